Background: an optimization exercise with open tools, aiming at small area, a short achievable clock period and few clock cycles. Do not read the settings as production practice. The RTL was checked by simulation tests, not by an equivalence proof against the original design. Order is by start time. A run may have started before the one above it ended, and the first run may already hold edits. Some runs may be left out. An edit can pass the tests and still lose a function that they never use. Power is estimated from default activity; no workload was simulated.

## flow/run.sh

```bash
#!/bin/bash
# synth_recipe.tcl (not shown) runs the flow's synth.tcl, then flattens the netlist and writes it again
# the make line also repeats each setting of config.mk as NAME=value (left out here)
make -C /OpenROAD-flow-scripts/flow DESIGN_CONFIG=/design/flow/config.mk WORK_HOME=/design/flow/orfs CLKGATE_MAP_FILE= SYNTH_SCRIPT=/design/flow/synth_recipe.tcl finish
```

## flow/design.v

```verilog
package conv_pkg;
  localparam int CONV_H_W    = 6;
  localparam int CONV_CH_W   = 7;
  localparam int CONV_HK_W   = 3;
  localparam int CONV_ADDR_W = 20;
  typedef enum logic [1:0] {
    ST_IDLE  = 2'd0,
    ST_SETUP = 2'd1,
    ST_RUN   = 2'd2,
    ST_DONE  = 2'd3
  } state_e;
  localparam logic STRIDE_1 = 1'b0;
  localparam logic STRIDE_2 = 1'b1;
  localparam logic PAD_OFF  = 1'b0;
  localparam logic PAD_SAME = 1'b1;
  function automatic logic [15:0] out_dim(input logic [15:0] n, input logic [15:0] k,
                                          input logic [15:0] p, input logic s2);
    logic [15:0] span;
    span = n + p + p - k;
    out_dim = (span >> s2) + 16'd1;
  endfunction
endpackage
module conv_loop_ctr #(
  parameter int W = 8
) (
  input  logic         clk,
  input  logic         rst_n,
  input  logic         clr,
  input  logic         step,
  input  logic         cin,
  input  logic [W-1:0] limit,
  output logic [W-1:0] cnt,
  output logic         cout
);
  logic [W-1:0] cnt_q, cnt_d;
  logic         wrap;
  assign wrap = (cnt_q == limit);
  assign cout = cin & wrap;
  assign cnt  = cnt_q;
  always_comb begin
    cnt_d = cnt_q;
    if (clr) begin
      cnt_d = '0;
    end else if (step && cin) begin
      cnt_d = wrap ? '0 : cnt_q + 1'b1;
    end
  end
  always_ff @(posedge clk or negedge rst_n) begin
    if (!rst_n) cnt_q <= '0;
    else        cnt_q <= cnt_d;
  end
endmodule
module conv_loop_sequencer #(
  parameter int H_W    = conv_pkg::CONV_H_W,
  parameter int CH_W   = conv_pkg::CONV_CH_W,
  parameter int HK_W   = conv_pkg::CONV_HK_W,
  parameter int ADDR_W = conv_pkg::CONV_ADDR_W
) (
  input  logic              clk,
  input  logic              rst_n,
  input  logic              en,
  input  logic              start,
  input  logic [H_W-1:0]    H,
  input  logic [H_W-1:0]    W,
  input  logic [CH_W-1:0]   C,
  input  logic [CH_W-1:0]   K,
  input  logic [HK_W-1:0]   hk,
  input  logic              stride2,
  input  logic              pad_en,
  output logic              busy,
  output logic              cfg_err,
  output logic              m_valid,
  input  logic              m_ready,
  output logic [ADDR_W-1:0] act_addr,
  output logic [ADDR_W-1:0] wgt_addr,
  output logic [ADDR_W-1:0] out_addr,
  output logic              pad_zero,
  output logic              acc_first,
  output logic              acc_last,
  output logic              done
);
  localparam int IW = H_W + 3;
  conv_pkg::state_e            state_q, state_d;
  logic [H_W-1:0]    h_q, h_d, w_q, w_d, ho_q, ho_d, wo_q, wo_d;
  logic [CH_W-1:0]   c_q, c_d, k_q, k_d;
  logic [HK_W-1:0]   hk_q, hk_d, p_w;
  logic              s2_q, s2_d, pad_q, pad_d, cfg_err_q, cfg_err_d;
  logic [ADDR_W-1:0] hw_q, hw_d, hk2_q, hk2_d, howo_q, howo_d;
  logic [H_W-1:0]    ho_c, wo_c;
  logic [15:0]       h_span, w_span;
  logic              cfg_bad, run, hs, clr;
  logic [5:0]        carry_v;
  logic [HK_W-1:0]   kx_cnt, ky_cnt;
  logic [CH_W-1:0]   c_cnt, k_cnt;
  logic [H_W-1:0]    ox_cnt, oy_cnt;
  logic [IW-1:0]     iy_u, ix_u;
  logic              iy_out, ix_out, pz_c;
  logic [ADDR_W-1:0] act_c, wgt_c, out_c;
  assign p_w     = (pad_q == conv_pkg::PAD_SAME) ? ((hk_q - 1'b1) >> 1) : '0;
  assign h_span  = 16'(h_q) + 16'(p_w) + 16'(p_w);
  assign w_span  = 16'(w_q) + 16'(p_w) + 16'(p_w);
  assign ho_c    = H_W'(conv_pkg::out_dim(16'(h_q), 16'(hk_q), 16'(p_w), s2_q));
  assign wo_c    = H_W'(conv_pkg::out_dim(16'(w_q), 16'(hk_q), 16'(p_w), s2_q));
  assign cfg_bad = ~hk_q[0] | (h_q == '0) | (w_q == '0) | (c_q == '0) | (k_q == '0) |
                   (h_span < 16'(hk_q)) | (w_span < 16'(hk_q));
  assign run = (state_q == conv_pkg::ST_RUN);
  assign hs  = en & run & m_ready;
  assign clr = en & (state_q == conv_pkg::ST_SETUP);
  conv_loop_ctr #(.W(HK_W)) u_kx (.clk(clk), .rst_n(rst_n), .clr(clr), .step(hs), .cin(1'b1),
    .limit(hk_q - 1'b1), .cnt(kx_cnt), .cout(carry_v[0]));
  conv_loop_ctr #(.W(HK_W)) u_ky (.clk(clk), .rst_n(rst_n), .clr(clr), .step(hs), .cin(carry_v[0]),
    .limit(hk_q - 1'b1), .cnt(ky_cnt), .cout(carry_v[1]));
  conv_loop_ctr #(.W(CH_W)) u_c  (.clk(clk), .rst_n(rst_n), .clr(clr), .step(hs), .cin(carry_v[1]),
    .limit(c_q - 1'b1), .cnt(c_cnt), .cout(carry_v[2]));
  conv_loop_ctr #(.W(H_W))  u_ox (.clk(clk), .rst_n(rst_n), .clr(clr), .step(hs), .cin(carry_v[2]),
    .limit(wo_q - 1'b1), .cnt(ox_cnt), .cout(carry_v[3]));
  conv_loop_ctr #(.W(H_W))  u_oy (.clk(clk), .rst_n(rst_n), .clr(clr), .step(hs), .cin(carry_v[3]),
    .limit(ho_q - 1'b1), .cnt(oy_cnt), .cout(carry_v[4]));
  conv_loop_ctr #(.W(CH_W)) u_k  (.clk(clk), .rst_n(rst_n), .clr(clr), .step(hs), .cin(carry_v[4]),
    .limit(k_q - 1'b1), .cnt(k_cnt), .cout(carry_v[5]));
  assign iy_u   = (IW'(oy_cnt) << s2_q) + IW'(ky_cnt) - IW'(p_w);
  assign ix_u   = (IW'(ox_cnt) << s2_q) + IW'(kx_cnt) - IW'(p_w);
  assign iy_out = iy_u[IW-1] | (iy_u >= IW'(h_q));
  assign ix_out = ix_u[IW-1] | (ix_u >= IW'(w_q));
  assign pz_c   = iy_out | ix_out;
  assign act_c = ADDR_W'(c_cnt) * hw_q + ADDR_W'(iy_u[H_W-1:0]) * ADDR_W'(w_q)
               + ADDR_W'(ix_u[H_W-1:0]);
  assign wgt_c = ADDR_W'(k_cnt) * ADDR_W'(c_q) * hk2_q + ADDR_W'(c_cnt) * hk2_q
               + ADDR_W'(ky_cnt) * ADDR_W'(hk_q) + ADDR_W'(kx_cnt);
  assign out_c = ADDR_W'(k_cnt) * howo_q + ADDR_W'(oy_cnt) * ADDR_W'(wo_q) + ADDR_W'(ox_cnt);
  assign busy      = (state_q != conv_pkg::ST_IDLE);
  assign cfg_err   = cfg_err_q;
  assign m_valid   = run;
  assign done      = (state_q == conv_pkg::ST_DONE);
  assign pad_zero  = run & pz_c;
  assign act_addr  = (run && !pz_c) ? act_c : '0;
  assign wgt_addr  = run ? wgt_c : '0;
  assign out_addr  = run ? out_c : '0;
  assign acc_first = run & (c_cnt == '0) & (ky_cnt == '0) & (kx_cnt == '0);
  assign acc_last  = run & carry_v[2];
  always_comb begin
    state_d   = state_q;
    h_d       = h_q;
    w_d       = w_q;
    c_d       = c_q;
    k_d       = k_q;
    hk_d      = hk_q;
    s2_d      = s2_q;
    pad_d     = pad_q;
    cfg_err_d = cfg_err_q;
    ho_d      = ho_q;
    wo_d      = wo_q;
    hw_d      = hw_q;
    hk2_d     = hk2_q;
    howo_d    = howo_q;
    if (en) begin
      case (state_q)
        conv_pkg::ST_IDLE: begin
          if (start) begin
            h_d       = H;
            w_d       = W;
            c_d       = C;
            k_d       = K;
            hk_d      = hk;
            s2_d      = stride2;
            pad_d     = pad_en;
            cfg_err_d = 1'b0;
            state_d   = conv_pkg::ST_SETUP;
          end
        end
        conv_pkg::ST_SETUP: begin
          ho_d   = ho_c;
          wo_d   = wo_c;
          hw_d   = ADDR_W'(h_q) * ADDR_W'(w_q);
          hk2_d  = ADDR_W'(hk_q) * ADDR_W'(hk_q);
          howo_d = ADDR_W'(ho_c) * ADDR_W'(wo_c);
          if (cfg_bad) begin
            cfg_err_d = 1'b1;
            state_d   = conv_pkg::ST_IDLE;
          end else begin
            state_d   = conv_pkg::ST_RUN;
          end
        end
        conv_pkg::ST_RUN:  if (hs && carry_v[5]) state_d = conv_pkg::ST_DONE;
        conv_pkg::ST_DONE: state_d = conv_pkg::ST_IDLE;
        default: state_d = conv_pkg::ST_IDLE;
      endcase
    end
  end
  always_ff @(posedge clk or negedge rst_n) begin
    if (!rst_n) begin
      state_q   <= conv_pkg::ST_IDLE;
      h_q       <= '0;
      w_q       <= '0;
      c_q       <= '0;
      k_q       <= '0;
      hk_q      <= '0;
      s2_q      <= conv_pkg::STRIDE_1;
      pad_q     <= conv_pkg::PAD_OFF;
      cfg_err_q <= 1'b0;
      ho_q      <= '0;
      wo_q      <= '0;
      hw_q      <= '0;
      hk2_q     <= '0;
      howo_q    <= '0;
    end else begin
      state_q   <= state_d;
      h_q       <= h_d;
      w_q       <= w_d;
      c_q       <= c_d;
      k_q       <= k_d;
      hk_q      <= hk_d;
      s2_q      <= s2_d;
      pad_q     <= pad_d;
      cfg_err_q <= cfg_err_d;
      ho_q      <= ho_d;
      wo_q      <= wo_d;
      hw_q      <= hw_d;
      hk2_q     <= hk2_d;
      howo_q    <= howo_d;
    end
  end
endmodule
```

## flow/constraint.sdc

```tcl
create_clock -name core_clock -period 13.0 [get_ports {clk}]
set_input_delay 2.6000 -clock core_clock [delete_from_list [all_inputs] [get_ports {clk}]]
set_output_delay 2.6000 -clock core_clock [all_outputs]
set_load 0.01 [all_outputs]
```

## flow/config.mk

```make
export PLATFORM = sky130hd
export DESIGN_NAME = conv_loop_sequencer
export DESIGN_NICKNAME = conv_loop_sequencer
export VERILOG_FILES = /design/flow/design.v
export SDC_FILE = /design/flow/constraint.sdc
export NUM_CORES = 4
export LEC_CHECK = 0
export CAP_MARGIN = 20
export CORE_MARGIN = 2
export CORE_UTILIZATION = 40
export SLEW_MARGIN = 20
```

==> run summary, run 1 <==
Crit path top cell by count fa_1; hold path start ho_q[5]; CTS tree done; Mapped Cells 3,081; Worst Reg2Reg Path Length in Cells 26; run status no timing/DRC/antenna violations; cts bufs inserted 9; I/O Buffers between 100 and 150; CTS Sinks between 100 and 150; maximum clock frequency between 80 and 90 MHz; share of cells above drive strength 1 about 3.3%; R2R Path End howo_q[9]; Post-synth ARST share between 90% and 100%; diode count 0; hold crit path type flop to flop; Top FF cell, synth dfrtp_1; first-pass GRT wire length 105,000 um; largest net degree at the start of global routing 74; Reg area between 0.002 and 0.003 sq mm; number of enable flip-flop cells after synthesis 0; Worst path slowest cell fa_1; Max FO, Critical Path 7; Warnings, synthesis 4; # IOs a little over 100; crit path capture type primary output; drt pass-1 iters 5; Setup Viol. Count Final 0; vias in the first global route 20.1k; Avg Inst Size Synth around 8.4 sq um; GR Layer Usage met3 under 10%; WL/cell ~16 um; Initial Utilization between 40 and 50%; Slew Viols, Final 0; root buffer cell clkbuf_16; RSZ-0062 raised after global routing false; Antenna Nets Post-Route 0; most numerous cell in the Yosys netlist inv_1; hold_buf cts 0; post-synth top area share about a quarter; H-Tree Depth 3; Global Route met1 Usage roughly 27%; WP data arrival 9.80 ns; hold path cells 2; Critical Path Start Type flop; Tot GR Track Use slightly below 20%; busiest layer in global routing met2; pre-CTS setup slack between 0.1 and 0.15 ns; drt initial violations approximately 1.1k; Slew @ Worst Pin around 0.99 ns; Max Clock Skew about 0.018 ns; maximum clock insertion buffer count 2; initial antenna violation count 0; Hold EP ho_q[5]; CP max stage delay between 0.5 and 0.6 ns; Final period util 95.4%; clock latency (worst-skew pair) approximately 0.38 ns; Max-Cap Viols 0; Yosys top cell by area fa_1; TNS Setup 0 ns; synth-to-layout area growth 8.82%; Vias between 20k and 25k; die width between 200 and 300 um; Worst-path clk slew roughly 0.080 ns; WHS approximately 0.51 ns; Synth area leaders fa_1 (26%), ha_1 (20%), dfrtp_1 (10%); met2 usage between 30% and 40%; final hold vios 0; final setup margin ~0.6 ns; Tmin final 12.40 ns; Die Area 0.0669 sq mm; Final Wtd Congestion slightly below 0.9; Worst Path Required approximately 10 ns; Final #Nets around 3.9k; slew margin rel. between 30% and 40%; RR Startpoint hk_q[1]; Setup CP Type flop to primary output; FP Rows 93; synth unique cells 74; vias per cell 5.04; post-synthesis register bit count between 100 and 150; sequential share of the synthesized area about a tenth; Detailed Place HPWL about 52,000 um; area of the mapped netlist about 0.026 sq mm; Worst R2R Setup Slack between 5 and 6 ns; drt drc 0; die height about 260 um; GRT overflow 0; Fillers 6,441; multi-input logic area 0.0206 sq mm; Commonest cells post-synth inv_1 (593), ha_1 (412), nand2_1 (379); Core Area around 0.064 sq mm; Post-Route WL 63,600 um
==> sequential cells by signal (all words and copies together) (netlist names) <==
signal      cells
u_c.cnt_q       7
state_q         2
hw_q           12
u_ox.cnt_q      6
c_q             7
howo_q         12
u_k.cnt_q       7
cfg_err_q       1
hk2_q           5
u_ky.cnt_q      3
u_oy.cnt_q      6
h_q             6
w_q             6
pad_q           1
ho_q            6
s2_q            1
k_q             7
wo_q            6
u_kx.cnt_q      3
hk_q            3
==> per-layer routing <==
| metal | routed length [um] | up-vias |
|---|---|---|
| met4 | 1400 | 0 |
| met5 | 0 | - |
| met3 | 2370 | 55 |
| li1 | - | 9867 |
| met1 | 30400 | 9761 |
| met2 | 29400 | 347 |
==> critical path, delay by kind of cell, from the launching register on <==
family	cells	cell delay [ns]
compound gates	5	0.93
fa+ha+maj	13	5.90
flops	1	0.48
simple gates	5	1.03
xor+xnor	1	0.16
buf+inv	9	0.94
==> stage by stage <==
| step | util [%] | instances | area, sq um |
|---|---|---|---|
| 4_1_cts | 43.8 | 3970 | 28200 |
| 2_1_floorplan | - | 3089 | 26000 |
| 5_1_grt | 43.9 | 3973 | 28200 |
| 6_report | 43.9 | 3973 | 28200 |
| 3_5_place_dp | 43.3 | 3955 | 27900 |
| 3_3_place_gp | 43.3 | 3955 | 27900 |
==> layout make-up <==
cell class / instances / share of cell area [%]
clock buffer: 10 / 0.811
clock inverter: 5 / 0.222
inverter: 594 / 7.89
multi-input combinational: 2259 / 73.1
sequential: 107 / 9.49
tap: 855 / 3.79
timing repair buffer: 143 / 4.71
==> logic make-up (layout without fill, tap and decap cells) <==
family                   after synthesis  count (layout)  synth area share (%)
AO/OA/AOI/OAI                        380             380                  9.53
flip-flops                           107             107                  10.3
AND/OR/NAND/NOR                      975             975                  18.4
other                                  2              10                0.0289
buffers and inverters                723             752                  10.5
adder cells (fa/ha/maj)              750             750                  45.9
multiplexers                          35              35                  1.44
XOR/XNOR                             109             109                  3.84
==> placed cells by master (no fill, tap or decap), drive strengths merged, types with 8 or more instances in the layout <==
cell,n
nor2,143
or3,11
and2,191
nor2b,25
o211ai,23
nand4,14
nand2b,25
a31oi,19
conb,10
o31ai,12
dfrtp,107
fa,338
a211oi,24
xor2,43
clkbuf,10
xnor2,63
a21oi,74
nor3b,10
nand3,62
a21boi,8
o21ai,105
clkdlybuf4s50,99
ha,412
or4,8
nor3,37
mux2,19
mux2i,16
o21bai,8
a21o,39
inv,595
nor4,9
and3,29
o21a,11
buf,42
nand2,379
==> how the worst max path moves through the flow <==
| stage | from | to | cells after the start |
|---|---|---|---|
| 2_1_floorplan | u_k.cnt_q[1] | wgt_addr[19] | 35 |
| 3_3_place_gp | u_k.cnt_q[1] | wgt_addr[19] | 34 |
| 3_5_place_dp | c_q[1] | wgt_addr[19] | 35 |
| 4_1_cts | c_q[1] | wgt_addr[19] | 35 |
| 5_1_grt | c_q[1] | wgt_addr[18] | 36 |
| 6_report | u_k.cnt_q[1] | wgt_addr[15] | 33 |
==> timing repair <==
| item | 4_1_cts | 5_1_grt |
|---|---|---|
| gates cloned | 0 | 0 |
| gates resized for setup | 5 | 13 |
| endpoints found under the setup margin | 2 | 7 |
| pin swaps | 0 | 3 |
| setup buffers | 0 | 3 |
Testbench counts, summed over its fixed seeds: cycles 1,323,164.
Power of run 1 is left out: the tool's default activity adds up to more than one toggle a clock period on the data nets, which glitch-free logic cannot reach.
==> run 2, diff against run 1 <==
==> flow/design.v (replaced) <==
package conv_pkg;
  localparam int CONV_H_W    = 6;
  localparam int CONV_CH_W   = 7;
  localparam int CONV_HK_W   = 3;
  localparam int CONV_ADDR_W = 20;
  typedef enum logic [1:0] {
    ST_IDLE  = 2'd0,
    ST_SETUP = 2'd1,
    ST_RUN   = 2'd2,
    ST_DONE  = 2'd3
  } state_e;
  localparam logic STRIDE_1 = 1'b0;
  localparam logic STRIDE_2 = 1'b1;
  localparam logic PAD_OFF  = 1'b0;
  localparam logic PAD_SAME = 1'b1;
  function automatic logic [15:0] out_dim(input logic [15:0] n, input logic [15:0] k,
                                          input logic [15:0] p, input logic s2);
    logic [15:0] span;
    span = n + p + p - k;
    out_dim = (span >> s2) + 16'd1;
  endfunction
endpackage
module conv_loop_ctr #(
  parameter int W = 8
) (
  input  logic         clk,
  input  logic         rst_n,
  input  logic         clr,
  input  logic         step,
  input  logic         cin,
  input  logic [W-1:0] limit,
  output logic [W-1:0] cnt,
  output logic         cout
);
  logic [W-1:0] cnt_q, cnt_d;
  logic         wrap;
  assign wrap = (cnt_q == limit);
  assign cout = cin & wrap;
  assign cnt  = cnt_q;
  always_comb begin
    cnt_d = cnt_q;
    if (clr) begin
      cnt_d = '0;
    end else if (step && cin) begin
      cnt_d = wrap ? '0 : cnt_q + 1'b1;
    end
  end
  always_ff @(posedge clk or negedge rst_n) begin
    if (!rst_n) cnt_q <= '0;
    else        cnt_q <= cnt_d;
  end
endmodule
module conv_loop_sequencer #(
  parameter int H_W    = conv_pkg::CONV_H_W,
  parameter int CH_W   = conv_pkg::CONV_CH_W,
  parameter int HK_W   = conv_pkg::CONV_HK_W,
  parameter int ADDR_W = conv_pkg::CONV_ADDR_W
) (
  input  logic              clk,
  input  logic              rst_n,
  input  logic              en,
  input  logic              start,
  input  logic [H_W-1:0]    H,
  input  logic [H_W-1:0]    W,
  input  logic [CH_W-1:0]   C,
  input  logic [CH_W-1:0]   K,
  input  logic [HK_W-1:0]   hk,
  input  logic              stride2,
  input  logic              pad_en,
  output logic              busy,
  output logic              cfg_err,
  output logic              m_valid,
  input  logic              m_ready,
  output logic [ADDR_W-1:0] act_addr,
  output logic [ADDR_W-1:0] wgt_addr,
  output logic [ADDR_W-1:0] out_addr,
  output logic              pad_zero,
  output logic              acc_first,
  output logic              acc_last,
  output logic              done
);
  localparam logic [1:0] S_IDLE = 2'd0, S_SETUP = 2'd1, S_RUN = 2'd2, S_DONE = 2'd3;
  logic [1:0]  st_q;
  logic        cfg_err_q;
  logic [5:0]  h_q, w_q;
  logic [6:0]  cm_q;                
  logic [6:0]  kd_q;                
  logic [1:0]  h2_q;                
  logic        hk0_q, s2_q, pad_q;
  logic [2:0]  ss_q;
  logic [12:0] dc_q;                
  logic [18:0] a_q;
  logic [12:0] p_q;
  logic [19:0] wgt_q, wb_q;
  logic [18:0] out_q;
  logic [2:0]  kx_q, ky_q;
  logic [6:0]  c_q;
  logic [7:0]  ix_q, iy_q;
  logic [1:0]  pp;
  logic [2:0]  hkm1;
  logic [7:0]  wq1, q_mul;
  logic [12:0] p0, dy, doy, ds;
  logic [7:0]  xlast, ylast, pneg;
  logic        bx, by, cfg_bad;
  assign pp    = pad_q ? h2_q : 2'd0;
  assign hkm1  = {h2_q, 1'b0};
  assign wq1   = {2'b00, w_q} + 8'd1;
  assign q_mul = (h2_q[0] ? wq1 : 8'd0) + (h2_q[1] ? {wq1[6:0], 1'b0} : 8'd0);    
  assign p0    = -(pad_q ? {5'd0, q_mul} : 13'd0);                                  
  assign dy    = {7'd0, w_q} - {10'd0, hkm1};
  assign bx    = s2_q & ~w_q[0];
  assign by    = s2_q & ~h_q[0];
  assign doy   = (s2_q ? {7'd0, w_q} : 13'd0) + 13'd1 + {12'd0, bx} +
                 (pad_q ? 13'd0 : {10'd0, hkm1});
  assign ds    = s2_q ? 13'd2 : 13'd1;
  assign xlast = {2'b00, w_q} + {6'd0, pp} - 8'd1 - {7'd0, bx};
  assign ylast = {2'b00, h_q} + {6'd0, pp} - 8'd1 - {7'd0, by};
  assign pneg  = -{6'd0, pp};
  assign cfg_bad = ~hk0_q | (h_q == 6'd0) | (w_q == 6'd0) | (cm_q == 7'd0) | (kd_q == 7'd0) |
                   (~pad_q & (({1'b0, h_q} < {4'd0, h2_q, 1'b1}) | ({1'b0, w_q} < {4'd0, h2_q, 1'b1})));
  logic run, hs, kxw, kyw, cw, be, oxw, oyw, kw, lastb, pz;
  assign run   = (st_q == S_RUN);
  assign hs    = en & run & m_ready;
  assign kxw   = (kx_q == hkm1);
  assign kyw   = (ky_q == hkm1);
  assign cw    = (c_q == cm_q);
  assign be    = kxw & kyw & cw;
  assign oxw   = (ix_q == xlast);
  assign oyw   = (iy_q == ylast);
  assign kw    = (kd_q == 7'd1);
  assign lastb = be & oxw & oyw & kw;
  assign pz    = ix_q[7] | (ix_q[6:0] >= {1'b0, w_q}) | iy_q[7] | (iy_q[6:0] >= {1'b0, h_q});
  logic [18:0] a_n, out_n;
  logic [12:0] p_n;
  logic [19:0] wgt_n, wb_n;
  logic [2:0]  kx_n, ky_n;
  logic [6:0]  c_n, kd_n;
  logic [7:0]  ix_n, iy_n;
  logic [12:0] da;
  always_comb begin
    kx_n  = kxw ? 3'd0 : kx_q + 3'd1;
    ky_n  = kxw ? (kyw ? 3'd0 : ky_q + 3'd1) : ky_q;
    c_n   = (kxw & kyw) ? (cw ? 7'd0 : c_q + 7'd1) : c_q;
    if (!kxw)      ix_n = ix_q + 8'd1;
    else if (!be)  ix_n = ix_q - {5'd0, hkm1};
    else if (!oxw) ix_n = ix_q - {5'd0, hkm1} + {6'd0, ds[1:0]};
    else           ix_n = pneg;
    if (!kxw)                    iy_n = iy_q;
    else if (!kyw)               iy_n = iy_q + 8'd1;
    else if (!be || !oxw)        iy_n = iy_q - {5'd0, hkm1};
    else if (!oyw)               iy_n = iy_q - {5'd0, hkm1} + {6'd0, ds[1:0]};
    else                         iy_n = pneg;
    if (!be)       p_n = p_q;
    else if (!oxw) p_n = p_q + ds;
    else if (!oyw) p_n = p_q + doy;
    else           p_n = p0;
    da = !kxw ? 13'd1 : (!kyw ? dy : dc_q);
    a_n   = be ? {{6{p_n[12]}}, p_n} : a_q + {{6{da[12]}}, da};
    wgt_n = (be & !(oxw & oyw)) ? wb_q : wgt_q + 20'd1;
    wb_n  = (be & oxw & oyw) ? wgt_q + 20'd1 : wb_q;
    out_n = be ? out_q + 19'd1 : out_q;
    kd_n  = (be & oxw & oyw) ? kd_q - 7'd1 : kd_q;
  end
  logic [12:0] ms_a, ms_b;
  assign ms_a = (ss_q == 3'd0) ? 13'd0 : (ss_q == 3'd6) ? dc_q : {dc_q[11:0], 1'b0};
  assign ms_b = (ss_q == 3'd6) ? -{4'd0, q_mul, 1'b0} :
                (h_q[3'd5 - ss_q] ? {7'd0, w_q} : 13'd0);
  always_ff @(posedge clk or negedge rst_n) begin
    if (!rst_n) begin
      st_q      <= S_IDLE;
      cfg_err_q <= 1'b0;
    end else if (en) begin
      case (st_q)
        S_IDLE:  if (start) st_q <= S_SETUP;
        S_SETUP: begin
          if (ss_q == 3'd0) begin
            cfg_err_q <= cfg_bad;
            if (cfg_bad) st_q <= S_IDLE;
          end else if (ss_q == 3'd6) begin
            st_q <= S_RUN;
          end
        end
        S_RUN:   if (m_ready && lastb) st_q <= S_DONE;
        default: st_q <= S_IDLE;
      endcase
    end
  end
  always_ff @(posedge clk) begin
    if (st_q == S_IDLE) begin
      h_q   <= H;
      w_q   <= W;
      cm_q  <= C;
      kd_q  <= K;
      h2_q  <= hk[2:1];
      hk0_q <= hk[0];
      s2_q  <= stride2;
      pad_q <= pad_en;
    end else if (en && st_q == S_SETUP && ss_q == 3'd0) begin
      cm_q  <= cm_q - 7'd1;
    end else if (hs) begin
      kd_q  <= kd_n;
    end
  end
  always_ff @(posedge clk) begin
    if (st_q == S_IDLE) begin
      ss_q <= 3'd0;
    end else if (en && st_q == S_SETUP) begin
      ss_q  <= ss_q + 3'd1;
      dc_q  <= ms_a + ms_b;
      a_q   <= {{6{p0[12]}}, p0};
      p_q   <= p0;
      wgt_q <= 20'd0;
      wb_q  <= 20'd0;
      out_q <= 19'd0;
      kx_q  <= 3'd0;
      ky_q  <= 3'd0;
      c_q   <= 7'd0;
      ix_q  <= pneg;
      iy_q  <= pneg;
    end else if (hs) begin
      a_q   <= a_n;
      p_q   <= p_n;
      wgt_q <= wgt_n;
      wb_q  <= wb_n;
      out_q <= out_n;
      kx_q  <= kx_n;
      ky_q  <= ky_n;
      c_q   <= c_n;
      ix_q  <= ix_n;
      iy_q  <= iy_n;
    end
  end
  assign busy      = (st_q != S_IDLE);
  assign cfg_err   = cfg_err_q;
  assign m_valid   = run;
  assign done      = (st_q == S_DONE);
  assign pad_zero  = pz;
  assign act_addr  = pz ? 20'd0 : {1'b0, a_q};
  assign wgt_addr  = wgt_q;
  assign out_addr  = {1'b0, out_q};
  assign acc_first = (c_q == 7'd0) & (ky_q == 3'd0) & (kx_q == 3'd0);
  assign acc_last  = be;
endmodule
==> run summary, run 2 <==
root buffer cell clkbuf_16; Switching Share 45.7%; Hold EP ss_q[1]; H-Tree Depth 4; adder-cell share of the synthesized area roughly an eighth; most frequent cells in the layout edfxtp_1 (164), nor2_1 (152), nand2_1 (139); Final period util approximately 49%; Initial Utilization 40.6%; Max-Cap Viols 0; GRT overflow 0; Compound-Gate Fraction of Synth Area between 10% and 20%; Vias approximately 12k; WL/cell around 19 um; clock network fraction of total power approximately 15%; Post-Route WL a little under 40,000 um; simple-gate share of the synthesized area roughly a fifth; RSZ-0062 raised after global routing false; Pwr Density approximately 230 mW/mm^2; Largest regs wb_q x20, wgt_q x20; clock latency (worst-skew pair) 0.46 ns; Critical Path Start Type input port; net load switching power about 1.7 mW; initial antenna violation count 0; Slew Viols, Final 0; most numerous cell in the Yosys netlist edfxtp_1; Top FF cell, synth edfxtp_1; die width between 150 and 200 um; sequential share of the synthesized area between 30 and 40%; FP Rows between 60 and 70; hold_buf cts 0; Post-synth ARST share between 1.5 and 2%; Final Util between 40% and 50%; Slew @ Worst Pin 1.04 ns; TNS Setup 0 ns; Worst R2R Setup Slack around 7.5 ns; Tmin final about 6.3 ns; commonest non-fill, non-tap cell in the layout edfxtp_1; RR Startpoint h2_q[0]; post-synthesis xor/xnor area fraction about a tenth; hold path cells 2; CTS tree done; Pint a little under 2 mW; setup bufs post-CTS 0; post-synthesis register bit count 170; Resized cells post-CTS 0; Setup CP Type input port to flop; Final #Nets around 1.8k; Setup Viol. Count Final 0; Fillers around 3.3k; slew margin rel. 30.8%; Logic pwr share a little under three fifths; hold crit path type flop to flop; main combinational cell family by area after synthesis simple AND/OR/NAND/NOR gates; area of the mapped netlist between 0.01 and 0.015 sq mm; final hold vios 0; hold path start ss_q[1]; CTS Sinks 170; die height 191 um; crit path capture type flop; maximum VDD drop 151 uV; Commonest cells post-synth edfxtp_1 (164), nor2_1 (152), nand2_1 (139); Flop pwr share 30.1%; mux contribution to synthesized area between 1 and 1.5%; maximum clock frequency about 160 MHz; Worst Path Required roughly 13 ns; Detailed Place HPWL 28,500 um; Core Area around 0.034 sq mm; WP data arrival roughly 6.6 ns; Tot GR Track Use about 22%; number of enable flip-flop cells after synthesis 164; first-pass GRT wire length about 62,000 um; Antenna Nets Post-Route 0; post-synth top area share 35.2%; vias in the first global route roughly 11k; Worst-path clk slew approximately 0.080 ns; Final Wtd Congestion just under 0.9; Avg Inst Size Synth 9.18 sq um; vias per cell around 5.7; cts bufs inserted 17; Synth area leaders edfxtp_1 (35%), ha_1 (11%), xnor2_1 (5.2%); Die Area roughly 0.036 sq mm; run status no timing/DRC/antenna violations; drt pass-1 iters 5; R2R Path End wb_q[3]; # IOs 103; Yosys top cell by area edfxtp_1; Max FO, Critical Path 63; drt initial violations 1,027; diode count 0; Mapped Cells 1,523; Warnings, synthesis 1; largest net degree at the start of global routing 64; maximum clock insertion buffer count 2; drt drc 0; I/O Buffers 100; P_leak 6.40 nW; synth unique cells 81; share of cells above drive strength 1 between 4 and 5%; Worst Reg2Reg Path Length in Cells 16; Max Clock Skew 0.0125 ns; synth-to-layout area growth 14.2%
-- run 2: changes by cell type after synthesis, moves of 155 or more --
cell and delta:
and2_1 -155, edfxtp_1 +164, fa_1 -324, ha_1 -291
inv_1 -499, nand2_1 -240
-- run 2: power by group through the flow --
stage / logic [mW] / clock network, mW / registers (mW)
3_3_place_gp: 1.93 / 0 / 1.09
4_1_cts: 1.98 / 0.542 / 1.08
3_5_place_dp: 1.96 / 0 / 1.09
2_1_floorplan: 1.48 / 0 / 1.01
5_1_grt: 2.22 / 0.559 / 1.11
6_report: 1.99 / 0.533 / 1.09
-- run 2: per-layer routing --
| layer | vias up | share of wire [%] | GRT usage (%) |
|---|---|---|---|
| met2 | 367 | 45 | 34.2 |
| met3 | 52 | 6.0 | 3.25 |
| met4 | 0 | 2.1 | 6.62 |
| met1 | 5589 | 47 | 31.4 |
| li1 | 5638 | - | - |
| met5 | - | 0 | 0 |
-- run 2: worst max path at each step --
stage	start	endpoint
final	en	a_q[10]
after global routing	en	a_q[10]
after CTS	w_q[0]	act_addr[5]
after detailed placement	en	a_q[10]
after global placement	en	a_q[10]
after floorplan	m_ready	ix_q[0]
-- run 2: worst max-delay path, stage by stage --
cell and delay (ns):
clkdlybuf4s50_1 0.49, nand2_1 0.49, buf_4 0.36, clkinv_2 0.69, nor2_1 1.05, nand4b_1 0.21, and2_1 0.27, o32ai_1 0.30
a21o_1 0.12
-- run 2: per-stage QoR --
stage               total power, mW  area, sq um  worst slack (ns)  hold WS, ns  cells
floorplan                      2.49        14000              5.53        0.469   1524
global placement               3.02        15400              6.30        0.480   2026
detailed placement             3.05        15400              6.20        0.495   2026
CTS                            3.60        16000              6.62        0.506   2058
global route                   3.89        16000              6.35        0.549   2058
finish                         3.61        16000              6.69        0.503   2058
-- run 2: area by class of cell --
type	count	area [sq um]	area share (%)
well taps	455	569	3.56
repair buffers	112	1090	6.83
inverters	94	354	2.22
clock buffers	17	425	2.66
multi-input cells	1195	8280	51.8
clock inverters	15	191	1.20
flip-flops and latches	170	5060	31.7
-- run 2: cell families (layout without fill, tap and decap cells) --
kind of cell	after synthesis	count (layout)
AOI/OAI and AO/OA	346	346
xor gates and xnor gates	153	153
adders and majority gates	135	135
buffers and inverters	159	238
DFF	170	170
muxes	14	14
other	1	2
and+or+nand+nor	545	545
Testbench counts for the RTL of run 2, summed over its fixed seeds: cycles 1,324,316.
==> run 3, diff against run 2 <==
==> flow/design.v (replaced) <==
package conv_pkg;
  localparam int CONV_H_W    = 6;
  localparam int CONV_CH_W   = 7;
  localparam int CONV_HK_W   = 3;
  localparam int CONV_ADDR_W = 20;
  typedef enum logic [1:0] {
    ST_IDLE  = 2'd0,
    ST_SETUP = 2'd1,
    ST_RUN   = 2'd2,
    ST_DONE  = 2'd3
  } state_e;
  localparam logic STRIDE_1 = 1'b0;
  localparam logic STRIDE_2 = 1'b1;
  localparam logic PAD_OFF  = 1'b0;
  localparam logic PAD_SAME = 1'b1;
  function automatic logic [15:0] out_dim(input logic [15:0] n, input logic [15:0] k,
                                          input logic [15:0] p, input logic s2);
    logic [15:0] span;
    span = n + p + p - k;
    out_dim = (span >> s2) + 16'd1;
  endfunction
endpackage
module conv_loop_ctr #(
  parameter int W = 8
) (
  input  logic         clk,
  input  logic         rst_n,
  input  logic         clr,
  input  logic         step,
  input  logic         cin,
  input  logic [W-1:0] limit,
  output logic [W-1:0] cnt,
  output logic         cout
);
  logic [W-1:0] cnt_q, cnt_d;
  logic         wrap;
  assign wrap = (cnt_q == limit);
  assign cout = cin & wrap;
  assign cnt  = cnt_q;
  always_comb begin
    cnt_d = cnt_q;
    if (clr) begin
      cnt_d = '0;
    end else if (step && cin) begin
      cnt_d = wrap ? '0 : cnt_q + 1'b1;
    end
  end
  always_ff @(posedge clk or negedge rst_n) begin
    if (!rst_n) cnt_q <= '0;
    else        cnt_q <= cnt_d;
  end
endmodule
module conv_loop_sequencer #(
  parameter int H_W    = conv_pkg::CONV_H_W,
  parameter int CH_W   = conv_pkg::CONV_CH_W,
  parameter int HK_W   = conv_pkg::CONV_HK_W,
  parameter int ADDR_W = conv_pkg::CONV_ADDR_W
) (
  input  logic              clk,
  input  logic              rst_n,
  input  logic              en,
  input  logic              start,
  input  logic [H_W-1:0]    H,
  input  logic [H_W-1:0]    W,
  input  logic [CH_W-1:0]   C,
  input  logic [CH_W-1:0]   K,
  input  logic [HK_W-1:0]   hk,
  input  logic              stride2,
  input  logic              pad_en,
  output logic              busy,
  output logic              cfg_err,
  output logic              m_valid,
  input  logic              m_ready,
  output logic [ADDR_W-1:0] act_addr,
  output logic [ADDR_W-1:0] wgt_addr,
  output logic [ADDR_W-1:0] out_addr,
  output logic              pad_zero,
  output logic              acc_first,
  output logic              acc_last,
  output logic              done
);
  logic        busy_q, setup_q, run_q, done_q, cfg_err_q;
  logic [5:0]  h_q, w_q;
  logic [6:0]  cm_q;                
  logic [6:0]  kd_q;                
  logic [1:0]  h2_q;                
  logic        hk0_q, s2_q, pad_q;
  logic [2:0]  ss_q;
  logic [12:0] dc_q;                
  logic [18:0] a_q;
  logic [12:0] p_q;
  logic [19:0] wgt_q, wb_q;
  logic [18:0] out_q;
  logic [2:0]  kx_q, ky_q;
  logic [6:0]  c_q;
  logic [7:0]  ix_q, iy_q;
  logic        pz_q, af_q, al_q;
  logic        kxw_q, kyw_q, cw_q, oxw_q, oyw_q, kw_q;
  logic ld;
  assign ld = en & (setup_q | (run_q & m_ready));
  logic [1:0]  pp;
  logic [2:0]  hkm1;
  logic [12:0] nw1, nw2;
  logic [12:0] p0, dy, doy, ds;
  logic [7:0]  pneg, dwrap, dstep, tx, ty, wy, toy;
  logic        bx, by, cfg_bad, h_lt, w_lt;
  assign pp    = pad_q ? h2_q : 2'd0;
  assign hkm1  = {h2_q, 1'b0};
  assign bx    = s2_q & ~w_q[0];
  assign by    = s2_q & ~h_q[0];
  assign ds    = s2_q ? 13'd2 : 13'd1;
  always_comb begin
    case (h2_q)                                    
      2'd0:    dwrap = 8'd0;
      2'd1:    dwrap = 8'hFE;
      2'd2:    dwrap = 8'hFC;
      default: dwrap = 8'hFA;
    endcase
    case ({h2_q, s2_q})                            
      3'd0:    dstep = 8'd1;
      3'd1:    dstep = 8'd2;
      3'd2:    dstep = 8'hFF;
      3'd3:    dstep = 8'd0;
      3'd4:    dstep = 8'hFD;
      3'd5:    dstep = 8'hFE;
      3'd6:    dstep = 8'hFB;
      default: dstep = 8'hFC;
    endcase
    case (pp)                                      
      2'd0:    pneg = 8'd0;
      2'd1:    pneg = 8'hFF;
      2'd2:    pneg = 8'hFE;
      default: pneg = 8'hFD;
    endcase
    case ({pp, bx})                                
      3'd0:    tx = 8'hFF;
      3'd1:    tx = 8'hFE;
      3'd2:    tx = 8'd0;
      3'd3:    tx = 8'hFF;
      3'd4:    tx = 8'd1;
      3'd5:    tx = 8'd0;
      3'd6:    tx = 8'd2;
      default: tx = 8'd1;
    endcase
    case ({pp, by})
      3'd0:    ty = 8'hFF;
      3'd1:    ty = 8'hFE;
      3'd2:    ty = 8'd0;
      3'd3:    ty = 8'hFF;
      3'd4:    ty = 8'd1;
      3'd5:    ty = 8'd0;
      3'd6:    ty = 8'd2;
      default: ty = 8'd1;
    endcase
  end
  assign nw1   = {7'h7F, ~w_q};                                        
  assign nw2   = {6'h3F, ~w_q, 1'b0};                                  
  assign p0    = (pad_q & h2_q[0] ? nw1 : 13'd0) + (pad_q & h2_q[1] ? nw2 : 13'd0);   
  assign wy    = {2'b00, w_q} + dwrap;                                 
  assign dy    = {{5{wy[7]}}, wy};
  assign toy   = {5'd0, (pad_q ? 2'd0 : h2_q), bx} + 8'd1;
  assign doy   = {5'd0, (s2_q ? {2'b00, w_q} : 8'd0) + toy};
  assign h_lt    = (h_q[5:3] == 3'd0) & (h_q[2:0] <= hkm1);            
  assign w_lt    = (w_q[5:3] == 3'd0) & (w_q[2:0] <= hkm1);
  assign cfg_bad = ~hk0_q | (h_q == 6'd0) | (w_q == 6'd0) | (cm_q == 7'd0) | (kd_q == 7'd0) |
                   (~pad_q & (h_lt | w_lt));
  logic be, kstep, lastb, fkx, fky, fc, fox, foy, acc_end;
  assign fkx   = kxw_q | setup_q;
  assign fky   = kyw_q | setup_q;
  assign fc    = cw_q  | setup_q;
  assign fox   = oxw_q | setup_q;
  assign foy   = oyw_q | setup_q;
  assign be    = al_q  | setup_q;
  assign kstep = be & fox & foy;
  assign lastb = al_q & oxw_q & oyw_q & kw_q;
  assign acc_end = setup_q & (ss_q == 3'd7);
  logic [18:0] a_n, out_n;
  logic [12:0] p_n;
  logic [19:0] wgt_n, wb_n, wgt_inc;
  logic [2:0]  kx_n, ky_n;
  logic [6:0]  c_n, kd_n;
  logic [7:0]  ix_n, iy_n;
  logic [12:0] da;
  logic [18:0] a_sum, op1;
  logic        kxw_n, kyw_n, cw_n;
  logic [7:0]  ex, ey, ixd, iyd;
  always_comb begin
    kx_n  = fkx ? 3'd0 : kx_q + 3'd1;
    ky_n  = fkx ? (fky ? 3'd0 : ky_q + 3'd1) : ky_q;
    c_n   = (fkx & fky) ? (fc ? 7'd0 : c_q + 7'd1) : c_q;
    kxw_n = (kx_n == hkm1);
    kyw_n = (ky_n == hkm1);
    cw_n  = (c_n == cm_q);
    ixd   = !fkx ? 8'd1 : (!be ? dwrap : dstep);
    ix_n  = (be & fox) ? pneg : ix_q + ixd;
    iyd   = !fky ? 8'd1 : ((!be | !fox) ? dwrap : dstep);
    iy_n  = !fkx ? iy_q : (kstep ? pneg : iy_q + iyd);
    if (setup_q) begin
      op1 = (ss_q == 3'd0) ? 19'd0 : (ss_q[2] & ss_q[1]) ? a_q : {a_q[17:0], 1'b0};
      da  = ms_b;
    end else if (be) begin
      op1 = {{6{p_q[12]}}, p_q};
      da  = oxw_q ? doy : ds;
    end else begin
      op1 = a_q;
      da  = !kxw_q ? 13'd1 : (!kyw_q ? dy : dc_q);
    end
    a_sum = op1 + {{6{da[12]}}, da};
    a_n   = (setup_q ? acc_end : kstep) ? {{6{p0[12]}}, p0} : a_sum;
    p_n   = be ? a_n[12:0] : p_q;
    wgt_inc = wgt_q + 20'd1;
    wgt_n = setup_q ? 20'd0 : (be & !kstep) ? wb_q : wgt_inc;
    wb_n  = setup_q ? 20'd0 : kstep ? wgt_inc : wb_q;
    out_n = setup_q ? 19'd0 : be ? out_q + 19'd1 : out_q;
    ex    = ix_n - {2'b00, w_q};       
    ey    = iy_n - {2'b00, h_q};
    kd_n  = (~setup_q & al_q & oxw_q & oyw_q) ? kd_q - 7'd1 : kd_q;
  end
  logic [12:0] ms_b;
  always_comb begin
    if (ss_q == 3'd6)      ms_b = h2_q[0] ? nw2 : 13'd0;
    else if (ss_q == 3'd7) ms_b = h2_q[1] ? {nw2[11:0], 1'b0} : 13'd0;
    else                   ms_b = h_q[3'd5 - ss_q] ? {7'd0, w_q} : 13'd0;
  end
  always_ff @(posedge clk or negedge rst_n) begin
    if (!rst_n) begin
      busy_q    <= 1'b0;
      setup_q   <= 1'b0;
      run_q     <= 1'b0;
      done_q    <= 1'b0;
      cfg_err_q <= 1'b0;
    end else if (en) begin
      if (!busy_q) begin
        if (start) begin
          busy_q  <= 1'b1;
          setup_q <= 1'b1;
        end
      end else if (setup_q) begin
        if (ss_q == 3'd0) begin
          cfg_err_q <= cfg_bad;
          if (cfg_bad) begin
            busy_q  <= 1'b0;
            setup_q <= 1'b0;
          end
        end else if (ss_q == 3'd7) begin
          setup_q <= 1'b0;
          run_q   <= 1'b1;
        end
      end else if (run_q) begin
        if (m_ready && lastb) begin
          run_q  <= 1'b0;
          done_q <= 1'b1;
        end
      end else begin
        done_q <= 1'b0;
        busy_q <= 1'b0;
      end
    end
  end
  always_ff @(posedge clk) begin
    if (!busy_q) begin
      h_q   <= H;
      w_q   <= W;
      h2_q  <= hk[2:1];
      hk0_q <= hk[0];
      s2_q  <= stride2;
      pad_q <= pad_en;
    end
  end
  always_ff @(posedge clk) begin
    if (!busy_q)
      cm_q <= C;
    else if (en && setup_q && ss_q == 3'd0)
      cm_q <= cm_q - 7'd1;
  end
  always_ff @(posedge clk) begin
    if (!busy_q)
      ss_q <= 3'd0;
    else if (en && setup_q)
      ss_q <= ss_q + 3'd1;
  end
  always_ff @(posedge clk) begin
    if (en && acc_end)
      dc_q <= a_sum[12:0];
  end
  always_ff @(posedge clk) begin
    if (!busy_q)
      kd_q <= K;
    else if (ld)
      kd_q <= kd_n;
  end
  always_ff @(posedge clk) begin
    if (ld) begin
      a_q   <= a_n;
      p_q   <= p_n;
      wgt_q <= wgt_n;
      wb_q  <= wb_n;
      out_q <= out_n;
      kx_q  <= kx_n;
      ky_q  <= ky_n;
      c_q   <= c_n;
      ix_q  <= ix_n;
      iy_q  <= iy_n;
      pz_q  <= ix_n[7] | ~ex[7] | iy_n[7] | ~ey[7];
      af_q  <= be;
      kxw_q <= kxw_n;
      kyw_q <= kyw_n;
      cw_q  <= cw_n;
      al_q  <= kxw_n & kyw_n & cw_n;
      oxw_q <= (ex == tx);
      oyw_q <= (ey == ty);
      kw_q  <= (kd_n == 7'd1);
    end
  end
  assign busy      = busy_q;
  assign cfg_err   = cfg_err_q;
  assign m_valid   = run_q;
  assign done      = done_q;
  assign pad_zero  = pz_q;
  assign act_addr  = {1'b0, a_q & {19{~pz_q}}};
  assign wgt_addr  = wgt_q;
  assign out_addr  = {1'b0, out_q};
  assign acc_first = af_q;
  assign acc_last  = al_q;
endmodule
==> flow/flow/run.sh (new file) <==
#!/bin/bash
set -euo pipefail
bash standard.sh SETUP_SLACK_MARGIN=8.8 finish > standard_finish.log 2>&1
==> flow/standard.sh (new file) <==
#!/bin/bash
# synth_recipe.tcl (not shown) runs the flow's synth.tcl, then flattens the netlist and writes it again
# the make line also repeats each setting of config.mk as NAME=value (left out here)
make -C /OpenROAD-flow-scripts/flow DESIGN_CONFIG=/design/flow/config.mk WORK_HOME=/design/flow/orfs CLKGATE_MAP_FILE= SYNTH_SCRIPT=/design/flow/synth_recipe.tcl "${@:-finish}"
--- a/flow/config.mk
+++ b/flow/config.mk
@@ -8,4 +8,4 @@
 export CAP_MARGIN = 20
 export CORE_MARGIN = 2
-export CORE_UTILIZATION = 40
+export CORE_UTILIZATION = 60
 export SLEW_MARGIN = 20
removed: flow/run.sh
==> run summary, run 3 <==
run status no timing/DRC/antenna violations; Setup CP Type flop to flop; area of the mapped netlist roughly 0.012 sq mm; die width 147 um; Tot GR Track Use between 20 and 30%; Commonest cells post-synth edfxtp_1 (173), nor2_1 (171), nand2_1 (94); hold crit path type flop to flop; Avg Inst Size Synth ~9.7 sq um; synth unique cells 74; TNS Setup 0 ns; share of cells above drive strength 1 16.4%; most numerous cell in the Yosys netlist edfxtp_1; main combinational cell family by area after synthesis simple AND/OR/NAND/NOR gates; drt drc 0; Core Area between 0.02 and 0.025 sq mm; GRT overflow 0; RSZ-0062 raised after global routing true; Slew @ Worst Pin 0.874 ns; Fillers 1,375; diode count 0; most frequent cells in the layout edfxtp_1 (173), nor2_1 (164), nand2_1 (84); root buffer cell clkbuf_16; Final Wtd Congestion about 0.92; # IOs just over 100; sequential share of the synthesized area approximately 44%; clock latency (worst-skew pair) 0.45 ns; drt initial violations 871; Slew Viols, Final 0; post-synth top area share between 40 and 50%; WL/cell around 19 um; Final period util between 30% and 40%; simple-gate share of the synthesized area about 17%; CTS tree done; Detailed Place HPWL about 20,000 um; Max FO, Critical Path 40; Tmin final roughly 4.5 ns; Yosys top cell by area edfxtp_1; Final #Nets about 1.6k; Max-Cap Viols 0; number of enable flip-flop cells after synthesis 173; post-synthesis register bit count 181; crit path capture type flop; cts bufs inserted 17; Max Clock Skew ~0.011 ns; Worst Path Required approximately 13 ns; synth-to-layout area growth 24.8%; I/O Buffers 100; die height around 150 um; Compound-Gate Fraction of Synth Area 14.7%; Post-Route WL roughly 32,000 um; vias in the first global route 9,728; Synth area leaders edfxtp_1 (43%), ha_1 (8.8%), nor2_1 (5.3%); Die Area approximately 0.021 sq mm; commonest non-fill, non-tap cell in the layout edfxtp_1; CTS Sinks ~180; first-pass GRT wire length ~50,000 um; final hold vios 0; Critical Path Start Type flop; maximum clock frequency ~220 MHz; maximum clock insertion buffer count 2; Warnings, synthesis 1; mux contribution to synthesized area 1.32%; Largest regs wb_q x20, wgt_q x20; slew margin rel. around two fifths; FP Rows 52; WP data arrival 4.71 ns; Antenna Nets Post-Route 0; Post-synth ARST share around 2.8%; H-Tree Depth 4; Vias approximately 10k; Setup Viol. Count Final 0; post-synthesis xor/xnor area fraction 8.41%; hold_buf cts 0; Top FF cell, synth edfxtp_1; Worst-path clk slew approximately 0.08 ns; Mapped Cells around 1.3k; drt pass-1 iters 5; largest net degree at the start of global routing 42; vias per cell between 6 and 7; Initial Utilization ~60%; initial antenna violation count 0; adder-cell share of the synthesized area approximately a tenth
-- run 3: per-layer routing --
| layer | vias to the layer above | routed length (um) | GRT usage [%] |
|---|---|---|---|
| met2 | 440 | 15600 | 49.7 |
| met3 | 82 | 2140 | 4.59 |
| met4 | 0 | 976 | 10.6 |
| li1 | 4865 | - | - |
| met5 | - | 0 | 0 |
| met1 | 4926 | 13500 | 38.4 |
-- run 3: path summary, 6_finish.rpt --
path / start / end / slack (ns) / cells after the start
min in group asynchronous: rst_n / busy_q / 2.38 / 1
hold reg to reg: ss_q[2] / ss_q[2] / 0.51 / 2
setup / recovery: setup_q / oxw_q / 8.55 / 18
setup reg to reg: setup_q / oxw_q / 8.55 / 18
max in group asynchronous: rst_n / setup_q / 10.38 / 1
hold / removal: ss_q[2] / ss_q[2] / 0.51 / 2
-- run 3: timing repair --
action / CTS / global route
gates resized for setup: 86 / 60
pin swaps: 37 / 50
gates cloned: 2 / 0
endpoints found under the setup margin: 145 / 69
setup buffers: 70 / 17
-- run 3: final cells by class --
class                      count  area, sq um  area share [%]
multi-input combinational    965         6800            44.7
clock inverter                15          139           0.913
inverter                      63          253            1.66
timing repair buffer         199         1870            12.3
timing repair inverter         1         7.51          0.0493
sequential                   181         5380            35.4
tap                          270          338            2.22
clock buffer                  17          425            2.80
-- run 3: worst max-delay path, stage by stage, from the launching register on --
cell	delay, ns
dfrtp_2	0.44
buf_16	0.21
or2_4	0.33
o21ai_0	0.17
ha_2	0.29
fa_2	0.45
nand2_1	0.08
nand2_2	0.07
ha_1	0.28
nor2b_4	0.13
o21ai_2	0.17
a21oi_2	0.09
o21ai_2	0.14
nand2b_1	0.12
a211oi_2	0.24
ha_2	0.32
and4b_1	0.26
nand3_1	0.10
a2111oi_2	0.37
-- run 3: metrics by stage --
| step | hold slack (ns) | util [%] | area [sq um] | cells | worst slack [ns] |
|---|---|---|---|---|---|
| after global routing | 0.534 | 75.7 | 15200 | 1711 | 8.39 |
| after CTS | 0.510 | 73.8 | 14800 | 1694 | 8.80 |
| after global placement | 0.494 | 66.9 | 13400 | 1590 | 7.72 |
| after floorplan | 0.473 | - | 12300 | 1262 | 8.68 |
| final | 0.512 | 75.7 | 15200 | 1711 | 8.55 |
| after detailed placement | 0.500 | 66.9 | 13400 | 1590 | 7.58 |
-- run 3: cell families after synthesis --
| family | after synthesis |
|---|---|
| AOI/OAI and AO/OA | 286 |
| other | 1 |
| xor gates and xnor gates | 117 |
| adders and majority gates | 94 |
| DFF | 181 |
| buffers and inverters | 116 |
| and+or+nand+nor | 452 |
| muxes | 14 |
Testbench counts for the RTL of run 3, summed over its fixed seeds: cycles 1,324,508.
Power of run 3 is not shown: the default activity estimate is doubtful for this run.
==> run 4, diff against run 3 <==
==> flow/flow/run.sh (replaced) <==
#!/bin/bash
set -euo pipefail
bash standard.sh SETUP_SLACK_MARGIN=8.4 "BUFFER_PORTS_ARGS=-buffer_cell sky130_fd_sc_hd__buf_4" finish > standard_finish.log 2>&1
--- a/flow/config.mk
+++ b/flow/config.mk
@@ -8,4 +8,6 @@
 export CAP_MARGIN = 20
 export CORE_MARGIN = 2
-export CORE_UTILIZATION = 60
+export CORE_UTILIZATION = 70
+export CTS_BUF_LIST = sky130_fd_sc_hd__clkbuf_8
+export CTS_CLUSTER_SIZE = 40
 export SLEW_MARGIN = 20
==> run summary, run 4 <==
GRT overflow 0; hold crit path type flop to flop; vias in the first global route approximately 9.5k; vias per cell 6.28; FP Rows 48; synth-to-layout area growth 15.7%; Slew @ Worst Pin between 1 and 1.5 ns; WP data arrival about 4.8 ns; initial antenna violation count 0; H-Tree Depth 4; drt initial violations approximately 1.2k; final hold vios 0; crit path launch s2_q; CTS Sinks roughly 180; maximum clock insertion buffer count 2; Avg Inst Size Synth 9.66 sq um; Initial Utilization 70.9%; Final period util a little over a third; die width ~140 um; Antenna Nets Post-Route 0; most numerous cell in the Yosys netlist edfxtp_1; first-pass GRT wire length approximately 47,000 um; I/O Buffers 100; RR Startpoint s2_q; Yosys top cell by area edfxtp_1; Largest regs wb_q x20, wgt_q x20; met2 usage 53.1%; Tmin final approximately 4.5 ns; Mapped Cells 1,261; Crit path top cell by count a21o_1; Tot GR Track Use 32.6%; Worst-path clk slew ~0.10 ns; run status no timing/DRC/antenna violations; Final #Nets between 1.5k and 2k; Detailed Place HPWL ~21,000 um; sequential share of the synthesized area ~44%; drt pass-1 iters 6; critical-path cell list nand2b_1 > ha_1 > fa_1 > inv_1 > a21oi_1 > nor3_1 > o22ai_1 > a21oi_2 > ha_4 > a21o_1 > a21o_1 > a21o_1 > or4_1 > o211ai_1 > buf_4 > xor2_1 > o21ai_0; share of cells above drive strength 1 18.0%; Top FF cell, synth edfxtp_1; die height 136 um; Warnings, synthesis 1; Core Area 0.0172 sq mm; commonest non-fill, non-tap cell in the layout edfxtp_1; Setup Viol. Count Final 0; Worst Path Required 13.22 ns; Max Clock Skew ~0.014 ns; hold_buf cts 0; Slew Viols, Final 0; Vias between 10k and 15k; TNS Setup 0 ns; number of enable flip-flop cells after synthesis about 170; WHS ~0.52 ns; Post-synth ARST share 2.76%; Worst path slowest cell edfxtp_1; CTS tree done; hold path start cfg_err_q; Synth area leaders edfxtp_1 (43%), ha_1 (8.8%), nor2_1 (5.3%); post-synthesis register bit count about 180; root buffer cell clkbuf_8; drt drc 0; # IOs 103; crit path capture type flop; largest net degree at the start of global routing 73; GR Layer Usage met3 ~4.3%; cts bufs inserted 17; diode count 0; slew margin rel. between 30% and 40%; Setup CP Type flop to flop; Post-Route WL roughly 31,000 um; area of the mapped netlist 0.0122 sq mm; Max-Cap Viols 0; Final Wtd Congestion approximately 0.93; clock latency (worst-skew pair) ~0.48 ns; Die Area about 0.018 sq mm; synth unique cells 74; post-synth top area share roughly 43%; RSZ-0062 raised after global routing false; Global Route met1 Usage between 40 and 50%; Max FO, Critical Path 8; CP max stage delay ~0.60 ns; most frequent cells in the layout edfxtp_1 (173), nor2_1 (166), buf_4 (151); busiest layer in global routing met2; Commonest cells post-synth edfxtp_1 (173), nor2_1 (171), nand2_1 (94); maximum clock frequency between 200 and 250 MHz; WL/cell about 19 um; Critical Path Start Type flop
run 4: cell types whose count changed in the layout (fill, tap and decap cells not counted), sizes merged, moves of 2 or more:
cell	delta
clkinvlp	-2
buf	+58
clkdlybuf4s50	-81
clkdlybuf4s15	-3
inv	-2
dlygate4sd2	-15
bufinv	+2
run 4: path summary, 6_finish.rpt:
path                              to  slack [ns]  depth (start not counted)
setup / recovery             a_q[15]        8.47                         17
hold / removal             cfg_err_q        0.52                          1
setup reg to reg             a_q[15]        8.47                         17
hold reg to reg            cfg_err_q        0.52                          1
max in group asynchronous    setup_q       10.98                          1
min in group asynchronous  cfg_err_q        1.91                          1
run 4: routing by layer:
metal,part of all wire (%),vias to the layer above
li1,-,4777
met1,41,4827
met2,48,521
met3,7.8,70
met4,3.0,0
met5,0,-
run 4: cells by family after synthesis:
group	after synthesis	share of synthesized area, %
buffers and inverters	116	3.84
flip-flops	181	44.1
AO/OA/AOI/OAI	286	14.7
XOR/XNOR	117	8.41
other	1	0.0308
adder cells (fa/ha/maj)	94	10.1
AND/OR/NAND/NOR	452	17.4
multiplexers	14	1.32
run 4: critical path: cells and delay by family (launching register included):
kind,cells,cell delay [ns]
flip-flops,1,0.60
buffers and inverters,2,0.25
AO/OA/AOI/OAI,8,1.41
adder cells (fa/ha/maj),3,0.95
XOR/XNOR,1,0.14
AND/OR/NAND/NOR,3,0.92
run 4: per-stage QoR:
stage | cells | cell area (sq um) | util [%] | setup WS [ns]
after floorplan | 1262 | 12200 | - | 8.50
after global placement | 1544 | 13100 | 76.1 | 7.76
after detailed placement | 1544 | 13100 | 76.1 | 7.56
after CTS | 1581 | 13600 | 79.0 | 8.33
after global routing | 1623 | 14100 | 82.1 | 8.33
final | 1623 | 14100 | 82.1 | 8.47
run 4: cell type report:
cell class	instances	area [sq um]
well taps	225	282
inverters	63	255
fillers	1070	3080
multi-input cells	965	6540
flip-flops and latches	181	5380
repair buffers	157	1230
clock buffers	17	234
clock inverters	15	165
run 4: repair_timing:
action                     4_1_cts  5_1_grt
setup endpoints to repair       30       13
resized for setup               14       44
setup buffers                    5       40
cloned                           0        2
pin swaps                        2       12
Power of run 4 is not shown: the default activity estimate is doubtful for this run.
==> run 5, diff against run 4 <==
--- a/flow/design.v
+++ b/flow/design.v
@@ -95,13 +95,16 @@
   logic [6:0]  c_q;
   logic [7:0]  ix_q, iy_q;
+  logic [7:0]  dy_q;
   logic        pz_q, af_q, al_q;
   logic        kxw_q, kyw_q, cw_q, oxw_q, oyw_q, kw_q;
-  logic ld;
-  assign ld = en & (setup_q | (run_q & m_ready));
+  logic accept, acc_end, ld;
+  assign accept  = en & start & ~busy_q;
+  assign acc_end = setup_q & (ss_q == 3'd7);
+  assign ld      = en & (acc_end | (run_q & m_ready));
   logic [1:0]  pp;
   logic [2:0]  hkm1;
   logic [12:0] nw1, nw2;
   logic [12:0] p0, dy, doy, ds;
-  logic [7:0]  pneg, dwrap, dstep, tx, ty, wy, toy;
+  logic [7:0]  pneg, dwrap, dstep, tx, ty, wy, toy, xlast, ylast;
   logic        bx, by, cfg_bad, h_lt, w_lt;
   assign pp    = pad_q ? h2_q : 2'd0;
@@ -161,39 +164,34 @@
   assign toy   = {5'd0, (pad_q ? 2'd0 : h2_q), bx} + 8'd1;
   assign doy   = {5'd0, (s2_q ? {2'b00, w_q} : 8'd0) + toy};
+  assign xlast = {2'b00, w_q} + tx;                                    
+  assign ylast = {2'b00, h_q} + ty;
   assign h_lt    = (h_q[5:3] == 3'd0) & (h_q[2:0] <= hkm1);            
   assign w_lt    = (w_q[5:3] == 3'd0) & (w_q[2:0] <= hkm1);
   assign cfg_bad = ~hk0_q | (h_q == 6'd0) | (w_q == 6'd0) | (cm_q == 7'd0) | (kd_q == 7'd0) |
                    (~pad_q & (h_lt | w_lt));
-  logic be, kstep, lastb, fkx, fky, fc, fox, foy, acc_end;
-  assign fkx   = kxw_q | setup_q;
-  assign fky   = kyw_q | setup_q;
-  assign fc    = cw_q  | setup_q;
-  assign fox   = oxw_q | setup_q;
-  assign foy   = oyw_q | setup_q;
-  assign be    = al_q  | setup_q;
-  assign kstep = be & fox & foy;
-  assign lastb = al_q & oxw_q & oyw_q & kw_q;
-  assign acc_end = setup_q & (ss_q == 3'd7);
-  logic [18:0] a_n, out_n;
-  logic [12:0] p_n;
-  logic [19:0] wgt_n, wb_n, wgt_inc;
+  logic be, kstep, lastb;
+  assign be    = al_q;
+  assign kstep = al_q & oxw_q & oyw_q;
+  assign lastb = kstep & kw_q;
+  logic [18:0] a_n, a_sum, op1;
+  logic [19:0] wgt_inc;
   logic [2:0]  kx_n, ky_n;
-  logic [6:0]  c_n, kd_n;
-  logic [7:0]  ix_n, iy_n;
+  logic [6:0]  c_n;
+  logic [7:0]  ix_n, iy_n, ex_n, ey_n, ixd, iyd;
   logic [12:0] da;
-  logic [18:0] a_sum, op1;
   logic        kxw_n, kyw_n, cw_n;
-  logic [7:0]  ex, ey, ixd, iyd;
   always_comb begin
-    kx_n  = fkx ? 3'd0 : kx_q + 3'd1;
-    ky_n  = fkx ? (fky ? 3'd0 : ky_q + 3'd1) : ky_q;
-    c_n   = (fkx & fky) ? (fc ? 7'd0 : c_q + 7'd1) : c_q;
+    kx_n  = kxw_q ? 3'd0 : kx_q + 3'd1;
+    ky_n  = kxw_q ? (kyw_q ? 3'd0 : ky_q + 3'd1) : ky_q;
+    c_n   = (kxw_q & kyw_q) ? (cw_q ? 7'd0 : c_q + 7'd1) : c_q;
     kxw_n = (kx_n == hkm1);
     kyw_n = (ky_n == hkm1);
     cw_n  = (c_n == cm_q);
-    ixd   = !fkx ? 8'd1 : (!be ? dwrap : dstep);
-    ix_n  = (be & fox) ? pneg : ix_q + ixd;
-    iyd   = !fky ? 8'd1 : ((!be | !fox) ? dwrap : dstep);
-    iy_n  = !fkx ? iy_q : (kstep ? pneg : iy_q + iyd);
+    ixd   = !kxw_q ? 8'd1 : (!be ? dwrap : dstep);
+    ix_n  = (be & oxw_q) ? pneg : ix_q + ixd;
+    iyd   = !kyw_q ? 8'd1 : ((!be | !oxw_q) ? dwrap : dstep);
+    iy_n  = !kxw_q ? iy_q : (kstep ? pneg : iy_q + iyd);
+    ex_n  = ix_n - {2'b00, w_q};       
+    ey_n  = iy_n - {2'b00, h_q};
     if (setup_q) begin
       op1 = (ss_q == 3'd0) ? 19'd0 : (ss_q[2] & ss_q[1]) ? a_q : {a_q[17:0], 1'b0};
@@ -204,16 +202,9 @@
     end else begin
       op1 = a_q;
-      da  = !kxw_q ? 13'd1 : (!kyw_q ? dy : dc_q);
+      da  = !kxw_q ? 13'd1 : (!kyw_q ? {{5{dy_q[7]}}, dy_q} : dc_q);
     end
     a_sum = op1 + {{6{da[12]}}, da};
     a_n   = (setup_q ? acc_end : kstep) ? {{6{p0[12]}}, p0} : a_sum;
-    p_n   = be ? a_n[12:0] : p_q;
     wgt_inc = wgt_q + 20'd1;
-    wgt_n = setup_q ? 20'd0 : (be & !kstep) ? wb_q : wgt_inc;
-    wb_n  = setup_q ? 20'd0 : kstep ? wgt_inc : wb_q;
-    out_n = setup_q ? 19'd0 : be ? out_q + 19'd1 : out_q;
-    ex    = ix_n - {2'b00, w_q};       
-    ey    = iy_n - {2'b00, h_q};
-    kd_n  = (~setup_q & al_q & oxw_q & oyw_q) ? kd_q - 7'd1 : kd_q;
   end
   logic [12:0] ms_b;
@@ -285,16 +276,45 @@
   end
   always_ff @(posedge clk) begin
+    if (setup_q)
+      dy_q <= wy;
+  end
+  always_ff @(posedge clk) begin
     if (!busy_q)
       kd_q <= K;
-    else if (ld)
-      kd_q <= kd_n;
+    else if (ld && kstep && !setup_q)
+      kd_q <= kd_q - 7'd1;
+  end
+  always_ff @(posedge clk) begin
+    if (accept) begin
+      kxw_q <= 1'b1;
+      kyw_q <= 1'b1;
+      cw_q  <= 1'b1;
+      oxw_q <= 1'b1;
+      oyw_q <= 1'b1;
+      al_q  <= 1'b1;
+    end else if (ld) begin
+      kxw_q <= kxw_n;
+      kyw_q <= kyw_n;
+      cw_q  <= cw_n;
+      oxw_q <= (ix_n == xlast);
+      oyw_q <= (iy_n == ylast);
+      al_q  <= kxw_n & kyw_n & cw_n;
+    end
+  end
+  always_ff @(posedge clk) begin
+    if (en && (setup_q || (run_q && m_ready)))
+      a_q <= a_n;
   end
   always_ff @(posedge clk) begin
     if (ld) begin
-      a_q   <= a_n;
-      p_q   <= p_n;
-      wgt_q <= wgt_n;
-      wb_q  <= wb_n;
-      out_q <= out_n;
+      if (be)
+        p_q <= a_n[12:0];
+      wgt_q <= setup_q ? 20'd0 : (be & ~kstep) ? wb_q : wgt_inc;
+      if (kstep) begin
+        wb_q <= setup_q ? 20'd0 : wgt_inc;
+        kw_q <= setup_q ? (kd_q == 7'd1) : (kd_q == 7'd2);
+      end
+      if (be)
+        out_q <= setup_q ? 19'd0 : out_q + 19'd1;
       kx_q  <= kx_n;
       ky_q  <= ky_n;
@@ -302,13 +322,6 @@
       ix_q  <= ix_n;
       iy_q  <= iy_n;
-      pz_q  <= ix_n[7] | ~ex[7] | iy_n[7] | ~ey[7];
+      pz_q  <= ix_n[7] | ~ex_n[7] | iy_n[7] | ~ey_n[7];
       af_q  <= be;
-      kxw_q <= kxw_n;
-      kyw_q <= kyw_n;
-      cw_q  <= cw_n;
-      al_q  <= kxw_n & kyw_n & cw_n;
-      oxw_q <= (ex == tx);
-      oyw_q <= (ey == ty);
-      kw_q  <= (kd_n == 7'd1);
     end
   end
==> flow/flow/run.sh (replaced) <==
#!/bin/bash
set -euo pipefail
bash standard.sh SETUP_SLACK_MARGIN=8.8 "BUFFER_PORTS_ARGS=-buffer_cell sky130_fd_sc_hd__buf_4" finish > standard_finish.log 2>&1
==> run summary, run 5 <==
run status no timing/DRC/antenna violations; final hold vios 0; Worst-path clk slew approximately 0.10 ns; drt initial violations around 720; Vias 10.2k; vias in the first global route 10.1k; maximum clock frequency between 200 and 250 MHz; main combinational cell family by area after synthesis compound AO/OA/AOI/OAI gates; adder-cell share of the synthesized area 10.8%; cts bufs inserted 17; Final Wtd Congestion 0.979; Final #Nets approximately 1.5k; Top FF cell, synth edfxtp_1; RSZ-0062 raised after global routing true; total chip power ~3.6 mW; Tot GR Track Use 31.9%; Setup CP Type flop to flop; Pwr Density 254 mW/mm^2; # IOs around 100; Final period util roughly 31%; root buffer cell clkbuf_8; P_leak ~5.7 nW; drt pass-1 iters 5; Setup Viol. Count Final 0; Yosys top cell by area edfxtp_1; Final Util slightly below 80%; first-pass GRT wire length 49,900 um; Mapped Cells between 1k and 1.5k; CTS tree done; Commonest cells post-synth edfxtp_1 (175), nor2_1 (151), a21oi_1 (98), ha_1 (98), nand2_1 (92); synth unique cells 84; largest net degree at the start of global routing 86; number of standard cells in the final layout excluding fillers about 1.6k; share of cells above drive strength 1 about 15%; synth-to-layout area growth 11.6%; vias per cell ~6.3; Avg Inst Size Synth ~9.9 sq um; Max Clock Skew 0.0203 ns; die height 139 um; WP data arrival ~4.3 ns; post-synthesis xor/xnor area fraction 8.07%; Die Area between 0.015 and 0.02 sq mm; Worst Path Required 13.23 ns; critical-path cell list ha_1 > mux4_2 > nand2_1 > a21oi_1 > and2_1 > a31o_2 > ha_1 > fa_2 > a21o_1 > a21oi_2 > o21bai_2 > a311oi_2 > buf_4 > o21bai_1 > a21oi_1 > xnor2_1 > o21a_1; Synth area leaders edfxtp_1 (41%), ha_1 (9.6%), xnor2_1 (5.3%); most numerous cell in the Yosys netlist edfxtp_1; Detailed Place HPWL roughly 22,000 um; area of the mapped netlist 0.0128 sq mm; maximum clock insertion buffer count 2; DP Cell Count approximately 1.6k; CP max stage delay 0.45 ns; Post-Route WL between 30,000 and 40,000 um; drt drc 0; hold_buf cts 0; Warnings, synthesis 1; post-synthesis register bit count about 190; Largest regs wb_q x20, wgt_q x20; initial antenna violation count 0; TNS Setup 0 ns; sequential share of the synthesized area around 43%; Final Cell Area between 0.01 and 0.015 sq mm; slew margin rel. between 40% and 50%; H-Tree Depth 4; maximum VDD drop about 260 uV; Slew Viols, Final 0; number of enable flip-flop cells after synthesis ~180; Initial Utilization 71.3%; Tmin final roughly 4.0 ns; Antenna Nets Post-Route 0; GRT overflow 0; pre-CTS setup slack between 8 and 9 ns; placed cell areas around 0.014 sq mm; Core Area roughly 0.018 sq mm; Reg area 0.00557 sq mm; die width about 140 um; mux contribution to synthesized area under 10%; WHS around 0.48 ns; Max-Cap Viols 0; Fillers roughly 1.2k; post-synth top area share 41.0%; diode count 0; Worst path slowest cell dfxtp_1; final setup margin around 9.0 ns; FP Rows 49; simple-gate share of the synthesized area 15.0%; Compound-Gate Fraction of Synth Area 16.3%; crit path capture type flop; multi-input logic area between 0.006 and 0.007 sq mm; Critical Path Start Type flop; Post-synth ARST share about 2.6%; Slew @ Worst Pin 0.886 ns; clock latency (worst-skew pair) 0.48 ns; I/O Buffers 100; CTS Sinks around 190; most frequent cells in the layout edfxtp_1 (175), nor2_1 (148), buf_4 (122); Max FO, Critical Path 7; commonest non-fill, non-tap cell in the layout edfxtp_1; hold crit path type flop to flop; WL/cell between 15 and 20 um
## run 5: cell types whose count changed after synthesis, moves of 14 or more
cell,delta
xnor2_1,+18
mux2i_1,+14
o22ai_1,-15
o21ai_0,-28
xor2_1,-17
o21ai_1,+19
nor2_1,-20
## run 5: cell type report
type / count / area share, %
multi-input combinational: 980 / 48.1
sequential: 189 / 38.9
timing repair buffer: 124 / 6.59
tap: 229 / 2.00
inverter: 66 / 1.76
clock buffer: 18 / 1.73
clock inverter: 14 / 0.875
## run 5: final timing paths
path	end	depth (start not counted)	slack [ns]	start
min reg2reg	kyw_q	2	0.48	kyw_q
max	p_q[12]	17	8.96	ss_q[2]
min in group asynchronous	busy_q	1	1.91	rst_n
max in group asynchronous	setup_q	1	10.97	rst_n
max reg2reg	p_q[12]	17	8.96	ss_q[2]
min	kyw_q	2	0.48	kyw_q
## run 5: power breakdown
part / total (mW) / switching [mW] / internal (mW)
Clock: 0.385 / 0.227 / 0.158
Sequential: 1.13 / 0.145 / 0.983
Combinational: 2.12 / 1.22 / 0.898
Total: 3.64 / 1.60 / 2.04
## run 5: what timing repair did
| item | CTS | global route |
|---|---|---|
| endpoints found under the hold margin | 0 | 0 |
| setup endpoints to repair | 29 | 18 |
| gates cloned | 0 | 0 |
| pin swaps | 1 | 1 |
| setup buffers | 12 | 1 |
| resized for setup | 4 | 17 |
## run 5: cells by family (layout without fill, tap and decap cells)
logic type      Yosys count  in the layout
fa+ha+maj               106            106
compound gates          314            314
mux                      30             30
xor+xnor                118            118
simple gates            410            410
buf+inv                 121            222
flops                   189            189
other cells               1              2
## run 5: metal layers
| metal | part of all wire (%) | vias to the layer above | routed length (um) | GRT usage, % |
|---|---|---|---|---|
| met3 | 6.7 | 68 | 2080 | 3.99 |
| met4 | 3.1 | 0 | 979 | 12.4 |
| met5 | 0 | - | 0 | 0 |
| met2 | 48 | 436 | 15100 | 53.9 |
| li1 | - | 4850 | - | - |
| met1 | 42 | 4860 | 13000 | 42.3 |
## run 5: critical path: cells and delay by family (launching register included)
| family | cells | cell delay, ns |
|---|---|---|
| AO/OA/AOI/OAI | 9 | 1.53 |
| XOR/XNOR | 1 | 0.12 |
| adder cells (fa/ha/maj) | 3 | 0.86 |
| buffers and inverters | 1 | 0.19 |
| flip-flops | 1 | 0.45 |
| multiplexers | 1 | 0.30 |
| AND/OR/NAND/NOR | 2 | 0.33 |
Testbench counts for the RTL of run 5, summed over its fixed seeds: cycles 1,324,508.
==> run 6, diff against run 5 <==
==> flow/flow/run.sh (replaced) <==
#!/bin/bash
set -euo pipefail
bash standard.sh SETUP_SLACK_MARGIN=8.8 "BUFFER_PORTS_ARGS=-buffer_cell sky130_fd_sc_hd__buf_2" finish > standard_finish.log 2>&1
==> run summary, run 6 <==
number of enable flip-flop cells after synthesis 175; GRT overflow 0; CTS Sinks 189; CTS tree done; Worst-path clk slew 0.11 ns; Final Cell Area ~0.014 sq mm; post-synthesis register bit count 189; Post-Route WL 30,200 um; WP data arrival around 4.3 ns; final hold vios 0; CP delay by family, top compound AO/OA/AOI/OAI gates; RSZ-0062 raised after global routing true; Pwr Density around 260 mW/mm^2; Final period util slightly above 30%; CP bufs+invs 3; Avg Inst Size Synth 9.93 sq um; area of the mapped netlist ~0.013 sq mm; TNS Setup 0 ns; Initial Utilization a little over 70%; initial antenna violation count 0; crit path launch h2_q[0]; diode count 0; CP max stage delay ~0.42 ns; commonest non-fill, non-tap cell in the layout edfxtp_1; final setup margin 8.95 ns; Logic pwr share about three fifths; maximum VDD drop between 200 and 300 uV; Slew @ Worst Pin approximately 1.1 ns; placed cell areas ~0.013 sq mm; vias in the first global route roughly 9.7k; Flop pwr share 31.1%; Slew Viols, Final 0; # IOs just over 100; clock network fraction of total power 10.2%; Mapped Cells approximately 1.3k; Max FO, Critical Path 12; Critical Path Start Type flop; slew margin rel. between 20% and 30%; Post-synth ARST share under 10%; pre-CTS setup slack 8.37 ns; vias per cell roughly 6.3; maximum clock insertion buffer count 2; cts bufs inserted 17; Final #Nets between 1.5k and 2k; net load switching power roughly 1.6 mW; R2R Path End a_q[16]; Pint approximately 2.0 mW; total chip power 3.60 mW; DP Cell Count 1,575; H-Tree Depth 4; most numerous cell in the Yosys netlist edfxtp_1; Worst Path Required approximately 13 ns; WHS around 0.48 ns; Top FF cell, synth edfxtp_1; Final Util 78.1%; Antenna Nets Post-Route 0; Fillers between 1k and 1.5k; share of cells above drive strength 1 14.8%; WL/cell about 19 um; Synth area leaders edfxtp_1 (41%), ha_1 (9.6%), xnor2_1 (5.3%); hold_buf cts 0; Tot GR Track Use approximately 31%; most frequent cells in the layout edfxtp_1 (175), nor2_1 (148), buf_2 (100); Tmin final about 4 ns; hold crit path type flop to flop; crit path to a_q[16]; Max Clock Skew 0.0202 ns; Setup CP Type flop to flop; RR Startpoint h2_q[0]; Switching Share approximately 44%; first-pass GRT wire length between 40,000 and 50,000 um; WP depth 17; Detailed Place HPWL about 21,000 um; number of standard cells in the final layout excluding fillers 1,619; largest net degree at the start of global routing 91; Worst Reg2Reg Path Length in Cells 17; die width ~140 um; clock latency (worst-skew pair) a little under 0.5 ns; die height 139 um; run status no timing/DRC/antenna violations; sequential share of the synthesized area a little over two fifths; Largest regs wb_q x20, wgt_q x20; Worst path slowest cell edfxtp_1; drt initial violations 768; P_leak around 5.6 nW; Final Wtd Congestion approximately 0.94; crit path capture type flop; drt drc 0; root buffer cell clkbuf_8; Core Area about 0.018 sq mm; Max-Cap Viols 0; I/O Buffers 100; Setup Viol. Count Final 0; maximum clock frequency roughly 250 MHz; synth unique cells 84; Commonest cells post-synth edfxtp_1 (175), nor2_1 (151), a21oi_1 (98), ha_1 (98), nand2_1 (92); FP Rows 49; synth-to-layout area growth 9.55%; Warnings, synthesis 1; critical-path cell list buf_4 > nand2b_1 > inv_1 > ha_1 > nor2b_1 > o21ai_0 > nand2b_1 > a41o_1 > a211oi_1 > ha_1 > and2_1 > a311oi_2 > buf_4 > o21a_1 > o31ai_1 > xnor2_1 > o21ai_1; post-synth top area share between 40% and 50%; Die Area about 0.019 sq mm; Vias just over 10k; Yosys top cell by area edfxtp_1; Worst R2R Setup Slack approximately 9 ns; drt pass-1 iters 8
==> run 6: kinds of logic (layout without fill, tap and decap cells) <==
group                      after synthesis  in the layout  synth area share (%)
other                                    1              2                0.0293
and+or+nand+nor                        410            410                  15.0
DFF                                    189            189                  43.4
AOI/OAI and AO/OA                      314            314                  16.3
muxes                                   30             30                  2.55
xor gates and xnor gates               118            118                  8.07
adders and majority gates              106            106                  10.8
buffers and inverters                  121            221                  3.79
==> run 6: power by group through the flow <==
stage | clock network (mW) | logic [mW] | registers (mW)
2_1_floorplan | 0 | 1.59 | 1.09
3_3_place_gp | 0 | 1.93 | 1.13
3_5_place_dp | 0 | 2.00 | 1.13
4_1_cts | 0.369 | 2.05 | 1.11
5_1_grt | 0.387 | 2.33 | 1.14
6_report | 0.367 | 2.11 | 1.12
==> run 6: routing by layer <==
layer	share of wire (%)	track usage [%]
met1	43	42.3
met2	48	50.5
met3	6.5	5.20
met4	3.0	12.1
met5	0	0
==> run 6: worst min path at each step <==
stage / start / endpoint / slack [ns] / depth (start not counted)
final: kyw_q / kyw_q / 0.48 / 2
after global routing: kyw_q / kyw_q / 0.52 / 2
after CTS: kyw_q / kyw_q / 0.48 / 2
after detailed placement: kyw_q / kyw_q / 0.46 / 2
after global placement: al_q / al_q / 0.45 / 2
after floorplan: w_q[0] / dy_q[0] / 0.45 / 0
==> run 6: what timing repair did <==
action                     4_1_cts  5_1_grt
resized for setup                6       17
pin swaps                        1        3
gates cloned                     0        0
setup endpoints to repair       33       15
setup buffers                   10        2
==> run 6: worst reg2reg max path, delay by kind of cell (launching register included) <==
kind	cells	cell delay (ns)
and+or+nand+nor	4	0.59
adders and majority gates	2	0.69
AOI/OAI and AO/OA	7	1.50
buffers and inverters	3	0.47
xor gates and xnor gates	1	0.15
DFF	1	0.42
==> run 6: area by class of cell <==
class / instances / area, sq um / area share [%]
Clock buffer: 17 / 234 / 1.67
Clock inverter: 15 / 111 / 0.794
Inverter: 66 / 251 / 1.79
Multi-Input combinational cell: 980 / 6870 / 49.0
Sequential cell: 189 / 5570 / 39.7
Tap cell: 229 / 287 / 2.04
Timing Repair Buffer: 123 / 709 / 5.06
==> run 7, diff against run 6 <==
--- a/flow/design.v
+++ b/flow/design.v
@@ -93,8 +93,8 @@
   logic [18:0] out_q;
   logic [2:0]  kx_q, ky_q;
-  logic [6:0]  c_q;
+  logic [6:0]  c_q;                 
   logic [7:0]  ix_q, iy_q;
   logic [7:0]  dy_q;
-  logic        pz_q, af_q, al_q;
+  logic        pz_q, npz_q, af_q, al_q;    
   logic        kxw_q, kyw_q, cw_q, oxw_q, oyw_q, kw_q;
   logic accept, acc_end, ld;
@@ -184,5 +184,5 @@
     kx_n  = kxw_q ? 3'd0 : kx_q + 3'd1;
     ky_n  = kxw_q ? (kyw_q ? 3'd0 : ky_q + 3'd1) : ky_q;
-    c_n   = (kxw_q & kyw_q) ? (cw_q ? 7'd0 : c_q + 7'd1) : c_q;
+    c_n   = (kxw_q & kyw_q) ? (cw_q ? 7'd1 : c_q + 7'd1) : c_q;
     kxw_n = (kx_n == hkm1);
     kyw_n = (ky_n == hkm1);
@@ -262,6 +262,4 @@
     if (!busy_q)
       cm_q <= C;
-    else if (en && setup_q && ss_q == 3'd0)
-      cm_q <= cm_q - 7'd1;
   end
   always_ff @(posedge clk) begin
@@ -323,4 +321,5 @@
       iy_q  <= iy_n;
       pz_q  <= ix_n[7] | ~ex_n[7] | iy_n[7] | ~ey_n[7];
+      npz_q <= ~(ix_n[7] | ~ex_n[7] | iy_n[7] | ~ey_n[7]);
       af_q  <= be;
     end
@@ -331,5 +330,5 @@
   assign done      = done_q;
   assign pad_zero  = pz_q;
-  assign act_addr  = {1'b0, a_q & {19{~pz_q}}};
+  assign act_addr  = {1'b0, a_q[18:10] & {9{~pz_q}}, a_q[9:0] & {10{npz_q}}};
   assign wgt_addr  = wgt_q;
   assign out_addr  = {1'b0, out_q};
==> flow/flow/run.sh (replaced) <==
#!/bin/bash
set -euo pipefail
bash standard.sh SETUP_SLACK_MARGIN=8.8 "BUFFER_PORTS_ARGS=-buffer_cell sky130_fd_sc_hd__buf_1" finish > standard_finish.log 2>&1
==> run summary, run 7 <==
hold path cells 1; Setup Viol. Count Final 0; number of standard cells in the final layout excluding fillers about 1.6k; H-Tree Depth 4; Worst path slowest cell edfxtp_1; drt drc 0; Slew @ Worst Pin around 0.99 ns; Top FF cell, synth edfxtp_1; WL/cell about 19 um; Antenna Nets Post-Route 0; Hold EP done_q; Yosys top cell by area edfxtp_1; Commonest cells post-synth edfxtp_1 (176), nor2_1 (136), ha_1 (96); GRT overflow 0; post-synthesis register bit count 190; Warnings, synthesis 1; Final #Nets about 1.5k; initial antenna violation count 0; CTS tree done; sequential share of the synthesized area between 40% and 50%; final hold vios 0; I/O Buffers 100; drt pass-1 iters 8; diode count 0; synth-to-layout area growth 10.8%; Max Clock Skew roughly 0.015 ns; crit path capture type flop; Max-Cap Viols 0; Tot GR Track Use 31.5%; WP data arrival 4.34 ns; Detailed Place HPWL ~21,000 um; maximum clock frequency 244 MHz; Fillers ~1.2k; Mapped Cells roughly 1.2k; Worst R2R Setup Slack roughly 9 ns; run status no timing/DRC/antenna violations; Max FO, Critical Path 11; Core Area around 0.017 sq mm; Slew Viols, Final 0; maximum clock insertion buffer count 2; slew margin rel. 33.6%; commonest non-fill, non-tap cell in the layout edfxtp_1; CP bufs+invs 3; first-pass GRT wire length 46,200 um; post-synth top area share 42.6%; DP Cell Count approximately 1.5k; Setup CP Type flop to flop; Worst-path clk slew 0.10 ns; Final period util 31.5%; P_leak between 5 and 6 nW; CP delay by family, top compound AO/OA/AOI/OAI gates; Final Wtd Congestion slightly above 0.9; Die Area 0.0188 sq mm; most numerous cell in the Yosys netlist edfxtp_1; Initial Utilization 71.7%; hold crit path type flop to flop; hold path start done_q; RSZ-0062 raised after global routing false; Post-Route WL about 30,000 um; # IOs 103; TNS Setup 0 ns; maximum VDD drop roughly 190 uV; Tmin final 4.10 ns; area of the mapped netlist approximately 0.012 sq mm; RR Startpoint w_q[0]; vias per cell between 6 and 7; Avg Inst Size Synth 10.2 sq um; Synth area leaders edfxtp_1 (43%), ha_1 (9.7%), xnor2_1 (5.3%); drt initial violations 886; Worst Path Required 13.24 ns; FP Rows 48; clock latency (worst-skew pair) between 0.4 and 0.5 ns; Post-synth ARST share under 10%; Largest regs wb_q x20, wgt_q x20; root buffer cell clkbuf_8; number of enable flip-flop cells after synthesis ~180; critical-path cell list buf_4 > nand2_1 > ha_1 > inv_1 > fa_1 > a21oi_1 > nor2_1 > xnor2_1 > o221a_2 > a21oi_1 > ha_2 > inv_1 > o21a_1 > o31ai_2 > a21oi_2 > o21a_1 > xnor2_1 > mux2_2; most frequent cells in the layout edfxtp_1 (176), nor2_1 (133), buf_1 (99); Vias around 10k; die width between 100 and 150 um; synth unique cells 72; die height approximately 140 um; hold_buf cts 0; vias in the first global route 9,298; CP max stage delay ~0.46 ns; Critical Path Start Type flop; share of cells above drive strength 1 under 10%; Pwr Density about 260 mW/mm^2; cts bufs inserted 17; CTS Sinks 190; Worst Reg2Reg Path Length in Cells 18; R2R Path End a_q[12]; largest net degree at the start of global routing 76
-- run 7: per-stage QoR --
step	hold slack, ns	area [sq um]	power (mW)	worst slack, ns	utilization (%)
2_1_floorplan	0.455	12400	2.53	8.81	-
3_3_place_gp	0.493	13000	2.90	8.04	75.0
3_5_place_dp	0.494	13000	2.95	7.86	75.0
4_1_cts	0.517	13500	3.40	8.80	78.0
5_1_grt	0.553	13700	3.75	8.77	79.4
6_report	0.516	13700	3.51	8.90	79.4
-- run 7: final cells by class --
type	count	area, sq um	area share [%]
multi-input cells	914	6560	47.8
flip-flops and latches	190	5600	40.8
repair buffers	125	596	4.34
well taps	225	282	2.05
inverters	68	263	1.91
clock buffers	17	234	1.70
clock inverters	15	196	1.43
-- run 7: timing repair --
item,4_1_cts,5_1_grt
pin swaps,1,2
gates resized for setup,19,37
setup buffers,5,11
endpoints found under the setup margin,79,28
-- run 7: worst max-delay path by stage --
stage | startpoint | end | cells past startpoint
2_1_floorplan | en | oyw_q | 7
3_3_place_gp | en | oyw_q | 8
3_5_place_dp | en | oyw_q | 8
4_1_cts | ss_q[2] | a_q[18] | 16
5_1_grt | h2_q[1] | pz_q | 16
6_report | w_q[0] | a_q[12] | 18
-- run 7: power by group --
part | internal (mW) | leakage, nW | switching [mW] | total [mW]
registers | 0.978 | 1.76 | 0.132 | 1.11
logic | 0.831 | 3.21 | 1.14 | 1.97
clock network | 0.182 | 0.211 | 0.243 | 0.425
-- run 7: cell families after synthesis --
family,count (synthesis),synth area share (%)
AO/OA/AOI/OAI,286,15.4
XOR/XNOR,120,8.48
adder cells (fa/ha/maj),104,11.0
buffers and inverters,114,3.54
flip-flops,190,45.1
multiplexers,26,2.33
other,1,0.0303
AND/OR/NAND/NOR,376,14.1
-- run 7: routing by layer --
metal | part of all wire [%] | global-route usage [%] | routed length (um) | vias up
li1 | - | - | - | 4641
met1 | 43 | 43.8 | 12800 | 4694
met2 | 47 | 50.4 | 14000 | 433
met3 | 7.5 | 5.63 | 2210 | 58
met4 | 1.9 | 9.62 | 572 | 0
met5 | 0 | 0 | 0 | -
Testbench counts for the RTL of run 7, summed over its fixed seeds: cycles 1,324,508.
==> run 8, diff against run 7 <==
==> flow/flow/run.sh (replaced) <==
#!/bin/bash
set -euo pipefail
bash standard.sh SETUP_SLACK_MARGIN=9.4 "BUFFER_PORTS_ARGS=-buffer_cell sky130_fd_sc_hd__buf_1" finish > standard_finish.log 2>&1
--- a/flow/config.mk
+++ b/flow/config.mk
@@ -12,2 +12,3 @@
 export CTS_CLUSTER_SIZE = 40
 export SLEW_MARGIN = 20
+export TNS_END_PERCENT = 0
==> run summary, run 8 <==
root buffer cell clkbuf_8; Post-Route WL between 30,000 and 40,000 um; WL/cell a little under 20 um; hold_buf cts 0; drt pass-1 iters 7; TNS Setup 0 ns; Reg area between 0.005 and 0.006 sq mm; Tot GR Track Use roughly a third; Largest regs wb_q x20, wgt_q x20; Antenna Nets Post-Route 0; crit path capture type primary output; Worst Path Required ~10 ns; sequential share of the synthesized area about 45%; synth-to-layout area growth 12.3%; Detailed Place HPWL 21,400 um; die width around 140 um; Final period util 30.7%; busiest layer in global routing met2; Worst Reg2Reg Path Length in Cells 16; vias in the first global route 9,168; P_leak 5.25 nW; most numerous cell in the Yosys netlist edfxtp_1; Synth area leaders edfxtp_1 (43%), ha_1 (9.7%), xnor2_1 (5.3%); diode count 0; Commonest cells post-synth edfxtp_1 (176), nor2_1 (136), ha_1 (96); hold crit path type flop to flop; GR Layer Usage met3 approximately 5.1%; RSZ-0062 raised after global routing true; Max-Cap Viols 0; post-synthesis register bit count 190; Pwr Density 258 mW/mm^2; # IOs roughly 100; Worst path slowest cell edfxtp_1; hold path cells 0; Core Area between 0.015 and 0.02 sq mm; WHS around 0.5 ns; drt drc 0; WP data arrival around 1.4 ns; Setup Viol. Count Final 0; Max FO, Critical Path 10; Worst-path clk slew approximately 0.10 ns; Die Area between 0.015 and 0.02 sq mm; Final #Nets between 1k and 1.5k; initial antenna violation count 0; vias per cell 6.41; maximum VDD drop 218 uV; Slew @ Worst Pin between 0.9 and 1 ns; share of cells above drive strength 1 11.4%; Slew Viols, Final 0; GRT overflow 0; Mapped Cells about 1.2k; Final Wtd Congestion ~1.0; area of the mapped netlist around 0.012 sq mm; Setup CP Type flop to primary output; largest net degree at the start of global routing 76; CP max stage delay ~0.43 ns; Max Clock Skew about 0.0095 ns; Top FF cell, synth edfxtp_1; Warnings, synthesis 1; I/O Buffers 100; number of enable flip-flop cells after synthesis approximately 180; Vias 10.0k; multi-input logic area slightly below 0.007 sq mm; drt initial violations ~1k; FP Rows 48; run status no timing/DRC/antenna violations; Global Route met1 Usage about 44%; Critical Path Start Type flop; maximum clock insertion buffer count 2; commonest non-fill, non-tap cell in the layout edfxtp_1; Initial Utilization a little under three quarters; critical-path cell list buf_12 > and2_1 > buf_1; CTS Sinks 190; Post-synth ARST share between 2 and 3%; slew margin rel. 33.2%; die height ~140 um; final hold vios 0; most frequent cells in the layout edfxtp_1 (176), nor2_1 (133), buf_1 (97); first-pass GRT wire length roughly 47,000 um; cts bufs inserted 17; H-Tree Depth 4; CTS tree done; met2 usage 51.3%; synth unique cells slightly above 70; Fillers 1,095; maximum clock frequency between 200 and 300 MHz; clock latency (worst-skew pair) just under 0.5 ns; post-synth top area share a little over two fifths; Avg Inst Size Synth 10.2 sq um; Yosys top cell by area edfxtp_1; Tmin final between 3 and 4 ns
## run 8: cell count changes in the layout (fill, tap and decap cells not counted), sizes merged
cell	previous run	this run
bufinv	2	0
inv	74	75
clkinv	3	6
clkinvlp	4	2
clkbuf	18	19
buf	124	132
## run 8: power breakdown
| group | switching (mW) | leakage (nW) | internal [mW] |
|---|---|---|---|
| clock | 0.237 | 0.184 | 0.139 |
| combinational | 1.21 | 3.30 | 0.896 |
| sequential | 0.135 | 1.76 | 0.979 |
## run 8: final timing paths
path / from / slack [ns] / endpoint
setup / recovery: npz_q / 9.00 / act_addr[1]
max in group asynchronous: rst_n / 10.72 / setup_q
hold / removal: al_q / 0.50 / af_q
setup reg to reg: s2_q / 9.01 / a_q[12]
min in group asynchronous: rst_n / 1.99 / done_q
hold reg to reg: al_q / 0.50 / af_q
## run 8: per-stage QoR
step | instances | total power [mW] | cell area [sq um] | util, % | setup slack, ns
4_1_cts | 1549 | 3.39 | 13600 | 78.5 | 9.00
3_5_place_dp | 1507 | 2.96 | 13000 | 75.2 | 8.43
5_1_grt | 1563 | 3.81 | 13900 | 80.5 | 8.92
2_1_floorplan | 1218 | 2.53 | 12500 | - | 8.98
3_3_place_gp | 1507 | 2.91 | 13000 | 75.2 | 8.51
6_report | 1563 | 3.59 | 13900 | 80.5 | 9.00
## run 8: cells by family after synthesis
family / synth area share, %
buffers and inverters: 3.54
adder cells (fa/ha/maj): 11.0
AND/OR/NAND/NOR: 14.1
other: 0.0303
multiplexers: 2.33
AO/OA/AOI/OAI: 15.4
flip-flops: 45.1
XOR/XNOR: 8.48
## run 8: what timing repair did
| action | 4_1_cts | 5_1_grt |
|---|---|---|
| gates resized for setup | 31 | 53 |
| setup buffers | 10 | 13 |
| pin swaps | 3 | 21 |
| setup endpoints to repair | 214 | 225 |
| cloned | 0 | 1 |
## run 8: cell type report
cell class | instances | share of cell area, %
inverters | 68 | 1.90
clock buffers | 17 | 1.68
well taps | 225 | 2.02
clock inverters | 15 | 0.926
multi-input cells | 914 | 48.3
flip-flops and latches | 190 | 40.3
repair buffers | 134 | 4.91
## run 8: worst max-delay path, delay by kind of cell (launching register included)
family / cells / cell delay [ns]
buf+inv: 2 / 0.30
flops: 1 / 0.43
simple gates: 1 / 0.18
## run 8: per-layer routing
layer / vias to the layer above / wire length, um / part of all wire [%]
met3: 69 / 2270 / 7.4
li1: 4665 / - / -
met1: 4842 / 13000 / 42
met4: 0 / 1030 / 3.4
met5: - / 0 / 0
met2: 437 / 14600 / 47
==> run 9, diff against run 8 <==
==> flow/run.sh (new file) <==
#!/bin/bash
# synth_recipe.tcl (not shown) runs the flow's synth.tcl, then flattens the netlist and writes it again
# the make line also repeats each setting of config.mk as NAME=value (left out here)
make -C /OpenROAD-flow-scripts/flow DESIGN_CONFIG=/design/flow/config.mk WORK_HOME=/design/flow/orfs CLKGATE_MAP_FILE= SYNTH_SCRIPT=/design/flow/synth_recipe.tcl finish
--- a/flow/config.mk
+++ b/flow/config.mk
@@ -11,4 +11,5 @@
 export CTS_BUF_LIST = sky130_fd_sc_hd__clkbuf_8
 export CTS_CLUSTER_SIZE = 40
+export SETUP_SLACK_MARGIN = 5
 export SLEW_MARGIN = 20
 export TNS_END_PERCENT = 0
removed: flow/flow/run.sh
removed: flow/standard.sh
==> run summary, run 9 <==
most numerous cell in the Yosys netlist edfxtp_1; Post-synth ARST share under 10%; Vias around 9.8k; cts bufs inserted 17; RR Startpoint al_q; Hold EP wgt_q[19]; Compound-Gate Fraction of Synth Area 15.4%; Slew @ Worst Pin ~1.0 ns; root buffer cell clkbuf_8; met2 wire length 13,800 um; run status no timing/DRC/antenna violations; Avg Inst Size Synth ~10 sq um; vias in the first global route 9,003; number of enable flip-flop cells after synthesis roughly 180; Slew Viols, Final 0; P_leak ~5.3 nW; Detailed Place HPWL between 20,000 and 25,000 um; H-Tree Depth 4; Synth area leaders edfxtp_1 (43%), ha_1 (9.7%), xnor2_1 (5.3%); FP Rows between 40 and 50; M1 wire length 12,300 um; number of standard cells in the final layout excluding fillers around 1.5k; die height between 100 and 150 um; R2R Path End pz_q; CP max stage delay 0.98 ns; post-synthesis xor/xnor area fraction 8.48%; Fillers ~1.2k; post-synth top area share 42.6%; post-synthesis register bit count 190; Worst path slowest cell dfxtp_1; drt initial violations 1,028; clock latency (worst-skew pair) roughly 0.48 ns; Worst-path clk slew 0.09 ns; mux contribution to synthesized area about 2.3%; drt pass-1 iters 8; Final #Nets roughly 1.4k; Worst Reg2Reg Path Length in Cells 16; hold path start wb_q[19]; GRT overflow 0; Commonest cells post-synth edfxtp_1 (176), nor2_1 (136), ha_1 (96); synth-to-layout area growth 12.4%; Top Metal Used met4; Antenna Nets Post-Route 0; first-pass GRT wire length 45,700 um; Post-Route WL between 20,000 and 30,000 um; synth unique cells 72; final hold vios 0; hold_buf cts 0; total chip power ~3.4 mW; Max Clock Skew ~0.014 ns; Final Wtd Congestion approximately 0.94; WL/cell 18.8 um; crit path capture type flop; Final Cell Area approximately 0.014 sq mm; I/O Buffers 100; CP bufs+invs 1; TNS Setup 0 ns; Worst R2R Setup Slack roughly 8.0 ns; sequential share of the synthesized area between 40 and 50%; Critical Path Start Type flop; die width around 140 um; placed cell areas between 0.01 and 0.015 sq mm; Top FF cell, synth edfxtp_1; Setup Viol. Count Final 0; commonest non-fill, non-tap cell in the layout edfxtp_1; DP Cell Count 1,504; critical-path cell list nand2_1 > o21ai_0 > ha_1 > inv_1 > fa_1 > nand2b_1 > a211oi_1 > nor2_1 > a221o_1 > ha_1 > o21ai_0 > nor2_1 > nor3_1 > and3_1 > o311ai_0 > or3_1; simple-gate share of the synthesized area 14.1%; Tot GR Track Use between 30% and 40%; Worst Path Required about 13 ns; largest net degree at the start of global routing 63; hold path cells 1; drt drc 0; vias per cell between 6 and 7; Mapped Cells 1,217; CTS tree done; initial antenna violation count 0; setup bufs post-CTS 0; Largest regs wb_q x20, wgt_q x20; CTS Sinks 190; Core Area 0.0173 sq mm; adder-cell share of the synthesized area 11.0%; Final period util between 30% and 40%; slew margin rel. between 30% and 40%; maximum VDD drop roughly 260 uV; hold crit path type flop to flop; Pwr Density roughly 250 mW/mm^2; CP delay by family, top simple AND/OR/NAND/NOR gates; main combinational cell family by area after synthesis compound AO/OA/AOI/OAI gates; Warnings, synthesis 1; Resized cells post-CTS 0; share of cells above drive strength 1 slightly above 5%; Die Area roughly 0.019 sq mm; diode count 0; Initial Utilization just over 70%; maximum clock frequency about 200 MHz; WP data arrival between 5 and 6 ns; Setup CP Type flop to flop; maximum clock insertion buffer count 2; Max-Cap Viols 0; Detail Route met3 WL 2220 um; Max FO, Critical Path 21; area of the mapped netlist about 0.012 sq mm; RSZ-0062 raised after global routing false; most frequent cells in the layout edfxtp_1 (176), nor2_1 (135), clkdlybuf4s50_1 (100); # IOs a little over 100; Yosys top cell by area edfxtp_1; Tmin final 5.03 ns
==> run 9: cell counts after synthesis <==
Identical to the previous run, type by type.
==> run 9: report_power, final <==
part           switching (mW)  leakage [nW]  internal [mW]
clock network           0.226         0.185          0.154
logic                    1.08          3.36          0.820
registers               0.161          1.76          0.977
total                    1.46          5.30           1.95
==> run 9: logic make-up after synthesis <==
family,count (synthesis)
other,1
multiplexers,26
buffers and inverters,114
adder cells (fa/ha/maj),104
AND/OR/NAND/NOR,376
AO/OA/AOI/OAI,286
XOR/XNOR,120
flip-flops,190
==> run 9: how the worst max path moves through the flow <==
stage	start	endpoint	slack (ns)	cells past startpoint
5_1_grt	al_q	pz_q	7.67	16
3_5_place_dp	en	oyw_q	7.89	8
2_1_floorplan	en	out_q[0]	8.00	4
6_report	al_q	pz_q	7.97	16
4_1_cts	al_q	pz_q	7.98	16
3_3_place_gp	en	oyw_q	7.95	8
==> run 9: through the flow <==
step	worst slack (ns)	hold slack, ns	utilization, %
detailed placement	7.89	0.539	78.5
CTS	7.98	0.556	80.6
floorplan	8.00	0.455	-
global route	7.67	0.582	80.6
finish	7.97	0.561	80.6
global placement	7.95	0.524	78.4
==> run 9: worst reg2reg max path, stage by stage (launching register included) <==
cell and delay [ns]:
dfxtp_1 0.98, nand2_1 0.44, o21ai_0 0.28, ha_1 0.21
inv_1 0.06, fa_1 0.40, nand2b_1 0.20, a211oi_1 0.33
nor2_1 0.08, a221o_1 0.40, ha_1 0.30, o21ai_0 0.23
nor2_1 0.09, nor3_1 0.14, and3_1 0.17, o311ai_0 0.15
or3_1 0.34
==> run 9: area by class of cell <==
type	count	area (sq um)	share of cell area, %
Inverter	68	255	1.83
Clock buffer	17	234	1.68
Multi-Input combinational cell	914	6390	45.8
Tap cell	225	282	2.02
Clock inverter	15	135	0.969
Sequential cell	190	5590	40.1
Timing Repair Buffer	107	1050	7.56
==> run 9: routing by layer <==
metal	global-route usage (%)	vias up
met4	9.51	0
met2	51.4	463
li1	-	4602
met5	0	-
met3	5.48	65
met1	43.2	4627
==> run 10, diff against run 9 <==
--- a/flow/design.v
+++ b/flow/design.v
@@ -212,5 +212,5 @@
     if (ss_q == 3'd6)      ms_b = h2_q[0] ? nw2 : 13'd0;
     else if (ss_q == 3'd7) ms_b = h2_q[1] ? {nw2[11:0], 1'b0} : 13'd0;
-    else                   ms_b = h_q[3'd5 - ss_q] ? {7'd0, w_q} : 13'd0;
+    else                   ms_b = h_q[5] ? {7'd0, w_q} : 13'd0;
   end
   always_ff @(posedge clk or negedge rst_n) begin
@@ -250,6 +250,11 @@
   end
   always_ff @(posedge clk) begin
+    if (!busy_q)
+      h_q <= H;
+    else if (en && setup_q && !(ss_q[2] & ss_q[1]))
+      h_q <= {h_q[4:0], h_q[5]};
+  end
+  always_ff @(posedge clk) begin
     if (!busy_q) begin
-      h_q   <= H;
       w_q   <= W;
       h2_q  <= hk[2:1];
==> flow/flow/run.sh (new file) <==
#!/bin/bash
set -euo pipefail
bash standard.sh SETUP_SLACK_MARGIN=9.4 "BUFFER_PORTS_ARGS=-buffer_cell sky130_fd_sc_hd__buf_1" finish > standard_finish.log 2>&1
==> flow/standard.sh (new file) <==
#!/bin/bash
# synth_recipe.tcl (not shown) runs the flow's synth.tcl, then flattens the netlist and writes it again
# the make line also repeats each setting of config.mk as NAME=value (left out here)
make -C /OpenROAD-flow-scripts/flow DESIGN_CONFIG=/design/flow/config.mk WORK_HOME=/design/flow/orfs CLKGATE_MAP_FILE= SYNTH_SCRIPT=/design/flow/synth_recipe.tcl "${@:-finish}"
--- a/flow/config.mk
+++ b/flow/config.mk
@@ -8,8 +8,7 @@
 export CAP_MARGIN = 20
 export CORE_MARGIN = 2
-export CORE_UTILIZATION = 70
+export CORE_UTILIZATION = 65
 export CTS_BUF_LIST = sky130_fd_sc_hd__clkbuf_8
 export CTS_CLUSTER_SIZE = 40
-export SETUP_SLACK_MARGIN = 5
 export SLEW_MARGIN = 20
 export TNS_END_PERCENT = 0
removed: flow/run.sh
==> run summary, run 10 <==
run status no timing/DRC/antenna violations; Max FO, Critical Path 10; Final Util roughly three quarters; diode count 0; Mapped Cells roughly 1.3k; share of cells above drive strength 1 a little under an eighth; WL/cell about 18 um; Die Area ~0.021 sq mm; Post-synth ARST share between 2 and 3%; most numerous cell in the Yosys netlist edfxtp_1; hold_buf cts 0; maximum VDD drop around 160 uV; number of enable flip-flop cells after synthesis ~180; CP max stage delay 0.43 ns; commonest non-fill, non-tap cell in the layout edfxtp_1; Yosys top cell by area edfxtp_1; Setup CP Type flop to primary output; Detailed Place HPWL 21,100 um; die width approximately 140 um; H-Tree Depth 4; sequential share of the synthesized area 44.4%; Worst Reg2Reg Path Length in Cells 16; Detail Route met3 WL between 1500 and 2000 um; Post-Route WL between 30,000 and 40,000 um; Commonest cells post-synth edfxtp_1 (176), nor2_1 (144), a21oi_1 (95), ha_1 (95), nand2_1 (92); die height 143 um; Antenna Nets Post-Route 0; CP bufs+invs 2; Largest regs wb_q x20, wgt_q x20; vias per cell 5.99; final setup margin 9.03 ns; M1 wire length about 13,000 um; drt drc 0; WP data arrival about 1.4 ns; Top Metal Used met4; Max-Cap Viols 0; TNS Setup 0 ns; Tmin final a little under 4 ns; Fillers between 1k and 1.5k; post-synthesis register bit count 190; CTS tree done; I/O Buffers 100; pre-CTS setup slack between 8 and 9 ns; WP depth 3; drt initial violations ~770; Final #Nets around 1.5k; Warnings, synthesis 1; CTS Sinks 190; Avg Inst Size Synth around 10 sq um; first-pass GRT wire length approximately 47,000 um; cts bufs inserted 17; Reg area around 0.0056 sq mm; Core Area 0.0189 sq mm; root buffer cell clkbuf_8; maximum clock insertion buffer count 2; largest net degree at the start of global routing around 90; hold crit path type flop to flop; # IOs 103; met2 wire length between 10,000 and 15,000 um; initial antenna violation count 0; Final Wtd Congestion roughly 0.95; drt pass-1 iters 7; area of the mapped netlist 0.0126 sq mm; most frequent cells in the layout edfxtp_1 (176), nor2_1 (139), buf_1 (92); maximum clock frequency 252 MHz; Tot GR Track Use around 29%; Pwr Density approximately 230 mW/mm^2; Top FF cell, synth edfxtp_1; Initial Utilization about 67%; crit path to act_addr[18]; Max Clock Skew ~0.022 ns; Slew Viols, Final 0; Final period util between 30% and 40%; Synth area leaders edfxtp_1 (42%), ha_1 (9.4%), xnor2_1 (5.6%); Final Cell Area between 0.01 and 0.015 sq mm; crit path launch pz_q; crit path capture type primary output; Worst-path clk slew 0.12 ns; Worst Path Required approximately 10 ns; GRT overflow 0; CP delay by family, top flip-flops; placed cell areas roughly 0.013 sq mm; synth unique cells just over 70; multi-input logic area ~0.0068 sq mm; critical-path cell list buf_12 > nor2_2 > buf_2; final hold vios 0; hold path start done_q; RSZ-0062 raised after global routing true; slew margin rel. 30.1%; FP Rows 50; clock latency (worst-skew pair) between 0.4 and 0.5 ns; Setup Viol. Count Final 0; vias in the first global route 9,532; post-synth top area share about two fifths; Critical Path Start Type flop; RR Startpoint s2_q; Worst path slowest cell edfxtp_1; Worst R2R Setup Slack between 9 and 10 ns; synth-to-layout area growth 11.9%; R2R Path End pz_q; Vias 9,856; Slew @ Worst Pin approximately 1.0 ns; P_leak ~5.4 nW
[run 10: worst min-delay path by stage]
stage	cells past startpoint	slack [ns]	end
6_report	1	0.56	done_q
4_1_cts	1	0.55	oyw_q
3_5_place_dp	1	0.52	oyw_q
3_3_place_gp	1	0.52	oyw_q
5_1_grt	1	0.58	done_q
2_1_floorplan	0	0.45	dy_q[0]
[run 10: what timing repair did]
action                                 CTS  global route
setup buffers                           20            13
resized for setup                       28            47
pin swaps                                5            13
endpoints found under the hold margin    0             0
gates cloned                             0             1
setup endpoints to repair              223           249
[run 10: worst reg2reg max path, cell delays in order, from the launching register on]
cell      delay, ns
edfxtp_1       0.48
buf_4          0.22
xnor2_1        0.14
a21oi_1        0.25
nand2_1        0.09
o211a_1        0.18
ha_4           0.20
a211oi_2       0.26
o21bai_1       0.14
a21oi_1        0.20
xnor2_1        0.08
a221o_1        0.39
ha_4           0.24
a211oi_2       0.16
nand3_1        0.09
a211o_1        0.25
or3_1          0.31
[run 10: stage by stage]
| step | hold slack, ns | instances | power (mW) |
|---|---|---|---|
| floorplan | 0.455 | 1263 | 2.33 |
| global placement | 0.521 | 1579 | 2.68 |
| detailed placement | 0.524 | 1579 | 2.72 |
| CTS | 0.551 | 1631 | 3.17 |
| global route | 0.579 | 1645 | 3.51 |
| finish | 0.559 | 1645 | 3.27 |
[run 10: final cells by class]
| class | count | share of cell area [%] |
|---|---|---|
| Multi-Input combinational cell | 956 | 48.1 |
| Timing Repair Buffer | 140 | 5.12 |
| Sequential cell | 190 | 39.7 |
| Tap cell | 260 | 2.31 |
| Inverter | 67 | 1.89 |
| Clock inverter | 15 | 1.17 |
| Clock buffer | 17 | 1.66 |
[run 10: metal layers]
metal	vias up	global-route usage, %
li1	4767	-
met1	4641	40.9
met2	397	47.8
met3	51	3.92
met4	0	10.7
met5	-	0
[run 10: kinds of logic after synthesis]
family                     count (synthesis)  share of synthesized area (%)
AOI/OAI and AO/OA                        305                           15.3
buffers and inverters                    118                           3.66
other                                      1                         0.0298
muxes                                     45                           3.68
and+or+nand+nor                          377                           13.7
xor gates and xnor gates                 123                           8.55
adders and majority gates                103                           10.7
DFF                                      190                           44.4
[run 10: power breakdown]
part / internal [mW] / leakage, nW / switching (mW)
combinational: 0.744 / 3.42 / 1.03
sequential: 0.959 / 1.75 / 0.136
clock: 0.175 / 0.199 / 0.228
total: 1.88 / 5.37 / 1.39
Testbench counts for the RTL of run 10, summed over its fixed seeds: cycles 1,324,508.

==> re-timing with driven ports <==
Ports are ideal in the flow. The routed layouts listed here were re-timed in OpenROAD. Step 1 assumes that a clkbuf_16 drives the clock port and a buf_2 every other input. Step 2 moves the port delays by t, midway between the first and last clock arrival at a register: inputs arrive t later, outputs are due t later. That takes back most of the time a late clock gives input paths. Three values: no drivers, after step 1, after step 2; two values: the first two.
| run | t, ns | slack for setup (ns) | worst data-port slew with drivers (ns) |
|---|---|---|---|
| run 1 | 0.421 | 0.602 / 0.548 / 0.970 | 0.09 |
| run 2 | 0.506 | 6.691 / 6.674 / 6.203 | 0.05 |
| run 3 | 0.488 | 8.548 / 8.548 / 8.492 | 0.04 |
| run 4 | 0.510 | 8.475 / 8.475 / 8.462 | 0.04 |
| run 5 | 0.516 | 8.956 / 8.956 / 8.696 | 0.04 |
| run 6 | 0.520 | 8.950 / 8.950 / 8.676 | 0.04 |
| run 7 | 0.524 | 8.904 / 8.865 / 8.495 | 0.06 |
| run 8 | 0.524 | 9.003 / 8.962 / 8.728 | 0.08 |
| run 9 | 0.516 | 7.966 / 7.966 / 7.810 | 0.06 |
| run 10 | 0.518 | 9.029 / 8.986 / 8.639 | 0.05 |
After both steps every run listed still meets setup and hold. The setup slack of run 2, which loses most, moves by -0.017 ns with the drivers and by -0.488 ns with both steps.
